What follows belongs to an exercise in optimizing a design on an open flow for small area, a short achievable clock period and few clock cycles per item; a production flow would make more cautious choices.
In this exercise RTL edits were held to simulation tests only and were not proved equivalent to the original.
The runs stand in the order in which they began. Some may have run side by side, so a run need not build on the results above it, and the first need not be the original design.
Not every run is shown, and edits may drop behaviour that the tests do not exercise.
No activity file was given, so power comes from the tool's default toggle rates.

--- config.mk ---
export PLATFORM = sky130hd
export DESIGN_NAME = muldiv_unit
export DESIGN_NICKNAME = muldiv_unit
export VERILOG_FILES = /design/flow/design.v
export SDC_FILE = /design/flow/constraint.sdc
export NUM_CORES = 4
export LEC_CHECK = 0
export CAP_MARGIN = 20
export CORE_MARGIN = 2
export CORE_UTILIZATION = 40
export SLEW_MARGIN = 20
--- constraint.sdc ---
create_clock -name core_clock -period 12.0 [get_ports {clk}]
set_input_delay 2.4000 -clock core_clock [delete_from_list [all_inputs] [get_ports {clk}]]
set_output_delay 2.4000 -clock core_clock [all_outputs]
set_load 0.01 [all_outputs]
--- design.v ---
module muldiv_unit #(
  parameter int XLEN = 32
) (
  input  logic            clk,
  input  logic            rst,
  input  logic            start,
  input  logic            flush,
  input  logic [2:0]      funct3,
  input  logic [XLEN-1:0] op_a,
  input  logic [XLEN-1:0] op_b,
  output logic            busy,
  output logic            done,
  output logic [XLEN-1:0] result,
  output logic            illegal
);
  localparam logic [1:0] S_IDLE = 2'd0;
  localparam logic [1:0] S_MUL  = 2'd1;
  localparam logic [1:0] S_DIV  = 2'd2;
  localparam logic [1:0] S_DONE = 2'd3;
  logic [1:0]               state;
  logic                     accept;
  logic                     illegal_r;
  logic [XLEN-1:0]          result_r;
  logic [1:0]               f3_p0;
  logic [XLEN-1:0]          a_p0;
  logic [XLEN-1:0]          b_p0;
  logic signed [2*XLEN-1:0] mul_a;
  logic signed [2*XLEN-1:0] mul_b;
  logic signed [2*XLEN-1:0] prod;
  logic [XLEN-1:0]          mul_res;
  assign busy        = (state == S_MUL) || (state == S_DIV);
  assign accept      = start && !busy && !flush;
  assign done    = (state == S_DONE);
  assign illegal = illegal_r;
  assign result  = result_r;
  always_ff @(posedge clk) begin
    if (accept) begin
      f3_p0 <= funct3[1:0];
      a_p0  <= op_a;
      b_p0  <= op_b;
    end
  end
  always_comb begin
    mul_a   = {{XLEN{a_p0[XLEN-1] & (f3_p0 != 2'b11)}}, a_p0};
    mul_b   = {{XLEN{b_p0[XLEN-1] & !f3_p0[1]}}, b_p0};
    prod    = mul_a * mul_b;
    mul_res = (f3_p0 == 2'b00) ? prod[XLEN-1:0] : prod[2*XLEN-1:XLEN];
  end
  localparam int CNT_W = $clog2(XLEN + 1);
  function automatic logic [XLEN-1:0] apply_sign(input logic [XLEN-1:0] mag, input logic neg);
    apply_sign = neg ? -mag : mag;
  endfunction
  logic             div_sgn;
  logic             a_neg;
  logic             b_neg;
  logic             b_zero;
  logic             ovf;
  logic             spec;
  logic [XLEN-1:0]  spec_res;
  logic [XLEN-1:0]  rem_p1;
  logic [XLEN-1:0]  quo_p1;
  logic [XLEN-1:0]  dvs_p1;
  logic [CNT_W-1:0] cnt_p1;
  logic             spec_p1;
  logic             neg_q_p1;
  logic             neg_r_p1;
  logic [XLEN:0]    trial;
  logic             div_last;
  logic [XLEN-1:0]  div_res;
  always_comb begin
    div_sgn = !funct3[0];
    a_neg   = div_sgn & op_a[XLEN-1];
    b_neg   = div_sgn & op_b[XLEN-1];
    b_zero  = (op_b == '0);
    ovf     = div_sgn && (op_a == {1'b1, {(XLEN-1){1'b0}}}) && (&op_b);
    spec    = b_zero | ovf;
    if (funct3[1]) spec_res = b_zero ? op_a : '0;
    else               spec_res = b_zero ? '1 : op_a;
  end
  assign trial    = {rem_p1, quo_p1[XLEN-1]} - {1'b0, dvs_p1};
  assign div_last = spec_p1 || (cnt_p1 == CNT_W'(XLEN));
  always_comb begin
    if (spec_p1)       div_res = quo_p1;
    else if (f3_p0[1]) div_res = apply_sign(rem_p1, neg_r_p1);
    else               div_res = apply_sign(quo_p1, neg_q_p1);
  end
  always_ff @(posedge clk) begin
    if (accept) begin
      rem_p1   <= '0;
      quo_p1   <= spec ? spec_res : apply_sign(op_a, a_neg);
      dvs_p1   <= apply_sign(op_b, b_neg);
      cnt_p1   <= '0;
      spec_p1  <= spec;
      neg_q_p1 <= a_neg ^ b_neg;
      neg_r_p1 <= a_neg;
    end else if (state == S_DIV && !div_last) begin
      rem_p1 <= trial[XLEN] ? {rem_p1[XLEN-2:0], quo_p1[XLEN-1]} : trial[XLEN-1:0];
      quo_p1 <= {quo_p1[XLEN-2:0], !trial[XLEN]};
      cnt_p1 <= cnt_p1 + CNT_W'(1);
    end
  end
  always_ff @(posedge clk) begin
    if (rst) begin
      state     <= S_IDLE;
      illegal_r <= 1'b0;
      result_r  <= '0;
    end else begin
      illegal_r <= 1'b0;
      if (flush) begin
        state <= S_IDLE;
      end else begin
        case (state)
          S_MUL: begin
            state    <= S_DONE;
            result_r <= mul_res;
          end
          S_DIV: begin
            if (div_last) begin
              state    <= S_DONE;
              result_r <= div_res;
            end
          end
          default: begin
            if (!accept) begin
              state <= S_IDLE;
            end else if (!funct3[2]) begin
              state <= S_MUL;
            end else begin
              state <= S_DIV;
            end
          end
        endcase
      end
    end
  end
endmodule
--- run.sh ---
#!/bin/bash
# synth_recipe.tcl (not shown) runs the flow's synth.tcl, then flattens the netlist and writes it again
# the make line also repeats each setting of config.mk as NAME=value (left out here)
make -C /OpenROAD-flow-scripts/flow DESIGN_CONFIG=/design/flow/config.mk WORK_HOME=/design/flow/orfs CLKGATE_MAP_FILE= SYNTH_SCRIPT=/design/flow/synth_recipe.tcl finish
==> results.toml, run 1 <==
[outcome]
run_status = "timing/DRC/antenna clean"

[clocking]
hold_buffers = 0
post_cts_resized = 0
cts.sinks = 204
cts_tree = "built"
cts_buffers = 26
clockBufferDepth = 3
clk_pin_slew_ns = 0.06
htree_num_levels = 1
cts_setup_buffers = 0
root_buffer = "clkbuf_16"
insertion_delay_ns = 0.56

[synthesis]
synth_edf_count = 132
synth_top_cells_by_count = "1,159 x inv_1, 1,126 x fa_1, 837 x nand2_1"
syn_nets = 7065
synth_ff_type = "edfxtp_1"
avgSynthCellArea_um2 = 9.03
synth_top_area_share_pct = 44.5
yosysWarnings = 1
async_reset_ff_share_pct = 0
syn_inst = 5615
yosysMostFrequentCell = "inv_1"
synth.cell_area_mm2 = 0.0507
synth.distinct_cells = 74
ys_ff_latch = 204
yosysSeqAreaShare_pct = 10.7
synth_area_leaders = "fa_1 44%, inv_1 8.6%, edfxtp_1 7.8%"
yosysTopAreaCell = "fa_1"

[sta]
max-slew-margin-rel_pct = 32.7
tns_ns = 0
setup_viol = 0
maxSlewViolCount = 0
skew_ns = 0.0234
hold_viol = 0
rsz0062_at_grt = "no"
finalCriticalPeriod_ns = 9.58
worst_slack_ns = 2.42
max_slew.worst_pin.slew_ns = 1.01
fmax_mhz = 104
period_share_pct = 79.8

[setup_path]
path_class = "reg2reg"
path_buf_inv = 4
crit_top_cell = "fa_1"
critPathSlowestCell = "fa_1"
cp.required_ns = 12.44
worst_path_dominant_cell_family = "adder cells"
reg2reg_slack_ns = 2.42
critPathLaunchType = "flip-flop"
cp-end-kind = "flip-flop"
critPathMaxFanout = 25
cp.arrival_ns = 10.02
max_stage_delay_ns = 0.75

[global_route]
grt_util_all_layers_pct = 23.2
grt_first_pass_wirelength_mm = 236
antenna_found_initial = 8
grt_overflow = 0
grt_max_degree = 69
grt_pass1_vias = 40800

[placed_design]
gp_routability_congestion = 0.939
pre_cts_ws_ns = 2.39
place_inst = 7150
dp_hpwl_mm = 119
portBuffers = 104
place_area_mm2 = 0.0532

[flow_run]
cap_violations = 0

[detailed_routing]
routed_wl_mm = 147
via_count = 38700
wl_per_cell_um = 20.4
drtPass1Iterations = 6
ant_nets = 0
initialDrtViolationCount = 2799
via_per_inst = 5.38
drc = 0

[min_path]
worstHoldPathType = "reg2reg"

[layout]
area_delta_synth_final_pct = 6.73
final_cells = 7201
design_area_mm2 = 0.0541
fin_nets = 6979
fillers = 12300
drive_gt1_share_pct = 2.88

[die]
pin_count = 106
start_util_pct = 40.3
die_w_um = 360
die-area_mm2 = 0.130
core-area_mm2 = 0.126
chipHeight_um = 360
fp-row-count = 130
[routing by layer]
layer	vias up	GRT usage, %	share of wire (%)
li1	17000	-	-
met1	20100	31.7	42
met2	1341	39.5	48
met3	259	1.69	5.9
met4	2	6.63	3.6
met5	-	0	0.0082
[registers in the layout, indices dropped and copies added, names as in the netlist]
register / cells
f3_p0: 2
a_p0: 32
neg_q_p1: 1
dvs_p1: 31
cnt_p1: 6
quo_p1: 32
spec_p1: 1
b_p0: 32
neg_r_p1: 1
rem_p1: 32
state: 2
result_r: 32
[final timing paths]
| check | cells after the start | startpoint | endpoint |
|---|---|---|---|
| worst max-delay path | 26 | f3_p0[0] | result_r[30] |
| worst min-delay path | 2 | result_r[19] | result_r[19] |
| worst max register to register | 26 | f3_p0[0] | result_r[30] |
| worst min register to register | 2 | result_r[19] | result_r[19] |
[per-stage QoR]
stage	util (%)	hold WS [ns]
final	43.0	0.499
after floorplan	-	0.458
after global placement	42.3	0.470
after global routing	43.0	0.511
after detailed placement	42.3	0.487
after CTS	43.0	0.499
[layout by cell type, fill, tap and decap left out, types with 27 or more instances in the layout]
cell             instances
inv_1                 1159
fa_1                  1125
nand2_1                837
and2_1                 366
ha_1                   253
nor2_1                 214
a21oi_1                192
o21ai_0                152
edfxtp_1               132
xnor2_1                105
clkdlybuf4s50_1        104
buf_4                   90
dfxtp_1                 72
xor2_1                  58
nor3_1                  48
a21o_1                  41
nand3_1                 38
mux2i_1                 38
a211oi_1                35
or3_1                   34
nand4_1                 33
o22ai_1                 33
o31ai_1                 33
clkbuf_16               27
[logic make-up (layout without fill, tap and decap cells)]
kind of cell	Yosys count	after routing	share of synthesized area [%]
compound gates	665	665	8.32
xor+xnor	163	163	2.82
fa+ha+maj	1379	1379	50.7
buf+inv	1469	1402	11.1
flops	204	204	10.7
mux	42	42	0.839
other cells	1	4	0.00740
simple gates	1692	1692	15.5
[cell type report]
cell class                 count  area, um^2  area share [%]
clock buffer                  36         729            1.35
tap                         1650        2060            3.82
timing repair buffer         195        1730            3.20
multi-input combinational   3942       39700            73.4
inverter                    1160        4360            8.05
clock inverter                11         108           0.199
antenna                        3        7.51          0.0139
sequential                   204        5410            9.99
[worst min-delay path, cell delays in order (launching register included)]
cell,delay (ns)
dfxtp_1,0.31
nor2_1,0.09
nor3_1,0.05
Testbench counts, summed over its fixed seeds: cycles 144,488, ops 8,000.
Power of run 1 is left out: the tool's default activity adds up to more than one toggle a clock period on the data nets, which glitch-free logic cannot reach.
==> inputs of run 2 (changes only) <==
==> design.v (replaced) <==
module muldiv_unit #(
  parameter int XLEN = 32
) (
  input  logic            clk,
  input  logic            rst,
  input  logic            start,
  input  logic            flush,
  input  logic [2:0]      funct3,
  input  logic [XLEN-1:0] op_a,
  input  logic [XLEN-1:0] op_b,
  output logic            busy,
  output logic            done,
  output logic [XLEN-1:0] result,
  output logic            illegal
);
  localparam logic [2:0] S_IDLE  = 3'd0;
  localparam logic [2:0] S_MUL   = 3'd1;   
  localparam logic [2:0] S_MHU   = 3'd2;   
  localparam logic [2:0] S_DPRE  = 3'd3;   
  localparam logic [2:0] S_NEGB  = 3'd4;   
  localparam logic [2:0] S_ALIGN = 3'd5;   
  localparam logic [2:0] S_SUB   = 3'd6;   
  localparam logic [2:0] S_FIX   = 3'd7;   
  logic [2:0]  state;
  logic        done_r;
  logic [2:0]  f3;
  logic [32:0] h;        
  logic [31:0] l;        
  logic [31:0] x;        
  logic        bprev;    
  logic        first;    
  logic [4:0]  cnt;      
  logic        na, nb;   
  assign busy    = (state != S_IDLE);
  assign done    = done_r;
  assign result  = h[31:0];
  assign illegal = 1'b0;
  wire accept  = start && !busy && !flush;
  wire is_rem  = f3[1];
  wire dsigned = !f3[0];
  logic        a_zero, a_inv, b_inv, cin;
  logic [1:0]  b_sel;    
  logic        ms;       
  logic [34:0] a_in, b_raw, b_in, sum;
  always_comb begin
    ms = x[31] & !f3[1] & !f3[2];
    a_in = a_zero ? 35'd0 : {{2{h[32]}}, h};
    a_in = a_in ^ {35{a_inv}};
    case (b_sel)
      2'd0:    b_raw = 35'd0;
      2'd1:    b_raw = {ms, ms, ms, x};
      2'd2:    b_raw = {ms, ms, x, 1'b0};
      default: b_raw = {3'b000, l};
    endcase
    b_in = b_raw ^ {35{b_inv}};
    sum  = a_in + b_in + {34'd0, cin};
  end
  logic       bz_mul;    
  logic       bneg, b2;
  always_comb begin
    bneg   = l[1];
    b2     = (l[1] & !l[0] & !bprev) | (!l[1] & l[0] & bprev);
    bz_mul = (l[1] & l[0] & bprev) | (!l[1] & !l[0] & !bprev);
  end
  wire skip8 = (cnt <= 5'd12) && (&{l[7:0], bprev} || !(|{l[7:0], bprev}));
  logic [31:0] smear;
  always_comb begin
    smear[31] = h[31];
    for (int i = 30; i >= 0; i--) smear[i] = smear[i+1] | h[i];
  end
  wire x_zero = (x == 32'd0);
  wire t4 = (x[31:28] == 4'd0) && (({x[27:0], 4'd0} & ~smear) == 32'd0);
  wire t1 = !x[31] && (({x[30:0], 1'b0} & ~smear) == 32'd0);
  wire q  = !sum[34];
  always_comb begin
    a_zero = 1'b0; a_inv = 1'b0; b_inv = 1'b0; cin = 1'b0; b_sel = 2'd0;
    case (state)
      S_MUL: begin
        a_zero = first;
        b_sel  = bz_mul ? 2'd0 : (b2 ? 2'd2 : 2'd1);
        b_inv  = bneg;
        cin    = bneg;
      end
      S_MHU: begin
        b_sel = 2'd1;
      end
      S_DPRE: begin             
        a_inv = 1'b1;
        cin   = 1'b1;
      end
      S_NEGB: begin             
        a_zero = 1'b1;
        b_sel  = 2'd1;
        b_inv  = 1'b1;
        cin    = 1'b1;
      end
      S_FIX: begin
        if (is_rem) begin       
          a_inv = 1'b1;
          cin   = 1'b1;
        end else begin          
          a_zero = 1'b1;
          b_sel  = 2'd3;
          b_inv  = (f3[2] & (na ^ nb));
          cin    = (f3[2] & (na ^ nb));
        end
      end
      default: begin            
        b_sel = 2'd1;
        b_inv = 1'b1;
        cin   = 1'b1;
      end
    endcase
  end
  always_ff @(posedge clk) begin
    if (rst) begin
      state  <= S_IDLE;
      done_r <= 1'b0;
    end else begin
      done_r <= 1'b0;
      if (flush) begin
        state <= S_IDLE;
      end else begin
        case (state)
          S_IDLE: begin
            if (accept) state <= funct3[2] ? S_DPRE : S_MUL;
          end
          S_MUL: begin
            if ((skip8 ? cnt + 5'd4 : cnt + 5'd1) == 5'd16) begin
              if (f3[1:0] == 2'b00) begin
                state <= S_FIX;
              end else if (f3[1:0] == 2'b11 && (skip8 ? l[7] : l[1])) begin
                state <= S_MHU;
              end else begin
                state  <= S_IDLE;
                done_r <= 1'b1;
              end
            end
          end
          S_MHU: begin
            state  <= S_IDLE;
            done_r <= 1'b1;
          end
          S_DPRE: begin
            if (x_zero) begin
              state  <= S_IDLE;
              done_r <= 1'b1;
            end else if (nb) begin
              state <= S_NEGB;
            end else begin
              state <= S_ALIGN;
            end
          end
          S_NEGB: state <= S_ALIGN;
          S_ALIGN, S_SUB: begin
            if ((state == S_SUB || (!t4 && !t1)) && cnt == 5'd0) begin
              if (!is_rem || na) begin
                state <= S_FIX;
              end else begin
                state  <= S_IDLE;
                done_r <= 1'b1;
              end
            end else if (state == S_ALIGN && !t4 && !t1) begin
              state <= S_SUB;
            end
          end
          S_FIX: begin
            state  <= S_IDLE;
            done_r <= 1'b1;
          end
          default: state <= S_IDLE;
        endcase
      end
    end
  end
  always_ff @(posedge clk) begin
    case (state)
      S_IDLE: begin
        f3    <= funct3;
        h     <= {1'b0, op_a};
        l     <= op_a;
        x     <= op_b;
        bprev <= 1'b0;
        first <= 1'b1;
        cnt   <= 5'd0;
        na    <= !funct3[0] & op_a[31];
        nb    <= !funct3[0] & op_b[31];
      end
      S_MUL: begin
        first <= 1'b0;
        if (skip8) begin
          h     <= first ? 33'd0 : {{8{h[32]}}, h[32:8]};
          l     <= {(first ? 8'd0 : h[7:0]), l[31:8]};
          bprev <= l[7];
          cnt   <= cnt + 5'd4;
        end else begin
          h     <= sum[34:2];
          l     <= {sum[1:0], l[31:2]};
          bprev <= l[1];
          cnt   <= cnt + 5'd1;
        end
      end
      S_MHU: h <= sum[32:0];
      S_DPRE: begin
        if (x_zero) begin
          if (!is_rem) h <= {33{1'b1}};
        end else if (na) begin
          h <= {1'b0, sum[31:0]};
        end
      end
      S_NEGB: x <= sum[31:0];
      S_ALIGN, S_SUB: begin
        if (state == S_ALIGN && t4) begin
          x   <= {x[27:0], 4'd0};
          cnt <= cnt + 5'd4;
        end else if (state == S_ALIGN && t1) begin
          x   <= {x[30:0], 1'b0};
          cnt <= cnt + 5'd1;
        end else begin
          if (q) h <= sum[32:0];
          l   <= {(state == S_SUB) ? l[30:0] : 31'd0, q};
          x   <= {1'b0, x[31:1]};
          cnt <= cnt - 5'd1;
        end
      end
      S_FIX: h <= sum[32:0];
      default: ;
    endcase
  end
endmodule
==> run 2 against run 1 <==
  * Global-route usage up 8.4 points
  * Clock skew down 0.0076 ns
  * Wire length down 67%
  * Hold slack better by 0.14 ns
  * Largest cell class unchanged
  * Setup slack better by 2.2 ns
  * Count of clock-buffer cells in the layout down 18
  * Critical path type unchanged
  * Sequential share of layout area up 15 points
  * Final area down 75%
  * Highest routed layer is now met4
==> results.toml, run 2 <==
[synthesis]
async_reset_ff_share_pct = 0
avgSynthCellArea_um2 = 7.76
synth_top_cells_by_count = "226 x nand2_1, 160 x o21ai_0, 133 x nor2_1"
yosysTopAreaCell = "edfxtp_1"
yosysWarnings = 1
yosysMostFrequentCell = "nand2_1"
ys_ff_latch = 113
yosysSeqAreaShare_pct = 28.9
syn_nets = 1609
synth.distinct_cells = 88
synth.cell_area_mm2 = 0.0116
synth_top_area_share_pct = 28.2
synth_area_leaders = "edfxtp_1 28%, nand2_1 7.3%, o21ai_0 6.9%"
synth_edf_count = 109
synth_ff_type = "edfxtp_1"
syn_inst = 1497

[power]
ir_drop_mv = 0.0967
p_per_area_mw_per_mm2 = 137
total_leakage_power_nw = 4.98

[layout]
largest_reg_flops = 33
final_cells = 1908
n_antenna_cell = 0
drive_gt1_share_pct = 5.31
largest_registers = "h (33), l (32), x (32)"
fillers = 2849
area_delta_synth_final_pct = 14.1
fin_nets = 1626
layout_common_cells = "225 x nand2_1, 159 x o21ai_0, 130 x nor2_1"
top_register = "h"
final_common_cell = "nand2_1"

[sta]
max_slew.worst_pin.slew_ns = 1.01
skew_ns = 0.0158
maxSlewViolCount = 0
period_share_pct = 61.8
fmax_mhz = 135
tns_ns = 0
timing.hold.ws_ns = 0.637
hold_viol = 0
rsz0062_at_grt = "no"
finalCriticalPeriod_ns = 7.42
setup_viol = 0
max-slew-margin-rel_pct = 32.8

[flow_run]
cap_violations = 0

[placed_design]
portBuffers = 104
place_inst = 1878
dp_hpwl_mm = 35.6
gp_routability_congestion = 1.00

[setup_path]
cp.arrival_ns = 7.55
path_buf_inv = 2
cp.required_ns = 12.13
reg2reg_slack_ns = 4.58
critPathMaxFanout = 48
path_class = "reg2reg"
crit_top_cell = "nand2_1"
max_stage_delay_ns = 0.97
worst_path_dominant_cell_family = "compound AO/OA/AOI/OAI gates"
worstPathCellList = "nand2_1 > nand2_1 > buf_4 > nor2_1 > a21oi_2 > buf_4 > nand2_1 > xor2_1 > fa_1 > fa_1 > nor2b_1 > o31a_1 > o31a_1 > o21a_1 > a21oi_1 > a211o_1 > o21ai_1 > o31a_2 > nor2b_1"
cp-end-kind = "flip-flop"
critPathSlowestCell = "dfxtp_2"
critPathLaunchType = "flip-flop"

[global_route]
grt_pass1_vias = 11400
grt_overflow = 0
grt_util_all_layers_pct = 31.5
grt_first_pass_wirelength_mm = 72.6
grt_max_degree = 80
antenna_found_initial = 0

[clocking]
cts_buffers = 17
htree_num_levels = 4
clk_pin_slew_ns = 0.06
root_buffer = "clkbuf_16"
insertion_delay_ns = 0.43
hold_buffers = 0
clockBufferDepth = 2
cts.sinks = 113
post_cts_resized = 0
cts_tree = "built"
cts_setup_buffers = 0

[die]
core-area_mm2 = 0.0286
die-area_mm2 = 0.0304
start_util_pct = 40.6
chipHeight_um = 174
fp-row-count = 62
pin_count = 106
die_w_um = 174

[min_path]
worstHoldPathType = "reg2reg"

[detailed_routing]
via_per_inst = 6.42
wl_met1_mm = 20.3
routed_wl_mm = 48.6
wl_met3_mm = 6.04
drc = 0
initialDrtViolationCount = 1780
highest_layer = "met4"
wl_per_cell_um = 25.5
drtPass1Iterations = 8
via_count = 12200
ant_nets = 0
dr_wl_met2_mm = 20.9

[outcome]
run_status = "timing/DRC/antenna clean"
[run 2: cell types whose count changed in the layout (fill, tap and decap cells not counted), sizes merged, moves of 80 or more]
cell / previous run / this run
nor2: 216 / 136
nand2: 837 / 228
and2: 366 / 4
ha: 253 / 39
inv: 1161 / 45
fa: 1126 / 2
[run 2: routing by layer]
metal	track usage, %	vias up
met5	0	-
met4	9.70	0
met3	7.28	112
met2	47.2	777
met1	45.0	5834
li1	-	5522
[run 2: cell type report]
class                      count  area (um^2)  share of cell area, %
multi-input combinational   1212         7550                   57.0
tap                          384          480                   3.62
clock inverter                11         51.3                  0.387
sequential                   113         3360                   25.3
clock buffer                  18          429                   3.24
inverter                      45          169                   1.27
timing repair buffer         125         1220                   9.19
[run 2: final timing paths]
kind / cells past startpoint / end / from
worst max-delay path: 19 / h[32] / state[1]
worst max register to register: 19 / h[32] / state[1]
worst min register to register: 3 / state[0] / nb
worst min-delay path: 3 / state[0] / nb
[run 2: cells by family (layout without fill, tap and decap cells)]
| family | after synthesis | count (layout) | synth area share (%) |
|---|---|---|---|
| xor gates and xnor gates | 95 | 95 | 7.16 |
| DFF | 113 | 113 | 28.9 |
| adders and majority gates | 41 | 41 | 4.54 |
| and+or+nand+nor | 506 | 506 | 19.4 |
| other | 1 | 1 | 0.0323 |
| buffers and inverters | 172 | 199 | 6.90 |
| muxes | 56 | 56 | 4.92 |
| AOI/OAI and AO/OA | 513 | 513 | 28.2 |
[run 2: power breakdown]
part / leakage, nW / internal, mW / switching [mW]
Clock: 0.240 / 0.253 / 0.188
Sequential: 1.19 / 0.486 / 0.0976
Combinational: 3.55 / 0.300 / 0.485
[run 2: tightest hold or removal path: stages (launching register included)]
cell	delay (ns)
edfxtp_1	0.37
nor2_1	0.06
nor2_1	0.08
a31oi_1	0.09
[run 2: stage by stage]
stage	power (mW)	setup WS, ns	cell area, um^2	util [%]
2_1_floorplan	1.07	5.95	11600	-
6_report	1.81	4.58	13300	46.3
3_5_place_dp	1.34	4.87	12700	44.5
3_3_place_gp	1.34	5.02	12700	44.5
5_1_grt	1.89	4.36	13300	46.3
4_1_cts	1.79	4.86	13200	46.2
Testbench counts for the RTL of run 2, summed over its fixed seeds: cycles 100,764, ops 8,000.
==> inputs of run 3 (changes only) <==
==> design.v (replaced) <==
module muldiv_unit #(
  parameter int XLEN = 32
) (
  input  logic            clk,
  input  logic            rst,
  input  logic            start,
  input  logic            flush,
  input  logic [2:0]      funct3,
  input  logic [XLEN-1:0] op_a,
  input  logic [XLEN-1:0] op_b,
  output logic            busy,
  output logic            done,
  output logic [XLEN-1:0] result,
  output logic            illegal
);
  logic        st_mul;     
  logic        st_mhu;     
  logic        st_dpre;    
  logic        st_negb;    
  logic        st_align;   
  logic        st_sub;     
  logic        st_corr;    
  logic        st_fix;     
  logic        busy_r;
  logic        done_r;
  logic [2:0]  f3;
  logic [32:0] h;          
  logic [31:0] l;          
  logic [31:0] x;          
  logic [4:0]  cnt;        
  logic        na, nb;     
  logic        xz;         
  logic        skip;       
  logic        az, ai, sx, s2, sl, bi, bd;    
  assign busy    = busy_r;
  assign done    = done_r;
  assign result  = h[31:0];
  assign illegal = 1'b0;
  wire accept = start && !busy_r && !flush;
  wire is_rem = f3[1];
  logic [34:0] a_in, b_in, sum;
  wire ms = x[31] & !f3[1] & !f3[2];
  wire b_inv = bi | (bd & !h[32]);
  always_comb begin
    a_in = ({35{!az}} & {{2{h[32]}}, h}) ^ {35{ai}};
    b_in = (({35{sx}} & {ms, ms, ms, x})
          | ({35{s2}} & {ms, ms, x, 1'b0})
          | ({35{sl}} & {3'b000, l})) ^ {35{b_inv}};
    sum  = a_in + b_in + {34'd0, b_inv | ai};
  end
  function automatic logic [2:0] booth(input logic b1, input logic b0, input logic bm1);
    booth = {(b1 == b0) && (b0 == bm1), (b1 != b0) && (b0 == bm1), b1};
  endfunction
  logic [31:0] smear;
  always_comb begin
    smear[31] = h[31];
    for (int i = 30; i >= 0; i--) smear[i] = smear[i+1] | h[i];
  end
  wire t4 = (x[31:28] == 4'd0) && (({x[27:0], 4'd0} & ~smear) == 32'd0);
  wire t1 = !x[31] && (({x[30:0], 1'b0} & ~smear) == 32'd0);
  wire do_step   = st_sub | (st_align & !t4 & !t1);
  wire last_step = do_step & (cnt == 5'd0);
  wire neg_r     = sum[32];                
  wire [4:0] cnt_mul = skip ? cnt + 5'd4 : cnt + 5'd1;
  wire       mul_end = st_mul & (cnt_mul == 5'd16);
  wire       a31     = skip ? l[7] : l[1];
  wire [7:0] nwin    = skip ? l[15:8] : l[9:2];    
  wire       nbm1    = skip ? l[7] : l[1];         
  wire [2:0] ndig    = booth(nwin[1], nwin[0], nbm1);
  wire       nskip   = (cnt_mul <= 5'd12) && (&{nwin, nbm1} || !(|{nwin, nbm1}));
  logic n_mul, n_mhu, n_dpre, n_negb, n_align, n_sub, n_corr, n_fix, n_busy, n_done;
  logic [2:0] dig;         
  always_comb begin
    n_mul = 1'b0; n_mhu = 1'b0; n_dpre = 1'b0; n_negb = 1'b0; n_align = 1'b0;
    n_sub = 1'b0; n_corr = 1'b0; n_fix = 1'b0; n_done = 1'b0;
    dig   = ndig;
    if (!busy_r) begin
      dig = booth(op_a[1], op_a[0], 1'b0);
      if (accept) begin
        if (!funct3[2]) begin
          n_mul = 1'b1;
        end else if ((op_b == 32'd0) || (!funct3[0] && op_a[31])) begin
          n_dpre = 1'b1;
        end else if (!funct3[0] && op_b[31]) begin
          n_negb = 1'b1;
        end else begin
          n_align = 1'b1;
        end
      end
    end else begin
      n_mul   = st_mul & !mul_end;
      n_mhu   = mul_end & (f3[1:0] == 2'b11) & a31;
      n_dpre  = 1'b0;
      n_negb  = st_dpre & !xz & nb;
      n_align = (st_dpre & !xz & !nb) | st_negb | (st_align & (t4 | t1));
      n_sub   = do_step & !last_step;
      n_corr  = last_step & is_rem;
      n_fix   = (mul_end & (f3[1:0] == 2'b00))
              | (last_step & !is_rem)
              | (st_corr & na);
      n_done  = (mul_end & (f3[1:0] != 2'b00) & !n_mhu) | st_mhu | (st_dpre & xz)
              | (st_corr & !na) | st_fix;
    end
    if (rst || flush) begin
      n_mul = 1'b0; n_mhu = 1'b0; n_dpre = 1'b0; n_negb = 1'b0; n_align = 1'b0;
      n_sub = 1'b0; n_corr = 1'b0; n_fix = 1'b0; n_done = 1'b0;
    end
    n_busy = !(rst || flush) && (busy_r ? !n_done : start);
  end
  logic n_az, n_ai, n_sx, n_s2, n_sl, n_bi, n_bd;
  always_comb begin
    logic rem, nq, aneg, bzero;
    rem   = busy_r ? f3[1] : funct3[1];
    aneg  = busy_r ? na : (!funct3[0] & op_a[31]);
    bzero = busy_r ? xz : (op_b == 32'd0);
    nq    = f3[2] & (na ^ nb);
    n_az = (n_mul & !busy_r) | n_negb | (n_fix & !rem) | (n_dpre & bzero & !rem);
    n_ai = (n_dpre & !bzero & aneg) | (n_dpre & bzero & !rem) | (n_fix & rem);
    n_sx = (n_mul & !dig[2] & !dig[1]) | n_mhu | n_negb | n_align | n_sub | n_corr;
    n_s2 = n_mul & dig[1];
    n_sl = n_fix & !rem;
    n_bi = (n_mul & dig[0] & !dig[2]) | n_negb | (n_dpre & bzero & !rem)
         | (n_fix & !rem & nq);
    n_bd = n_align | n_sub;
  end
  always_ff @(posedge clk) begin
    busy_r   <= n_busy;
    done_r   <= n_done;
    st_mul   <= n_mul;
    st_mhu   <= n_mhu;
    st_dpre  <= n_dpre;
    st_negb  <= n_negb;
    st_align <= n_align;
    st_sub   <= n_sub;
    st_corr  <= n_corr;
    st_fix   <= n_fix;
    az       <= n_az;
    ai       <= n_ai;
    sx       <= n_sx;
    s2       <= n_s2;
    sl       <= n_sl;
    bi       <= n_bi;
    bd       <= n_bd;
  end
  always_ff @(posedge clk) begin
    if (!busy_r) begin
      f3   <= funct3;
      h    <= {op_a[31] & !funct3[0], op_a};
      l    <= op_a;
      x    <= op_b;
      cnt  <= 5'd0;
      na   <= !funct3[0] & op_a[31];
      nb   <= !funct3[0] & op_b[31];
      xz   <= (op_b == 32'd0);
      skip <= 1'b0;
    end else begin
      if (st_mul) begin
        cnt  <= cnt_mul;
        skip <= nskip;
        if (skip) begin
          h <= {{8{h[32]}}, h[32:8]};
          l <= {h[7:0], l[31:8]};
        end else begin
          h <= sum[34:2];
          l <= {sum[1:0], l[31:2]};
        end
      end
      if (st_mhu | st_dpre | st_fix | (st_corr & h[32])) h <= sum[32:0];
      if (st_negb) x <= sum[31:0];
      if (st_align & t4) begin
        x   <= {x[27:0], 4'd0};
        cnt <= cnt + 5'd4;
      end else if (st_align & t1) begin
        x   <= {x[30:0], 1'b0};
        cnt <= cnt + 5'd1;
      end
      if (do_step) begin
        h   <= sum[32:0];
        l   <= {st_sub ? l[30:0] : 31'd0, !neg_r};
        cnt <= cnt - 5'd1;
        if (!last_step) x <= {1'b0, x[31:1]};
      end
    end
  end
endmodule
==> run 3 against run 2 <==
  * Clock skew grew 0.0026 ns
  * Combinational power shrank 37%
  * Synthesized cell count shrank 3.0%
  * Setup slack gained 2.4 ns
  * Non-clock buffer count is the same
  * Sequential power shrank 0.7%
  * Global-route usage shrank 1.9 points
  * Fmax grew 49%
  * Critical path type unchanged
  * Still clean on timing, DRC and antenna
  * Count of clock-buffer cells in the layout grew 2
  * Area after synthesis grew 1.3%
==> results.toml, run 3 <==
[layout]
final_cells = 1853
drive_gt1_share_pct = 7.83
n_antenna_cell = 0
final_common_cell = "nor2_1"
largest_reg_flops = 33
largest_registers = "h (33), l (32), x (32)"
layout_common_cells = "133 x nor2_1, 114 x nand2_1, 108 x a21oi_1"
area_delta_synth_final_pct = 13.6
top_register = "h"
fin_nets = 1568

[synthesis]
yosysMostFrequentCell = "nor2_1"
async_reset_ff_share_pct = 0
syn_inst = 1452
synth_area_leaders = "edfxtp_1 18%, dfxtp_1 9.7%, a21oi_1 4.6%"
ys_ff_latch = 126
yosysTopAreaCell = "edfxtp_1"
synth_top_cells_by_count = "135 x nor2_1, 114 x nand2_1, 109 x a21oi_1"
synth.distinct_cells = 91
synth.cell_area_mm2 = 0.0118
synth_top_area_share_pct = 17.6
synth_edf_count = 69
avgSynthCellArea_um2 = 8.11
syn_nets = 1564
synth_ff_type = "edfxtp_1"
yosysSeqAreaShare_pct = 27.3
yosysWarnings = 1

[global_route]
grt_overflow = 0
grt_max_degree = 75
antenna_found_initial = 0
grt_util_all_layers_pct = 29.6
grt_pass1_vias = 11200
grt_first_pass_wirelength_mm = 69.1

[power]
power_mw = 1.65
p_per_area_mw_per_mm2 = 123
ir_drop_mv = 0.0931
total_leakage_power_nw = 4.92

[min_path]
min_to = "cnt[4]"
worstHoldPathCells = 2
worstHoldPathType = "reg2reg"
min_from = "cnt[4]"

[sta]
skew_ns = 0.0184
maxSlewViolCount = 0
max-slew-margin-rel_pct = 24.2
setup_viol = 0
finalCriticalPeriod_ns = 4.99
tns_ns = 0
rsz0062_at_grt = "no"
fmax_mhz = 200
period_share_pct = 41.6
hold_viol = 0
max_slew.worst_pin.slew_ns = 1.14
worst_slack_ns = 7.01

[clocking]
clockBufferDepth = 2
htree_num_levels = 4
insertion_delay_ns = 0.44
cts_setup_buffers = 0
cts_buffers = 17
cts.sinks = 126
hold_buffers = 0
post_cts_resized = 0
cts_tree = "built"
clk_pin_slew_ns = 0.06
root_buffer = "clkbuf_16"

[die]
chipHeight_um = 176
die-area_mm2 = 0.0308
start_util_pct = 40.8
pin_count = 106
die_w_um = 176
core-area_mm2 = 0.0289
fp-row-count = 62

[setup_path]
critPathSlowestCell = "fa_1"
worst_path_dominant_cell_family = "compound AO/OA/AOI/OAI gates"
worstPathCellList = "inv_1 > a21oi_4 > buf_4 > xnor2_1 > fa_1 > fa_1 > nor2b_1 > o31a_1 > o211a_1 > o211a_1 > o2111ai_1 > a31oi_1 > xor2_1 > mux2i_1 > a21o_1"
worstReg2RegEnd = "l[0]"
critPathMaxFanout = 35
critPathLaunchType = "flip-flop"
reg2reg_slack_ns = 7.01
worst_r2r_path_depth = 15
path_class = "reg2reg"
r2r_start = "h[32]"
path_buf_inv = 2
max_stage_delay_ns = 0.49
cp.required_ns = 12.18
cp-end-kind = "flip-flop"
cp.arrival_ns = 5.18

[detailed_routing]
wl_per_cell_um = 24.8
initialDrtViolationCount = 1513
via_per_inst = 6.41
ant_nets = 0
drc = 0
routed_wl_mm = 46.0
drtPass1Iterations = 7
via_count = 11900

[placed_design]
pre_cts_ws_ns = 6.68
dp_hpwl_mm = 33.0
portBuffers = 104
gp_routability_congestion = 0.921
place_inst = 1821

[outcome]
run_status = "timing/DRC/antenna clean"

[flow_run]
cap_violations = 0
run 3: tightest hold or removal path, delay by kind of cell, from the launching register on:
kind,cells,cell delay (ns)
AND/OR/NAND/NOR,1,0.08
multiplexers,1,0.05
flip-flops,1,0.35
run 3: per-stage QoR:
| step | utilization, % | hold WS [ns] | cell area, um^2 |
|---|---|---|---|
| after floorplan | - | 0.477 | 11800 |
| after global placement | 44.2 | 0.509 | 12800 |
| after detailed placement | 44.2 | 0.515 | 12800 |
| after CTS | 46.4 | 0.526 | 13400 |
| after global routing | 46.4 | 0.575 | 13400 |
| final | 46.4 | 0.522 | 13400 |
run 3: metal layers:
metal | share of wire (%) | track usage (%) | vias to the layer above
met5 | 0 | 0 | -
met4 | 3.8 | 11.8 | 0
met3 | 11 | 6.69 | 100
met2 | 44 | 44.7 | 706
met1 | 42 | 41.0 | 5687
li1 | - | - | 5389
run 3: power breakdown:
group	switching, mW	leakage [nW]	internal (mW)	total (mW)
clock network	0.223	0.296	0.351	0.574
registers	0.0805	1.19	0.499	0.580
logic	0.286	3.43	0.212	0.498
total	0.590	4.92	1.06	1.65
run 3: kinds of logic (layout without fill, tap and decap cells):
logic type,Yosys count,in the layout,synth area share [%]
xor+xnor,95,95,7.06
simple gates,450,450,18.6
fa+ha+maj,41,41,4.48
mux,59,59,5.29
other cells,1,1,0.0318
flops,126,126,27.3
buf+inv,202,219,8.16
compound gates,478,478,29.1
run 3: how the worst max path moves through the flow:
stage | startpoint | end | slack [ns] | depth (start not counted)
after floorplan | h[32] | l[0] | 7.81 | 16
after global placement | op_b[11] | sx | 6.63 | 9
after detailed placement | op_b[11] | sx | 6.68 | 9
after CTS | h[32] | l[0] | 7.11 | 15
after global routing | h[32] | l[0] | 6.83 | 15
final | h[32] | l[0] | 7.01 | 15
run 3: layout make-up:
type / count / area [um^2]
Fill cell: 2861 / 15500
Multi-Input combinational cell: 1124 / 7630
Sequential cell: 126 / 3220
Timing Repair Buffer: 125 / 1200
Tap cell: 384 / 480
Clock buffer: 20 / 437
Inverter: 62 / 233
Clock inverter: 12 / 184
Testbench counts for the RTL of run 3, summed over its fixed seeds: cycles 99,386, ops 8,000.
==> inputs of run 4 (changes only) <==
--- a/design.v
+++ b/design.v
@@ -33,3 +33,3 @@
   logic        skip;       
-  logic        az, ai, sx, s2, sl, bi, bd;    
+  logic        az, ai, sx, s2, sl, bi;
   assign busy    = busy_r;
@@ -42,3 +42,4 @@
   wire ms = x[31] & !f3[1] & !f3[2];
-  wire b_inv = bi | (bd & !h[32]);
+  wire b_inv = bi;
+  add35 u_add (.a(a_in), .b(b_in), .cin(b_inv | ai), .s(sum));
   always_comb begin
@@ -48,3 +49,2 @@
           | ({35{sl}} & {3'b000, l})) ^ {35{b_inv}};
-    sum  = a_in + b_in + {34'd0, b_inv | ai};
   end
@@ -58,6 +58,6 @@
   end
-  wire t4 = (x[31:28] == 4'd0) && (({x[27:0], 4'd0} & ~smear) == 32'd0);
-  wire t1 = !x[31] && (({x[30:0], 1'b0} & ~smear) == 32'd0);
+  wire t4 = !xz && (x[31:28] == 4'd0) && (({x[27:0], 4'd0} & ~smear) == 32'd0);
+  wire t1 = !xz && !x[31] && (({x[30:0], 1'b0} & ~smear) == 32'd0);
   wire do_step   = st_sub | (st_align & !t4 & !t1);
-  wire last_step = do_step & (cnt == 5'd0);
+  wire last_step = do_step & (cnt == 5'd0) & !(st_align & xz);
   wire neg_r     = sum[32];                
@@ -81,3 +81,3 @@
           n_mul = 1'b1;
-        end else if ((op_b == 32'd0) || (!funct3[0] && op_a[31])) begin
+        end else if (!funct3[0] && op_a[31]) begin
           n_dpre = 1'b1;
@@ -93,4 +93,4 @@
       n_dpre  = 1'b0;
-      n_negb  = st_dpre & !xz & nb;
-      n_align = (st_dpre & !xz & !nb) | st_negb | (st_align & (t4 | t1));
+      n_negb  = st_dpre & nb;
+      n_align = (st_dpre & !nb) | st_negb | (st_align & (t4 | t1));
       n_sub   = do_step & !last_step;
@@ -100,3 +100,3 @@
               | (st_corr & na);
-      n_done  = (mul_end & (f3[1:0] != 2'b00) & !n_mhu) | st_mhu | (st_dpre & xz)
+      n_done  = (mul_end & (f3[1:0] != 2'b00) & !n_mhu) | st_mhu
               | (st_corr & !na) | st_fix;
@@ -109,11 +109,9 @@
   end
-  logic n_az, n_ai, n_sx, n_s2, n_sl, n_bi, n_bd;
+  logic n_az, n_ai, n_sx, n_s2, n_sl, n_bi;
   always_comb begin
-    logic rem, nq, aneg, bzero;
+    logic rem, nq;
     rem   = busy_r ? f3[1] : funct3[1];
-    aneg  = busy_r ? na : (!funct3[0] & op_a[31]);
-    bzero = busy_r ? xz : (op_b == 32'd0);
-    nq    = f3[2] & (na ^ nb);
-    n_az = (n_mul & !busy_r) | n_negb | (n_fix & !rem) | (n_dpre & bzero & !rem);
-    n_ai = (n_dpre & !bzero & aneg) | (n_dpre & bzero & !rem) | (n_fix & rem);
+    nq    = f3[2] & (na ^ nb) & !xz;
+    n_az = (n_mul & !busy_r) | n_negb | (n_fix & !rem);
+    n_ai = n_dpre | (n_fix & rem);
     n_sx = (n_mul & !dig[2] & !dig[1]) | n_mhu | n_negb | n_align | n_sub | n_corr;
@@ -121,5 +119,5 @@
     n_sl = n_fix & !rem;
-    n_bi = (n_mul & dig[0] & !dig[2]) | n_negb | (n_dpre & bzero & !rem)
-         | (n_fix & !rem & nq);
-    n_bd = n_align | n_sub;
+    n_bi = (n_mul & dig[0] & !dig[2]) | n_negb
+         | (n_fix & !rem & nq) | ((n_align | n_sub) & !do_step);
+    if (do_step & !last_step) n_bi = !neg_r;
   end
@@ -142,3 +140,2 @@
     bi       <= n_bi;
-    bd       <= n_bd;
   end
@@ -179,3 +176,3 @@
         l   <= {st_sub ? l[30:0] : 31'd0, !neg_r};
-        cnt <= cnt - 5'd1;
+        cnt <= (st_align & xz) ? 5'd30 : cnt - 5'd1;
         if (!last_step) x <= {1'b0, x[31:1]};
@@ -185 +182,347 @@
 endmodule
+module add35 (input logic [34:0] a, input logic [34:0] b, input logic cin, output logic [34:0] s);
+  logic [35:0] g0, p0;
+  assign g0 = {a & b, cin};
+  assign p0 = {a ^ b, 1'b0};
+  wire g1_1 = g0[1] | (p0[1] & g0[0]);
+  wire p1_1 = p0[1] & p0[0];
+  wire g1_2 = g0[2] | (p0[2] & g0[1]);
+  wire p1_2 = p0[2] & p0[1];
+  wire g1_3 = g0[3] | (p0[3] & g0[2]);
+  wire p1_3 = p0[3] & p0[2];
+  wire g1_4 = g0[4] | (p0[4] & g0[3]);
+  wire p1_4 = p0[4] & p0[3];
+  wire g1_5 = g0[5] | (p0[5] & g0[4]);
+  wire p1_5 = p0[5] & p0[4];
+  wire g1_6 = g0[6] | (p0[6] & g0[5]);
+  wire p1_6 = p0[6] & p0[5];
+  wire g1_7 = g0[7] | (p0[7] & g0[6]);
+  wire p1_7 = p0[7] & p0[6];
+  wire g1_8 = g0[8] | (p0[8] & g0[7]);
+  wire p1_8 = p0[8] & p0[7];
+  wire g1_9 = g0[9] | (p0[9] & g0[8]);
+  wire p1_9 = p0[9] & p0[8];
+  wire g1_10 = g0[10] | (p0[10] & g0[9]);
+  wire p1_10 = p0[10] & p0[9];
+  wire g1_11 = g0[11] | (p0[11] & g0[10]);
+  wire p1_11 = p0[11] & p0[10];
+  wire g1_12 = g0[12] | (p0[12] & g0[11]);
+  wire p1_12 = p0[12] & p0[11];
+  wire g1_13 = g0[13] | (p0[13] & g0[12]);
+  wire p1_13 = p0[13] & p0[12];
+  wire g1_14 = g0[14] | (p0[14] & g0[13]);
+  wire p1_14 = p0[14] & p0[13];
+  wire g1_15 = g0[15] | (p0[15] & g0[14]);
+  wire p1_15 = p0[15] & p0[14];
+  wire g1_16 = g0[16] | (p0[16] & g0[15]);
+  wire p1_16 = p0[16] & p0[15];
+  wire g1_17 = g0[17] | (p0[17] & g0[16]);
+  wire p1_17 = p0[17] & p0[16];
+  wire g1_18 = g0[18] | (p0[18] & g0[17]);
+  wire p1_18 = p0[18] & p0[17];
+  wire g1_19 = g0[19] | (p0[19] & g0[18]);
+  wire p1_19 = p0[19] & p0[18];
+  wire g1_20 = g0[20] | (p0[20] & g0[19]);
+  wire p1_20 = p0[20] & p0[19];
+  wire g1_21 = g0[21] | (p0[21] & g0[20]);
+  wire p1_21 = p0[21] & p0[20];
+  wire g1_22 = g0[22] | (p0[22] & g0[21]);
+  wire p1_22 = p0[22] & p0[21];
+  wire g1_23 = g0[23] | (p0[23] & g0[22]);
+  wire p1_23 = p0[23] & p0[22];
+  wire g1_24 = g0[24] | (p0[24] & g0[23]);
+  wire p1_24 = p0[24] & p0[23];
+  wire g1_25 = g0[25] | (p0[25] & g0[24]);
+  wire p1_25 = p0[25] & p0[24];
+  wire g1_26 = g0[26] | (p0[26] & g0[25]);
+  wire p1_26 = p0[26] & p0[25];
+  wire g1_27 = g0[27] | (p0[27] & g0[26]);
+  wire p1_27 = p0[27] & p0[26];
+  wire g1_28 = g0[28] | (p0[28] & g0[27]);
+  wire p1_28 = p0[28] & p0[27];
+  wire g1_29 = g0[29] | (p0[29] & g0[28]);
+  wire p1_29 = p0[29] & p0[28];
+  wire g1_30 = g0[30] | (p0[30] & g0[29]);
+  wire p1_30 = p0[30] & p0[29];
+  wire g1_31 = g0[31] | (p0[31] & g0[30]);
+  wire p1_31 = p0[31] & p0[30];
+  wire g1_32 = g0[32] | (p0[32] & g0[31]);
+  wire p1_32 = p0[32] & p0[31];
+  wire g1_33 = g0[33] | (p0[33] & g0[32]);
+  wire p1_33 = p0[33] & p0[32];
+  wire g1_34 = g0[34] | (p0[34] & g0[33]);
+  wire p1_34 = p0[34] & p0[33];
+  wire g1_35 = g0[35] | (p0[35] & g0[34]);
+  wire p1_35 = p0[35] & p0[34];
+  wire g2_2 = g1_2 | (p1_2 & g0[0]);
+  wire p2_2 = p1_2 & p0[0];
+  wire g2_3 = g1_3 | (p1_3 & g1_1);
+  wire p2_3 = p1_3 & p1_1;
+  wire g2_4 = g1_4 | (p1_4 & g1_2);
+  wire p2_4 = p1_4 & p1_2;
+  wire g2_5 = g1_5 | (p1_5 & g1_3);
+  wire p2_5 = p1_5 & p1_3;
+  wire g2_6 = g1_6 | (p1_6 & g1_4);
+  wire p2_6 = p1_6 & p1_4;
+  wire g2_7 = g1_7 | (p1_7 & g1_5);
+  wire p2_7 = p1_7 & p1_5;
+  wire g2_8 = g1_8 | (p1_8 & g1_6);
+  wire p2_8 = p1_8 & p1_6;
+  wire g2_9 = g1_9 | (p1_9 & g1_7);
+  wire p2_9 = p1_9 & p1_7;
+  wire g2_10 = g1_10 | (p1_10 & g1_8);
+  wire p2_10 = p1_10 & p1_8;
+  wire g2_11 = g1_11 | (p1_11 & g1_9);
+  wire p2_11 = p1_11 & p1_9;
+  wire g2_12 = g1_12 | (p1_12 & g1_10);
+  wire p2_12 = p1_12 & p1_10;
+  wire g2_13 = g1_13 | (p1_13 & g1_11);
+  wire p2_13 = p1_13 & p1_11;
+  wire g2_14 = g1_14 | (p1_14 & g1_12);
+  wire p2_14 = p1_14 & p1_12;
+  wire g2_15 = g1_15 | (p1_15 & g1_13);
+  wire p2_15 = p1_15 & p1_13;
+  wire g2_16 = g1_16 | (p1_16 & g1_14);
+  wire p2_16 = p1_16 & p1_14;
+  wire g2_17 = g1_17 | (p1_17 & g1_15);
+  wire p2_17 = p1_17 & p1_15;
+  wire g2_18 = g1_18 | (p1_18 & g1_16);
+  wire p2_18 = p1_18 & p1_16;
+  wire g2_19 = g1_19 | (p1_19 & g1_17);
+  wire p2_19 = p1_19 & p1_17;
+  wire g2_20 = g1_20 | (p1_20 & g1_18);
+  wire p2_20 = p1_20 & p1_18;
+  wire g2_21 = g1_21 | (p1_21 & g1_19);
+  wire p2_21 = p1_21 & p1_19;
+  wire g2_22 = g1_22 | (p1_22 & g1_20);
+  wire p2_22 = p1_22 & p1_20;
+  wire g2_23 = g1_23 | (p1_23 & g1_21);
+  wire p2_23 = p1_23 & p1_21;
+  wire g2_24 = g1_24 | (p1_24 & g1_22);
+  wire p2_24 = p1_24 & p1_22;
+  wire g2_25 = g1_25 | (p1_25 & g1_23);
+  wire p2_25 = p1_25 & p1_23;
+  wire g2_26 = g1_26 | (p1_26 & g1_24);
+  wire p2_26 = p1_26 & p1_24;
+  wire g2_27 = g1_27 | (p1_27 & g1_25);
+  wire p2_27 = p1_27 & p1_25;
+  wire g2_28 = g1_28 | (p1_28 & g1_26);
+  wire p2_28 = p1_28 & p1_26;
+  wire g2_29 = g1_29 | (p1_29 & g1_27);
+  wire p2_29 = p1_29 & p1_27;
+  wire g2_30 = g1_30 | (p1_30 & g1_28);
+  wire p2_30 = p1_30 & p1_28;
+  wire g2_31 = g1_31 | (p1_31 & g1_29);
+  wire p2_31 = p1_31 & p1_29;
+  wire g2_32 = g1_32 | (p1_32 & g1_30);
+  wire p2_32 = p1_32 & p1_30;
+  wire g2_33 = g1_33 | (p1_33 & g1_31);
+  wire p2_33 = p1_33 & p1_31;
+  wire g2_34 = g1_34 | (p1_34 & g1_32);
+  wire p2_34 = p1_34 & p1_32;
+  wire g2_35 = g1_35 | (p1_35 & g1_33);
+  wire p2_35 = p1_35 & p1_33;
+  wire g3_4 = g2_4 | (p2_4 & g0[0]);
+  wire p3_4 = p2_4 & p0[0];
+  wire g3_5 = g2_5 | (p2_5 & g1_1);
+  wire p3_5 = p2_5 & p1_1;
+  wire g3_6 = g2_6 | (p2_6 & g2_2);
+  wire p3_6 = p2_6 & p2_2;
+  wire g3_7 = g2_7 | (p2_7 & g2_3);
+  wire p3_7 = p2_7 & p2_3;
+  wire g3_8 = g2_8 | (p2_8 & g2_4);
+  wire p3_8 = p2_8 & p2_4;
+  wire g3_9 = g2_9 | (p2_9 & g2_5);
+  wire p3_9 = p2_9 & p2_5;
+  wire g3_10 = g2_10 | (p2_10 & g2_6);
+  wire p3_10 = p2_10 & p2_6;
+  wire g3_11 = g2_11 | (p2_11 & g2_7);
+  wire p3_11 = p2_11 & p2_7;
+  wire g3_12 = g2_12 | (p2_12 & g2_8);
+  wire p3_12 = p2_12 & p2_8;
+  wire g3_13 = g2_13 | (p2_13 & g2_9);
+  wire p3_13 = p2_13 & p2_9;
+  wire g3_14 = g2_14 | (p2_14 & g2_10);
+  wire p3_14 = p2_14 & p2_10;
+  wire g3_15 = g2_15 | (p2_15 & g2_11);
+  wire p3_15 = p2_15 & p2_11;
+  wire g3_16 = g2_16 | (p2_16 & g2_12);
+  wire p3_16 = p2_16 & p2_12;
+  wire g3_17 = g2_17 | (p2_17 & g2_13);
+  wire p3_17 = p2_17 & p2_13;
+  wire g3_18 = g2_18 | (p2_18 & g2_14);
+  wire p3_18 = p2_18 & p2_14;
+  wire g3_19 = g2_19 | (p2_19 & g2_15);
+  wire p3_19 = p2_19 & p2_15;
+  wire g3_20 = g2_20 | (p2_20 & g2_16);
+  wire p3_20 = p2_20 & p2_16;
+  wire g3_21 = g2_21 | (p2_21 & g2_17);
+  wire p3_21 = p2_21 & p2_17;
+  wire g3_22 = g2_22 | (p2_22 & g2_18);
+  wire p3_22 = p2_22 & p2_18;
+  wire g3_23 = g2_23 | (p2_23 & g2_19);
+  wire p3_23 = p2_23 & p2_19;
+  wire g3_24 = g2_24 | (p2_24 & g2_20);
+  wire p3_24 = p2_24 & p2_20;
+  wire g3_25 = g2_25 | (p2_25 & g2_21);
+  wire p3_25 = p2_25 & p2_21;
+  wire g3_26 = g2_26 | (p2_26 & g2_22);
+  wire p3_26 = p2_26 & p2_22;
+  wire g3_27 = g2_27 | (p2_27 & g2_23);
+  wire p3_27 = p2_27 & p2_23;
+  wire g3_28 = g2_28 | (p2_28 & g2_24);
+  wire p3_28 = p2_28 & p2_24;
+  wire g3_29 = g2_29 | (p2_29 & g2_25);
+  wire p3_29 = p2_29 & p2_25;
+  wire g3_30 = g2_30 | (p2_30 & g2_26);
+  wire p3_30 = p2_30 & p2_26;
+  wire g3_31 = g2_31 | (p2_31 & g2_27);
+  wire p3_31 = p2_31 & p2_27;
+  wire g3_32 = g2_32 | (p2_32 & g2_28);
+  wire p3_32 = p2_32 & p2_28;
+  wire g3_33 = g2_33 | (p2_33 & g2_29);
+  wire p3_33 = p2_33 & p2_29;
+  wire g3_34 = g2_34 | (p2_34 & g2_30);
+  wire p3_34 = p2_34 & p2_30;
+  wire g3_35 = g2_35 | (p2_35 & g2_31);
+  wire p3_35 = p2_35 & p2_31;
+  wire g4_8 = g3_8 | (p3_8 & g0[0]);
+  wire p4_8 = p3_8 & p0[0];
+  wire g4_9 = g3_9 | (p3_9 & g1_1);
+  wire p4_9 = p3_9 & p1_1;
+  wire g4_10 = g3_10 | (p3_10 & g2_2);
+  wire p4_10 = p3_10 & p2_2;
+  wire g4_11 = g3_11 | (p3_11 & g2_3);
+  wire p4_11 = p3_11 & p2_3;
+  wire g4_12 = g3_12 | (p3_12 & g3_4);
+  wire p4_12 = p3_12 & p3_4;
+  wire g4_13 = g3_13 | (p3_13 & g3_5);
+  wire p4_13 = p3_13 & p3_5;
+  wire g4_14 = g3_14 | (p3_14 & g3_6);
+  wire p4_14 = p3_14 & p3_6;
+  wire g4_15 = g3_15 | (p3_15 & g3_7);
+  wire p4_15 = p3_15 & p3_7;
+  wire g4_16 = g3_16 | (p3_16 & g3_8);
+  wire p4_16 = p3_16 & p3_8;
+  wire g4_17 = g3_17 | (p3_17 & g3_9);
+  wire p4_17 = p3_17 & p3_9;
+  wire g4_18 = g3_18 | (p3_18 & g3_10);
+  wire p4_18 = p3_18 & p3_10;
+  wire g4_19 = g3_19 | (p3_19 & g3_11);
+  wire p4_19 = p3_19 & p3_11;
+  wire g4_20 = g3_20 | (p3_20 & g3_12);
+  wire p4_20 = p3_20 & p3_12;
+  wire g4_21 = g3_21 | (p3_21 & g3_13);
+  wire p4_21 = p3_21 & p3_13;
+  wire g4_22 = g3_22 | (p3_22 & g3_14);
+  wire p4_22 = p3_22 & p3_14;
+  wire g4_23 = g3_23 | (p3_23 & g3_15);
+  wire p4_23 = p3_23 & p3_15;
+  wire g4_24 = g3_24 | (p3_24 & g3_16);
+  wire p4_24 = p3_24 & p3_16;
+  wire g4_25 = g3_25 | (p3_25 & g3_17);
+  wire p4_25 = p3_25 & p3_17;
+  wire g4_26 = g3_26 | (p3_26 & g3_18);
+  wire p4_26 = p3_26 & p3_18;
+  wire g4_27 = g3_27 | (p3_27 & g3_19);
+  wire p4_27 = p3_27 & p3_19;
+  wire g4_28 = g3_28 | (p3_28 & g3_20);
+  wire p4_28 = p3_28 & p3_20;
+  wire g4_29 = g3_29 | (p3_29 & g3_21);
+  wire p4_29 = p3_29 & p3_21;
+  wire g4_30 = g3_30 | (p3_30 & g3_22);
+  wire p4_30 = p3_30 & p3_22;
+  wire g4_31 = g3_31 | (p3_31 & g3_23);
+  wire p4_31 = p3_31 & p3_23;
+  wire g4_32 = g3_32 | (p3_32 & g3_24);
+  wire p4_32 = p3_32 & p3_24;
+  wire g4_33 = g3_33 | (p3_33 & g3_25);
+  wire p4_33 = p3_33 & p3_25;
+  wire g4_34 = g3_34 | (p3_34 & g3_26);
+  wire p4_34 = p3_34 & p3_26;
+  wire g4_35 = g3_35 | (p3_35 & g3_27);
+  wire p4_35 = p3_35 & p3_27;
+  wire g5_16 = g4_16 | (p4_16 & g0[0]);
+  wire p5_16 = p4_16 & p0[0];
+  wire g5_17 = g4_17 | (p4_17 & g1_1);
+  wire p5_17 = p4_17 & p1_1;
+  wire g5_18 = g4_18 | (p4_18 & g2_2);
+  wire p5_18 = p4_18 & p2_2;
+  wire g5_19 = g4_19 | (p4_19 & g2_3);
+  wire p5_19 = p4_19 & p2_3;
+  wire g5_20 = g4_20 | (p4_20 & g3_4);
+  wire p5_20 = p4_20 & p3_4;
+  wire g5_21 = g4_21 | (p4_21 & g3_5);
+  wire p5_21 = p4_21 & p3_5;
+  wire g5_22 = g4_22 | (p4_22 & g3_6);
+  wire p5_22 = p4_22 & p3_6;
+  wire g5_23 = g4_23 | (p4_23 & g3_7);
+  wire p5_23 = p4_23 & p3_7;
+  wire g5_24 = g4_24 | (p4_24 & g4_8);
+  wire p5_24 = p4_24 & p4_8;
+  wire g5_25 = g4_25 | (p4_25 & g4_9);
+  wire p5_25 = p4_25 & p4_9;
+  wire g5_26 = g4_26 | (p4_26 & g4_10);
+  wire p5_26 = p4_26 & p4_10;
+  wire g5_27 = g4_27 | (p4_27 & g4_11);
+  wire p5_27 = p4_27 & p4_11;
+  wire g5_28 = g4_28 | (p4_28 & g4_12);
+  wire p5_28 = p4_28 & p4_12;
+  wire g5_29 = g4_29 | (p4_29 & g4_13);
+  wire p5_29 = p4_29 & p4_13;
+  wire g5_30 = g4_30 | (p4_30 & g4_14);
+  wire p5_30 = p4_30 & p4_14;
+  wire g5_31 = g4_31 | (p4_31 & g4_15);
+  wire p5_31 = p4_31 & p4_15;
+  wire g5_32 = g4_32 | (p4_32 & g4_16);
+  wire p5_32 = p4_32 & p4_16;
+  wire g5_33 = g4_33 | (p4_33 & g4_17);
+  wire p5_33 = p4_33 & p4_17;
+  wire g5_34 = g4_34 | (p4_34 & g4_18);
+  wire p5_34 = p4_34 & p4_18;
+  wire g5_35 = g4_35 | (p4_35 & g4_19);
+  wire p5_35 = p4_35 & p4_19;
+  wire g6_32 = g5_32 | (p5_32 & g0[0]);
+  wire p6_32 = p5_32 & p0[0];
+  wire g6_33 = g5_33 | (p5_33 & g1_1);
+  wire p6_33 = p5_33 & p1_1;
+  wire g6_34 = g5_34 | (p5_34 & g2_2);
+  wire p6_34 = p5_34 & p2_2;
+  wire g6_35 = g5_35 | (p5_35 & g2_3);
+  wire p6_35 = p5_35 & p2_3;
+  assign s[0] = p0[1] ^ g0[0];
+  assign s[1] = p0[2] ^ g1_1;
+  assign s[2] = p0[3] ^ g2_2;
+  assign s[3] = p0[4] ^ g2_3;
+  assign s[4] = p0[5] ^ g3_4;
+  assign s[5] = p0[6] ^ g3_5;
+  assign s[6] = p0[7] ^ g3_6;
+  assign s[7] = p0[8] ^ g3_7;
+  assign s[8] = p0[9] ^ g4_8;
+  assign s[9] = p0[10] ^ g4_9;
+  assign s[10] = p0[11] ^ g4_10;
+  assign s[11] = p0[12] ^ g4_11;
+  assign s[12] = p0[13] ^ g4_12;
+  assign s[13] = p0[14] ^ g4_13;
+  assign s[14] = p0[15] ^ g4_14;
+  assign s[15] = p0[16] ^ g4_15;
+  assign s[16] = p0[17] ^ g5_16;
+  assign s[17] = p0[18] ^ g5_17;
+  assign s[18] = p0[19] ^ g5_18;
+  assign s[19] = p0[20] ^ g5_19;
+  assign s[20] = p0[21] ^ g5_20;
+  assign s[21] = p0[22] ^ g5_21;
+  assign s[22] = p0[23] ^ g5_22;
+  assign s[23] = p0[24] ^ g5_23;
+  assign s[24] = p0[25] ^ g5_24;
+  assign s[25] = p0[26] ^ g5_25;
+  assign s[26] = p0[27] ^ g5_26;
+  assign s[27] = p0[28] ^ g5_27;
+  assign s[28] = p0[29] ^ g5_28;
+  assign s[29] = p0[30] ^ g5_29;
+  assign s[30] = p0[31] ^ g5_30;
+  assign s[31] = p0[32] ^ g5_31;
+  assign s[32] = p0[33] ^ g6_32;
+  assign s[33] = p0[34] ^ g6_33;
+  assign s[34] = p0[35] ^ g6_34;
+endmodule
==> run 4 against run 3 <==
  * Sequential power is 0.7% higher
  * Count of clock-buffer cells in the layout decreased by 3
  * Clock power is 9.6% lower
  * Wire length shrank 1.4%
  * Hold slack worse by 0.032 ns
  * Die area shrank 2.5%
  * Non-clock buffer count grew 3
==> results.toml, run 4 <==
[outcome]
run_status = "timing/DRC/antenna clean"

[die]
core-area_mm2 = 0.0285
pin_count = 106
die_w_um = 173
die-area_mm2 = 0.0301
start_util_pct = 40.3
chipHeight_um = 173
fp-row-count = 62

[sta]
timing.hold.ws_ns = 0.490
finalCriticalPeriod_ns = 4.41
period_share_pct = 36.7
fmax_mhz = 227
max_slew.worst_pin.slew_ns = 1.14
tns_ns = 0
rsz0062_at_grt = "no"
maxSlewViolCount = 0
setup_viol = 0
skew_ns = 0.0144
max-slew-margin-rel_pct = 24.1
hold_viol = 0

[power]
total_leakage_power_nw = 4.83
p_per_area_mw_per_mm2 = 129
ir_drop_mv = 0.104

[synthesis]
synthAdderAreaFrac_pct = 4.53
synth.cell_area_mm2 = 0.0115
synth_simple_gate_area_share_pct = 17.6
synth_comb_area_leader = "compound AO/OA/AOI/OAI gates"
yosysSeqAreaShare_pct = 28.0
yosysTopAreaCell = "edfxtp_1"
syn_nets = 1539
yosysMostFrequentCell = "nor2_1"
synth_compound_area_share_pct = 28.8
synth-xor-area-share_pct = 8.01
synthMuxAreaShare_pct = 5.05
synth_top_area_share_pct = 18.6
syn_inst = 1427
ys_ff_latch = 125
avgSynthCellArea_um2 = 8.05
synth_top_cells_by_count = "147 x nor2_1, 134 x a21oi_1, 114 x nand2_1"
yosysWarnings = 1
synth_ff_type = "edfxtp_1"
async_reset_ff_share_pct = 0
synth.distinct_cells = 87
synth_edf_count = 71
synth_area_leaders = "edfxtp_1 19%, dfxtp_1 9.4%, xnor2_1 6.9%"

[layout]
largest_registers = "h (33), l (32), x (32)"
area_delta_synth_final_pct = 13.8
largest_reg_flops = 33
final_common_cell = "nor2_1"
n_antenna_cell = 0
drive_gt1_share_pct = 7.94
top_register = "h"
fin_nets = 1548
final_cells = 1833
layout_common_cells = "147 x nor2_1, 134 x a21oi_1, 114 x nand2_1"
design_area_mm2 = 0.0131

[clocking]
hold_buffers = 0
insertion_delay_ns = 0.43
root_buffer = "clkbuf_16"
post_cts_resized = 0
cts_buffers = 17
cts_setup_buffers = 0
htree_num_levels = 4
clk_pin_slew_ns = 0.07
clockBufferDepth = 2
cts.sinks = 125
cts_tree = "built"

[setup_path]
worstPathCellList = "nor4_1 > nand3_1 > nor3_2 > o221ai_2 > a31oi_2 > buf_4 > nand2_1 > nand2_1 > a211oi_1 > a211oi_1"
path_class = "reg2reg"
cp-end-kind = "flip-flop"
worst_r2r_path_depth = 10
critPathSlowestCell = "nand2_1"
cp.arrival_ns = 4.75
r2r_start = "h[26]"
critPathMaxFanout = 27
max_stage_delay_ns = 0.78
worstReg2RegEnd = "x[13]"
critPathLaunchType = "flip-flop"
reg2reg_slack_ns = 7.59
cp.required_ns = 12.34

[detailed_routing]
wl_per_cell_um = 24.8
initialDrtViolationCount = 1683
drtPass1Iterations = 12
ant_nets = 0
drc = 0
routed_wl_mm = 45.4
via_count = 11700
via_per_inst = 6.41

[global_route]
grt_pass1_vias = 10700
grt_max_degree = 57
grt_util_all_layers_pct = 29.5
grt_first_pass_wirelength_mm = 67.7
antenna_found_initial = 0
grt_overflow = 0

[min_path]
min_to = "skip"
min_from = "st_mul"
worstHoldPathType = "reg2reg"
worstHoldPathCells = 2

[placed_design]
place_inst = 1800
portBuffers = 104
place_area_mm2 = 0.0125
dp_hpwl_mm = 33.2
gp_routability_congestion = 1.00

[flow_run]
cap_violations = 0
run 4: cell types whose count changed after synthesis, moves of 11 or more:
| cell | before | now |
|---|---|---|
| a21oi_1 | 109 | 134 |
| nor2_1 | 135 | 147 |
| nor2b_1 | 24 | 10 |
| o211ai_1 | 23 | 34 |
| o21ai_0 | 78 | 64 |
| xnor2_1 | 53 | 91 |
| xor2_1 | 42 | 14 |
run 4: worst max path at each step:
| stage | depth (start not counted) | endpoint | start |
|---|---|---|---|
| 5_1_grt | 10 | x[30] | h[26] |
| 3_5_place_dp | 9 | bi | op_b[31] |
| 2_1_floorplan | 9 | bi | funct3[0] |
| 6_report | 10 | x[13] | h[26] |
| 3_3_place_gp | 9 | bi | op_b[31] |
| 4_1_cts | 9 | bi | op_b[31] |
run 4: metal layers:
layer	part of all wire [%]	routed length (um)	vias to the layer above	GRT usage (%)
li1	-	-	5286	-
met1	42	19200	5615	41.8
met2	43	19500	739	43.6
met3	10	4710	109	5.99
met4	4.3	1960	0	12.1
met5	0	0	-	0
run 4: report_power, final:
group          switching [mW]  internal (mW)
clock                   0.214          0.304
combinational           0.342          0.246
sequential             0.0855          0.499
run 4: logic make-up (layout without fill, tap and decap cells):
kind of cell,count (synthesis),in the layout
buf+inv,192,214
xor+xnor,105,105
flops,125,125
compound gates,480,480
other cells,1,1
simple gates,428,428
mux,55,55
fa+ha+maj,41,41
run 4: layout make-up:
cell class,count,area (um^2)
Clock inverter,15,149
Fill cell,2820,15400
Multi-Input combinational cell,1110,7370
Timing Repair Buffer,128,1220
Inverter,54,203
Sequential cell,125,3220
Clock buffer,17,425
Tap cell,384,480
run 4: stage by stage:
stage / total power, mW / worst slack, ns / util, %
after detailed placement: 1.16 / 7.25 / 43.9
after global placement: 1.16 / 7.35 / 43.9
after floorplan: 0.961 / 8.42 / -
final: 1.69 / 7.59 / 45.9
after global routing: 1.76 / 7.46 / 45.9
after CTS: 1.67 / 7.66 / 45.9
run 4: critical path, delay by kind of cell (launching register included):
family                 cells  cell delay, ns
AND/OR/NAND/NOR            5            2.65
buffers and inverters      1            0.29
AO/OA/AOI/OAI              4            0.83
flip-flops                 1            0.52
Testbench counts for the RTL of run 4, summed over its fixed seeds: cycles 100,200, ops 8,000.
==> inputs of run 5 (changes only) <==
==> flow/run.sh (new file) <==
#!/bin/bash
# The standard layout (standard.sh), with two changes to how it is made:
#  - plain buf_2 cells as the port buffers instead of the delay buffer buffer_ports picks;
#  - repair_timing asked for extra setup margin, so it sizes and buffers the critical
#    paths (the constraints themselves are the standard flow's, unchanged).
# standard.sh's make writes each step's full log under orfs/logs/; its own output goes to standard.log.
set -euo pipefail
bash standard.sh BUFFER_PORTS_ARGS="-buffer_cell sky130_fd_sc_hd__buf_2" SETUP_SLACK_MARGIN=8.8 finish > standard.log 2>&1
==> standard.sh (new file) <==
#!/bin/bash
# synth_recipe.tcl (not shown) runs the flow's synth.tcl, then flattens the netlist and writes it again
# the make line also repeats each setting of config.mk as NAME=value (left out here)
make -C /OpenROAD-flow-scripts/flow DESIGN_CONFIG=/design/flow/config.mk WORK_HOME=/design/flow/orfs CLKGATE_MAP_FILE= SYNTH_SCRIPT=/design/flow/synth_recipe.tcl "${@:-finish}"
removed: run.sh
==> run 5 against run 4 <==
  * Still clean
  * Setup slack improved by 0.47 ns
  * Clock skew increased by 0.0040 ns
  * Die area stayed put
  * Largest cell class unchanged
==> results.toml, run 5 <==
[power]
ir_drop_mv = 0.0803
power_mw = 1.97
p_per_area_mw_per_mm2 = 132
total_leakage_power_nw = 5.89

[synthesis]
synth_edf_count = 71
ys_ff_latch = 125
synth.cell_area_mm2 = 0.0115
synth_area_leaders = "edfxtp_1 19%, dfxtp_1 9.4%, xnor2_1 6.9%"
yosysSeqAreaShare_pct = 28.0
yosysWarnings = 1
yosysTopAreaCell = "edfxtp_1"
syn_inst = 1427
yosysMostFrequentCell = "nor2_1"
avgSynthCellArea_um2 = 8.05
synth_top_area_share_pct = 18.6
syn_nets = 1539
synth.distinct_cells = 87
synth_top_cells_by_count = "147 x nor2_1, 134 x a21oi_1, 114 x nand2_1"
async_reset_ff_share_pct = 0
synth_ff_type = "edfxtp_1"

[outcome]
run_status = "timing/DRC/antenna clean"

[sta]
hold_viol = 0
setup_viol = 0
skew_ns = 0.0184
tns_ns = 0
max_slew.worst_pin.slew_ns = 1.18
finalCriticalPeriod_ns = 3.94
max-slew-margin-rel_pct = 21.1
rsz0062_at_grt = "yes"
maxSlewViolCount = 0
fmax_mhz = 254
period_share_pct = 32.8

[clocking]
cts_buffers = 17
htree_num_levels = 4
clockBufferDepth = 2
hold_buffers = 0
cts_tree = "built"
clk_pin_slew_ns = 0.07
cts.sinks = 125
insertion_delay_ns = 0.44
root_buffer = "clkbuf_16"

[detailed_routing]
via_per_inst = 6.54
initialDrtViolationCount = 2000
drtPass1Iterations = 10
drc = 0
via_count = 12900
routed_wl_mm = 51.4
wl_per_cell_um = 26.0
ant_nets = 0

[setup_path]
path_class = "reg2reg"
cp.arrival_ns = 4.14
critPathLaunchType = "flip-flop"
cp.required_ns = 12.20
reg2reg_slack_ns = 8.06
critPathMaxFanout = 17
cp-end-kind = "flip-flop"

[layout]
final_common_cell = "nor2_1"
n_antenna_cell = 0
layout_common_cells = "140 x nor2_1, 126 x buf_4, 109 x a21oi_1"
fin_nets = 1689
largest_registers = "h (33), l (32), x (32)"
largest_reg_flops = 33
fin_util_pct = 52.5
top_register = "h"
area_delta_synth_final_pct = 30.2
drive_gt1_share_pct = 32.6

[min_path]
worstHoldPathType = "reg2reg"

[global_route]
grt_first_pass_wirelength_mm = 74.0
grt_util_all_layers_pct = 32.3
grt_pass1_vias = 11900
antenna_found_initial = 0
grt_overflow = 0
grt_max_degree = 59

[die]
core-area_mm2 = 0.0285
start_util_pct = 40.3
die_w_um = 173
fp-row-count = 62
chipHeight_um = 173
die-area_mm2 = 0.0301
pin_count = 106

[placed_design]
dp_hpwl_mm = 32.8
gp_routability_congestion = 0.988
portBuffers = 104

[flow_run]
cap_violations = 0
run 5: logic make-up after synthesis:
| kind of cell | synth area share [%] |
|---|---|
| compound gates | 28.8 |
| simple gates | 17.6 |
| buf+inv | 7.91 |
| flops | 28.0 |
| xor+xnor | 8.01 |
| mux | 5.05 |
| fa+ha+maj | 4.53 |
| other cells | 0.0327 |
run 5: path summary, 6_finish.rpt:
path / start / endpoint / depth (start not counted)
worst max-delay path: sx / h[28] / 16
worst min-delay path: st_mul / skip / 2
worst max register to register: sx / h[28] / 16
worst min register to register: st_mul / skip / 2
run 5: layout make-up:
class | count | area, um^2
Inverter | 54 | 203
Clock buffer | 18 | 450
Timing Repair Buffer | 264 | 1990
Tap cell | 384 | 480
Clock inverter | 14 | 149
Multi-Input combinational cell | 1115 | 8440
Fill cell | 2649 | 13500
Sequential cell | 125 | 3230
run 5: routing by layer:
metal  part of all wire, %  up-vias  global-route usage, %
li1                      -     5582                      -
met1                    40     6101                   44.0
met2                    42     1012                   48.3
met3                    12      210                   7.35
met4                   6.0        0                   15.6
met5                     0        -                      0
run 5: power breakdown:
part / total, mW / switching [mW] / internal [mW]
logic: 0.865 / 0.478 / 0.387
clock network: 0.543 / 0.236 / 0.307
registers: 0.564 / 0.0660 / 0.498
total: 1.97 / 0.780 / 1.19
run 5: worst max-delay path, stage by stage (launching register included):
cell and delay [ns]:
dfxtp_4 0.36, buf_12 0.15, a222oi_1 0.39, xnor2_1 0.14, ha_2 0.42, nand2_2 0.07
o211ai_1 0.44, nand4bb_1 0.18, o211ai_1 0.16, buf_4 0.17, a211oi_4 0.04, nand4b_1 0.34
buf_4 0.23, nor2b_4 0.13, xnor2_2 0.17, a21o_1 0.18, o221a_2 0.11
run 5: repair_timing:
item | in CTS | in global routing
setup buffers | 114 | 22
cloned | 4 | 6
pin swaps | 79 | 89
resized for setup | 156 | 76
endpoints found under the setup margin | 172 | 140
run 5: through the flow:
stage	instances	setup WS [ns]	hold slack, ns	area [um^2]
floorplan	1427	8.53	0.464	11700
detailed placement	1796	7.66	0.491	12100
global placement	1796	7.67	0.482	12100
CTS	1946	8.27	0.499	14300
finish	1974	8.06	0.496	14900
global route	1974	8.03	0.526	14900
==> inputs of run 6 (changes only) <==
--- a/flow/run.sh
+++ b/flow/run.sh
@@ -7,2 +7,2 @@
 set -euo pipefail
-bash standard.sh BUFFER_PORTS_ARGS="-buffer_cell sky130_fd_sc_hd__buf_2" SETUP_SLACK_MARGIN=8.8 finish > standard.log 2>&1
+bash standard.sh BUFFER_PORTS_ARGS="-buffer_cell sky130_fd_sc_hd__buf_2" SETUP_SLACK_MARGIN=8.3 finish > standard.log 2>&1
==> run 6 against run 5 <==
  * Still clean
  * Clock power shrank 2%
  * Count of clock-buffer cells in the layout grew 1
  * Global-route usage shrank 1.7 points
  * Combinational power shrank about 20%
  * Critical endpoint is now h[19]
  * Hold slack gained 0.020 ns
  * Fmax grew 0.41%
  * Via count shrank 5.2%
  * First-iteration DRC count grew 7.6%
  * Highest routed layer unchanged
  * Die area is the same
  * Area after synthesis is the same
  * Synthesized cell count is the same
  * Register-to-register slack gained 0.02 ns
==> results.toml, run 6 <==
[setup_path]
reg2reg_slack_ns = 8.07
worst_path_dominant_cell_family = "compound AO/OA/AOI/OAI gates"
critPathMaxFanout = 17
max_stage_delay_ns = 0.49
cp.required_ns = 12.20
path_buf_inv = 1
worstPathCellList = "buf_12 > a222oi_1 > xnor2_1 > ha_1 > a211oi_2 > o211ai_1 > and3_1 > o21ai_2 > a311oi_2 > xnor2_2 > nor2_1 > a211oi_2 > a21oi_1 > mux2_2"
critPathLaunchType = "flip-flop"
worstReg2RegEnd = "h[19]"
critical_path.startpoint = "s2"
cp.arrival_ns = 4.12
crit_top_cell = "a211oi_2"
cp.depth = 14
path_class = "reg2reg"
worst_r2r_path_depth = 14
r2r_start = "s2"
cp-end-kind = "flip-flop"
critPathSlowestCell = "o211ai_1"
setup.worst_path.end = "h[19]"

[synthesis]
yosysTopAreaCell = "edfxtp_1"
synth.cell_area_mm2 = 0.0115
synth.distinct_cells = 87
async_reset_ff_share_pct = 0
synth_ff_type = "edfxtp_1"
yosysSeqAreaShare_pct = 28.0
avgSynthCellArea_um2 = 8.05
yosysWarnings = 1
syn_inst = 1427
syn_nets = 1539
yosysMostFrequentCell = "nor2_1"
ys_ff_latch = 125
synth_edf_count = 71
synth_top_cells_by_count = "147 x nor2_1, 134 x a21oi_1, 114 x nand2_1"
synth_top_area_share_pct = 18.6
synth_area_leaders = "edfxtp_1 19%, dfxtp_1 9.4%, xnor2_1 6.9%"

[detailed_routing]
via_per_inst = 6.51
via_count = 12200
drc = 0
ant_nets = 0
wl_per_cell_um = 25.8
initialDrtViolationCount = 2152
routed_wl_mm = 48.5
drtPass1Iterations = 9

[global_route]
grt_overflow = 0
grt_util_all_layers_pct = 30.5
grt_max_degree = 70
antenna_found_initial = 0
grt_pass1_vias = 11200
grt_first_pass_wirelength_mm = 70.2

[layout]
largest_reg_flops = 33
fillers = 2791
drive_gt1_share_pct = 23.0
layout_common_cells = "145 x nor2_1, 124 x a21oi_1, 112 x nand2_1"
final_common_cell = "nor2_1"
largest_registers = "h (33), l (32), x (32)"
fin_nets = 1593
seq_area_mm2 = 0.00324
n_antenna_cell = 0
fin_util_pct = 47.7
multiInputGateArea_mm2 = 0.00788
area_delta_synth_final_pct = 18.4
top_register = "h"

[placed_design]
gp_routability_congestion = 1.01
portBuffers = 104
dp_hpwl_mm = 32.7

[sta]
rsz0062_at_grt = "yes"
tns_ns = 0
fmax_mhz = 255
max-slew-margin-rel_pct = 32.8
maxSlewViolCount = 0
hold_viol = 0
max_slew.worst_pin.slew_ns = 0.993
finalCriticalPeriod_ns = 3.93
period_share_pct = 32.7
setup_viol = 0
skew_ns = 0.0163

[outcome]
run_status = "timing/DRC/antenna clean"

[power]
total_leakage_power_nw = 5.28
p_per_area_mw_per_mm2 = 133
power_mw = 1.81
ir_drop_mv = 0.0779

[clocking]
clk_pin_slew_ns = 0.07
cts_buffers = 17
cts_tree = "built"
insertion_delay_ns = 0.44
root_buffer = "clkbuf_16"
clockBufferDepth = 2
htree_num_levels = 4
cts.sinks = 125

[flow_run]
cap_violations = 0

[die]
die-area_mm2 = 0.0301
chipHeight_um = 173
die_w_um = 173
core-area_mm2 = 0.0285
fp-row-count = 62
start_util_pct = 40.3
pin_count = 106

[min_path]
worstHoldPathType = "reg2reg"
## run 6: routing by layer
layer	GRT usage (%)	routed length, um	vias up
li1	-	-	5368
met1	42.3	19500	5775
met2	47.3	21200	927
met3	5.88	5800	160
met4	11.2	2040	0
met5	0	0	-
## run 6: tightest hold or removal path, delay by kind of cell, from the launching register on
kind	cells	cell delay [ns]
flops	1	0.34
simple gates	1	0.08
compound gates	1	0.06
## run 6: worst min-delay path by stage
stage	cells past startpoint	to	from	slack [ns]
global placement	2	skip	st_mul	0.49
finish	2	skip	st_mul	0.52
CTS	2	skip	st_mul	0.52
floorplan	2	skip	st_mul	0.46
global route	2	skip	st_mul	0.54
detailed placement	2	skip	st_mul	0.50
## run 6: power breakdown
part,switching (mW),total (mW),internal [mW]
sequential,0.0901,0.588,0.498
combinational,0.396,0.691,0.295
clock,0.240,0.530,0.290
## run 6: cell families (layout without fill, tap and decap cells)
family / Yosys count / count (layout) / share of synthesized area [%]
DFF: 125 / 125 / 28.0
AOI/OAI and AO/OA: 480 / 480 / 28.8
xor gates and xnor gates: 105 / 105 / 8.01
other: 1 / 1 / 0.0327
muxes: 55 / 55 / 5.05
buffers and inverters: 192 / 258 / 7.91
and+or+nand+nor: 428 / 429 / 17.6
adders and majority gates: 41 / 41 / 4.53
## run 6: cell type report
cell class              instances  share of cell area [%]
well taps                     384                    3.54
clock buffers                  19                    3.42
repair buffers                172                    8.91
multi-input cells            1111                    58.0
clock inverters                13                   0.856
inverters                      54                    1.49
flip-flops and latches        125                    23.8
## run 6: repair_timing
item | in CTS | in global routing
pin swaps | 27 | 54
gates cloned | 1 | 3
hold buffers | 0 | 0
endpoints found under the setup margin | 86 | 52
setup buffers | 17 | 29
resized for setup | 48 | 82
## run 6: through the flow
| step | cell area [um^2] | setup WS (ns) | hold slack, ns | cells |
|---|---|---|---|---|
| floorplan | 11500 | 8.42 | 0.464 | 1427 |
| global placement | 11900 | 7.27 | 0.495 | 1795 |
| detailed placement | 11900 | 7.15 | 0.499 | 1796 |
| CTS | 12900 | 8.23 | 0.520 | 1846 |
| global route | 13600 | 7.93 | 0.542 | 1878 |
| finish | 13600 | 8.07 | 0.517 | 1878 |
==> inputs of run 7 (changes only) <==
--- a/flow/run.sh
+++ b/flow/run.sh
@@ -7,2 +7,2 @@
 set -euo pipefail
-bash standard.sh BUFFER_PORTS_ARGS="-buffer_cell sky130_fd_sc_hd__buf_2" SETUP_SLACK_MARGIN=8.3 finish > standard.log 2>&1
+bash standard.sh BUFFER_PORTS_ARGS="-buffer_cell sky130_fd_sc_hd__buf_2" SETUP_SLACK_MARGIN=7.9 finish > standard.log 2>&1
==> run 7 against run 6 <==
  * Global-route usage decreased by 1.0 points
  * Largest cell class unchanged
  * Hold slack got worse by 0.0064 ns
  * Still clean on timing, DRC and antenna
  * Final area decreased by 5.9%
  * Critical path depth unchanged
  * Fmax decreased by 3.4%
  * Sequential power about the same
  * Synthesized cell count unchanged
  * Largest power group unchanged
==> results.toml, run 7 <==
[layout]
largest_reg_flops = 33
final_common_cell = "nor2_1"
largest_registers = "h (33), l (32), x (32)"
fin_nets = 1554
final_cells = 1839
layout_common_cells = "147 x nor2_1, 129 x a21oi_1, 113 x nand2_1"
top_register = "h"
fin_util_pct = 44.9
design_area_mm2 = 0.0128
area_delta_synth_final_pct = 11.3
n_antenna_cell = 0
drive_gt1_share_pct = 17.3

[detailed_routing]
via_per_inst = 6.46
via_count = 11900
drc = 0
ant_nets = 0
routed_wl_mm = 46.1
initialDrtViolationCount = 1993
wl_per_cell_um = 25.0
drtPass1Iterations = 8

[setup_path]
critPathMaxFanout = 35
reg2reg_slack_ns = 7.94
worstReg2RegEnd = "x[17]"
cp.arrival_ns = 4.38
cp.depth = 14
critical_path.startpoint = "ai"
path_buf_inv = 2
max_stage_delay_ns = 0.44
worst_path_dominant_cell_family = "simple AND/OR/NAND/NOR gates"
r2r_start = "ai"
path_class = "reg2reg"
cp-end-kind = "flip-flop"
critPathLaunchType = "flip-flop"
setup.worst_path.end = "x[17]"
worstPathCellList = "buf_8 > or2_2 > fa_2 > a211oi_2 > o211ai_1 > and3_1 > or3_1 > a31o_1 > a21oi_2 > xor2_2 > buf_4 > nand2b_1 > a31oi_1 > mux2_2"
cp.required_ns = 12.32
critPathSlowestCell = "fa_2"
worst_r2r_path_depth = 14

[power]
power_mw = 1.71
swShare_pct = 40.0
power_frac_clock_pct = 30.9
p_sw_uw = 685
seqPwrFrac_pct = 34.4
total_leakage_power_nw = 4.91
ir_drop_mv = 0.0780
pwr-share-comb_pct = 34.7
p_int_mw = 1.03
p_per_area_mw_per_mm2 = 134

[die]
chipHeight_um = 173
pin_count = 106
die-area_mm2 = 0.0301
die_w_um = 173
fp-row-count = 62
core-area_mm2 = 0.0285
start_util_pct = 40.3

[sta]
rsz0062_at_grt = "yes"
setup_viol = 0
period_share_pct = 33.9
hold_viol = 0
finalCriticalPeriod_ns = 4.06
tns_ns = 0
maxSlewViolCount = 0
skew_ns = 0.0158
fmax_mhz = 246
max-slew-margin-rel_pct = 37.5
max_slew.worst_pin.slew_ns = 0.923

[clocking]
cts.sinks = 125
htree_num_levels = 4
clk_pin_slew_ns = 0.07
insertion_delay_ns = 0.44
root_buffer = "clkbuf_16"
cts_buffers = 17
hold_buffers = 0
clockBufferDepth = 2
cts_tree = "built"

[synthesis]
synth.cell_area_mm2 = 0.0115
synth.distinct_cells = 87
ys_ff_latch = 125
synth_edf_count = 71
yosysSeqAreaShare_pct = 28.0
synth_ff_type = "edfxtp_1"
syn_inst = 1427
syn_nets = 1539
synth_area_leaders = "edfxtp_1 19%, dfxtp_1 9.4%, xnor2_1 6.9%"
yosysTopAreaCell = "edfxtp_1"
synth_top_area_share_pct = 18.6
synth_top_cells_by_count = "147 x nor2_1, 134 x a21oi_1, 114 x nand2_1"
avgSynthCellArea_um2 = 8.05
yosysMostFrequentCell = "nor2_1"
yosysWarnings = 1
async_reset_ff_share_pct = 0

[global_route]
grt_overflow = 0
grt_max_degree = 84
antenna_found_initial = 0
grt_first_pass_wirelength_mm = 68.2
grt_util_all_layers_pct = 29.6
grt_pass1_vias = 10900

[placed_design]
portBuffers = 104
place_inst = 1796
place_area_mm2 = 0.0119
gp_routability_congestion = 1.01
dp_hpwl_mm = 32.7

[flow_run]
cap_violations = 0

[min_path]
worstHoldPathType = "reg2reg"

[outcome]
run_status = "timing/DRC/antenna clean"
run 7: changes by cell type in the layout (fill, tap and decap cells not counted), moves of 4 or more:
cell,delta
a211oi_1,+7
a211oi_2,-5
a21oi_1,+5
buf_12,-4
buf_4,-29
ha_1,+4
o21ai_0,+5
o21ai_2,-4
xnor2_1,+10
xnor2_2,-9
run 7: power by group through the flow:
stage          registers [mW]  logic, mW  clock network, mW
5_1_grt                 0.588      0.639              0.543
3_3_place_gp            0.594      0.537                  0
2_1_floorplan           0.538      0.423                  0
4_1_cts                 0.583      0.546              0.527
6_report                0.588      0.594              0.528
3_5_place_dp            0.592      0.540                  0
run 7: per-layer routing:
layer	wire, um	vias to the layer above	GRT usage, %
met5	0	-	0
met4	1870	0	11.4
met3	5080	132	5.50
met2	19800	849	44.6
met1	19300	5612	41.7
li1	-	5292	-
run 7: what timing repair did:
| action | CTS | global route |
|---|---|---|
| setup buffers | 1 | 10 |
| gates resized for setup | 6 | 36 |
| setup endpoints to repair | 54 | 37 |
| pin swaps | 1 | 20 |
run 7: logic make-up (layout without fill, tap and decap cells):
family	Yosys count	after routing	synth area share (%)
AO/OA/AOI/OAI	480	480	28.8
XOR/XNOR	105	105	8.01
adder cells (fa/ha/maj)	41	41	4.53
buffers and inverters	192	220	7.91
flip-flops	125	125	28.0
multiplexers	55	55	5.05
other	1	1	0.0327
AND/OR/NAND/NOR	428	428	17.6
run 7: final cells by class:
type	instances	area (um^2)
sequential	125	3230
fill	2861	15700
clock inverter	13	116
multi-input combinational	1110	7490
timing repair buffer	134	792
tap	384	480
clock buffer	19	464
inverter	54	203
run 7: worst register-to-register path, delay by kind of cell, from the launching register on:
kind / cells / cell delay, ns
compound gates: 5 / 1.10
xor+xnor: 1 / 0.21
fa+ha+maj: 1 / 0.44
buf+inv: 2 / 0.34
flops: 1 / 0.32
mux: 1 / 0.29
simple gates: 4 / 1.23
run 7: how the worst min path moves through the flow:
| stage | from | to | slack (ns) | cells after the start |
|---|---|---|---|---|
| 6_report | st_mul | skip | 0.51 | 2 |
| 3_5_place_dp | st_mul | skip | 0.50 | 2 |
| 5_1_grt | st_mul | skip | 0.54 | 2 |
| 4_1_cts | st_mul | skip | 0.52 | 2 |
| 2_1_floorplan | st_mul | skip | 0.46 | 2 |
| 3_3_place_gp | st_mul | skip | 0.49 | 2 |
run 7: metrics by stage:
stage / hold slack, ns / worst slack, ns
final: 0.510 / 7.94
after global routing: 0.539 / 7.84
after CTS: 0.520 / 7.81
after detailed placement: 0.499 / 7.15
after global placement: 0.495 / 7.27
after floorplan: 0.464 / 8.42
==> inputs of run 8 (changes only) <==
--- a/flow/run.sh
+++ b/flow/run.sh
@@ -7,2 +7,2 @@
 set -euo pipefail
-bash standard.sh BUFFER_PORTS_ARGS="-buffer_cell sky130_fd_sc_hd__buf_2" SETUP_SLACK_MARGIN=7.9 finish > standard.log 2>&1
+bash standard.sh BUFFER_PORTS_ARGS="-buffer_cell sky130_fd_sc_hd__buf_2" SETUP_SLACK_MARGIN=7.6 finish > standard.log 2>&1
==> run 8 against run 7 <==
  * Largest power group is now sequential cells
  * Critical path depth shrank 5
  * Count of clock-buffer cells in the layout is the same
  * Combinational power shrank 5.4%
  * Synthesized cell count is the same
  * Core utilization shrank 0.82 points
  * Die area is the same
  * Flip-flop and latch count is the same
  * Fmax shrank 4.6%
  * Clock power is essentially flat
==> results.toml, run 8 <==
[outcome]
run_status = "timing/DRC/antenna clean"

[sta]
fmax_mhz = 235
period_share_pct = 35.5
skew_ns = 0.0141
max-slew-margin-rel_pct = 35.5
timing.hold.ws_ns = 0.515
hold_viol = 0
maxSlewViolCount = 0
max_slew.worst_pin.slew_ns = 0.952
tns_ns = 0
setup_viol = 0
rsz0062_at_grt = "no"
finalCriticalPeriod_ns = 4.26

[setup_path]
reg2reg_slack_ns = 7.74
critical_path.startpoint = "h[30]"
worst_r2r_path_depth = 9
critPathMaxFanout = 26
path_class = "reg2reg"
r2r_start = "h[30]"
critPathLaunchType = "flip-flop"
cp.required_ns = 12.14
cp-end-kind = "flip-flop"
worstReg2RegEnd = "h[32]"
cp.arrival_ns = 4.40
setup.worst_path.end = "h[32]"

[synthesis]
syn_inst = 1427
yosysTopAreaCell = "edfxtp_1"
syn_nets = 1539
synth_top_cells_by_count = "147 x nor2_1, 134 x a21oi_1, 114 x nand2_1"
synth_top_area_share_pct = 18.6
yosysWarnings = 1
synth.distinct_cells = 87
async_reset_ff_share_pct = 0
yosysMostFrequentCell = "nor2_1"
avgSynthCellArea_um2 = 8.05
synth.cell_area_mm2 = 0.0115
ys_ff_latch = 125
synth_ff_type = "edfxtp_1"
synth_edf_count = 71
synth_area_leaders = "edfxtp_1 19%, dfxtp_1 9.4%, xnor2_1 6.9%"
yosysSeqAreaShare_pct = 28.0

[detailed_routing]
drc = 0
wl_met1_mm = 19.2
via_per_inst = 6.41
drtPass1Iterations = 11
wl_per_cell_um = 24.7
via_count = 11700
wl_met3_mm = 4.94
initialDrtViolationCount = 2151
dr_wl_met2_mm = 19.4
routed_wl_mm = 45.2
ant_nets = 0
highest_layer = "met4"

[die]
chipHeight_um = 173
die-area_mm2 = 0.0301
die_w_um = 173
core-area_mm2 = 0.0285
pin_count = 106
fp-row-count = 62
start_util_pct = 40.3

[layout]
n_antenna_cell = 0
top_register = "h"
final_common_cell = "nor2_1"
fin_nets = 1543
largest_reg_flops = 33
fin_util_pct = 44.1
drive_gt1_share_pct = 15.2
largest_registers = "h (33), l (32), x (32)"
layout_common_cells = "147 x nor2_1, 133 x a21oi_1, 113 x nand2_1"
area_delta_synth_final_pct = 9.29

[power]
seqPwrFrac_pct = 35.1
p_sw_uw = 668
total_leakage_power_nw = 4.83
p_int_mw = 1.01
power_frac_clock_pct = 31.4
swShare_pct = 39.8
ir_drop_mv = 0.0767
p_per_area_mw_per_mm2 = 134
pwr-share-comb_pct = 33.5
power_mw = 1.68

[clocking]
htree_num_levels = 4
insertion_delay_ns = 0.44
clockBufferDepth = 2
root_buffer = "clkbuf_16"
clk_pin_slew_ns = 0.07
cts.sinks = 125
cts_setup_buffers = 0
cts_tree = "built"
cts_buffers = 17

[global_route]
grt_pass1_vias = 10900
grt_overflow = 0
grt_max_degree = 84
grt_util_all_layers_pct = 29.5
grt_first_pass_wirelength_mm = 68.1
antenna_found_initial = 0

[flow_run]
cap_violations = 0

[placed_design]
dp_hpwl_mm = 32.7
gp_routability_congestion = 1.01
portBuffers = 104

[min_path]
worstHoldPathType = "reg2reg"
[run 8: cell families (layout without fill, tap and decap cells)]
family | Yosys count | after routing | synth area share [%]
buffers and inverters | 192 | 209 | 7.91
DFF | 125 | 125 | 28.0
xor gates and xnor gates | 105 | 105 | 8.01
other | 1 | 1 | 0.0327
muxes | 55 | 55 | 5.05
and+or+nand+nor | 428 | 428 | 17.6
adders and majority gates | 41 | 41 | 4.53
AOI/OAI and AO/OA | 480 | 480 | 28.8
[run 8: worst min-delay path by stage]
stage | startpoint | endpoint | slack [ns] | depth (start not counted)
after global routing | st_mul | skip | 0.54 | 2
after detailed placement | st_mul | skip | 0.50 | 2
after global placement | st_mul | skip | 0.49 | 2
after CTS | st_mul | skip | 0.52 | 2
final | st_mul | skip | 0.52 | 2
after floorplan | st_mul | skip | 0.46 | 2
[run 8: critical path, cell delays in order (launching register included)]
cell,delay [ns]
edfxtp_1,0.53
nor3_1,0.50
nand3_1,0.31
nor3_2,0.37
o221ai_2,0.29
a31o_2,0.54
nand4_1,0.53
buf_6,0.25
buf_4,0.37
o21a_1,0.24
[run 8: final cells by class]
type,count,area (um^2)
Tap cell,384,480
Fill cell,2865,15900
Timing Repair Buffer,123,674
Clock buffer,19,464
Clock inverter,13,116
Multi-Input combinational cell,1110,7380
Inverter,54,203
Sequential cell,125,3230
[run 8: power by group through the flow]
| stage | Sequential [mW] | Clock (mW) | Combinational, mW |
|---|---|---|---|
| 2_1_floorplan | 0.538 | 0 | 0.423 |
| 4_1_cts | 0.582 | 0.527 | 0.545 |
| 3_3_place_gp | 0.594 | 0 | 0.537 |
| 5_1_grt | 0.590 | 0.543 | 0.609 |
| 3_5_place_dp | 0.592 | 0 | 0.540 |
| 6_report | 0.588 | 0.527 | 0.562 |
[run 8: what timing repair did]
action,4_1_cts,5_1_grt
setup endpoints to repair,30,9
hold buffers,0,0
pin swaps,0,1
resized for setup,3,5
[run 8: routing by layer]
layer  global-route usage (%)  vias up
met5                        0        -
met4                     11.3        0
met3                     5.64      108
met2                     44.6      789
met1                     41.6     5559
li1                         -     5261
[run 8: stage by stage]
step | setup slack, ns | instance area, um^2 | cells
global placement | 7.27 | 11900 | 1795
detailed placement | 7.15 | 11900 | 1796
floorplan | 8.42 | 11500 | 1427
CTS | 7.65 | 12500 | 1828
global route | 7.61 | 12500 | 1828
finish | 7.74 | 12500 | 1828

## port drivers added, routing unchanged
The results above use ideal ports. As a check the final layouts listed here were re-extracted and re-timed, cells and wires unchanged. Step 1 assumes that a clkbuf_16 drives the clock port and a buf_2 every other input. Step 2 moves the port delays by t, midway between the first and last clock arrival at a register: inputs arrive t later, outputs are due t later. That takes back most of the time a late clock gives input paths. a / b / c = ideal ports / drivers / drivers and shift; a / b = the first two.
| run | t (ns) | setup WS [ns] | worst register clock-pin slew, ns | pins driven straight from the clock port |
|---|---|---|---|---|
| run 1 | 0.588 | 2.419 / 2.419 / 2.419 | 0.07 / 0.07 | 1 |
| run 2 | 0.468 | 4.583 / 4.583 / 4.583 | 0.06 / 0.06 | 1 |
| run 3 | 0.481 | 7.006 / 7.006 / 6.568 | 0.07 / 0.07 | 1 |
| run 4 | 0.469 | 7.593 / 7.593 / 7.240 | 0.07 / 0.07 | 1 |
| run 5 | 0.483 | 8.059 / 8.059 / 8.059 | 0.07 / 0.07 | 1 |
| run 6 | 0.483 | 8.075 / 8.075 / 7.995 | 0.07 / 0.07 | 1 |
| run 7 | 0.479 | 7.936 / 7.936 / 7.936 | 0.07 / 0.07 | 1 |
| run 8 | 0.476 | 7.739 / 7.739 / 7.739 | 0.07 / 0.07 | 1 |
After both steps every run listed still meets setup and hold. The setup slack of run 3, which loses most, moves by 0.000 ns with the drivers and by -0.438 ns with both steps.
